This is an optimization exercise on Yosys and OpenROAD, whose aim is small area, not a production implementation.
RTL that was checked went through simulation tests only; none was proved equivalent to the original.
Runs are listed by start time; runs that overlapped did not see each other's results, and the first one shown may already differ from the original design.
The series may have gaps, and a smaller design here may also do less where the tests do not look.
Function not checked in run 1: the RTL went through the layout flow alone.
Power figures rest on the tool's default switching activity, not on a simulated workload.

==> design.v <==
package cop_issue_pkg;
  localparam logic [5:0] OP_LUI   = 6'h0F;
  localparam logic [5:0] OP_ORI   = 6'h0D;
  localparam logic [5:0] OP_ADDIU = 6'h09;
  localparam logic [5:0] OP_COP1  = 6'h11;
  localparam logic [4:0] FMT_MF   = 5'd0;
  localparam logic [4:0] FMT_MT   = 5'd4;
  localparam int OP_LSB  = 26;
  localparam int FMT_LSB = 21;
  localparam int RS_LSB  = 21;
  localparam int RT_LSB  = 16;
  typedef struct packed {
    logic        lui;
    logic        ori;
    logic        addiu;
    logic        cop1;
    logic        mtc1;
    logic        mfc1;
    logic [4:0]  rs;
    logic [4:0]  rt;
    logic [15:0] imm;
  } dec_t;
  function automatic dec_t decode(input logic [31:0] w);
    dec_t       d;
    logic [5:0] op;
    logic [4:0] fmt;
    op      = w[OP_LSB +: 6];
    fmt     = w[FMT_LSB +: 5];
    d.lui   = (op == OP_LUI);
    d.ori   = (op == OP_ORI);
    d.addiu = (op == OP_ADDIU);
    d.cop1  = (op == OP_COP1);
    d.mtc1  = d.cop1 && (fmt == FMT_MT) && (w[10:0] == 11'd0);
    d.mfc1  = d.cop1 && (fmt == FMT_MF) && (w[10:0] == 11'd0);
    d.rs    = w[RS_LSB +: 5];
    d.rt    = w[RT_LSB +: 5];
    d.imm   = w[15:0];
    decode  = d;
  endfunction
endpackage
module cop_dest_fifo #(
  parameter int DEPTH = 4,
  parameter int W     = 5
) (
  input  logic         clk,
  input  logic         rst_b,
  input  logic         push,
  input  logic [W-1:0] push_data,
  input  logic         pop,
  output logic [W-1:0] head,
  output logic         full,
  output logic         empty
);
  localparam int AW = (DEPTH > 1) ? $clog2(DEPTH) : 1;
  logic [DEPTH-1:0][W-1:0] mem;
  logic [AW-1:0]           rd_idx, wr_idx;
  logic [AW:0]             cnt;
  function automatic logic [AW-1:0] inc(input logic [AW-1:0] i);
    inc = (i == AW'(DEPTH - 1)) ? '0 : i + 1'b1;
  endfunction
  assign full  = (cnt == (AW+1)'(DEPTH));
  assign empty = (cnt == '0);
  assign head  = mem[rd_idx];
  always_ff @(posedge clk) begin
    if (!rst_b) begin
      rd_idx <= '0;
      wr_idx <= '0;
      cnt    <= '0;
    end else begin
      if (push) begin
        mem[wr_idx] <= push_data;
        wr_idx      <= inc(wr_idx);
      end
      if (pop) rd_idx <= inc(rd_idx);
      case ({push, pop})
        2'b10:   cnt <= cnt + 1'b1;
        2'b01:   cnt <= cnt - 1'b1;
        default: ;
      endcase
    end
  end
endmodule
module cop_issue_core #(
  parameter int              XLEN      = 32,
  parameter int              NREG      = 32,
  parameter int              MFC_DEPTH = 4,
  parameter logic [XLEN-1:0] RESET_PC  = '0,
  parameter bit              R0_ZERO   = 1'b1
) (
  input  logic            cpu_clock,
  input  logic            cpu_reset_b,
  output logic            ins_fetch_req,
  output logic [XLEN-1:0] ins_pc,
  input  logic [31:0]     instruction,
  input  logic            cop_hold,
  output logic [31:0]     cop_inst,
  output logic            cop_inst_valid,
  output logic [XLEN-1:0] gpr_to_cop,
  input  logic [XLEN-1:0] gpr_from_cop,
  input  logic            gpr_from_cop_valid,
  output logic            err_spurious
);
  localparam int NW = (NREG > 1) ? $clog2(NREG) : 1;
  cop_issue_pkg::dec_t       d;
  logic [NW-1:0]             rs, rt, head;
  logic [NREG-1:0][XLEN-1:0] gpr;
  logic [NREG-1:0]           sb, sb_nxt;
  logic [XLEN-1:0]           pc, alu;
  logic                      alu_we, haz, stall, consume, push, ret, full, empty;
  function automatic logic wr_ok(input logic [NW-1:0] i);
    wr_ok = !(R0_ZERO && (i == '0));
  endfunction
  assign d      = cop_issue_pkg::decode(instruction);
  assign rs     = d.rs[NW-1:0];
  assign rt     = d.rt[NW-1:0];
  assign alu_we = d.lui | d.ori | d.addiu;
  assign haz   = ((d.ori | d.addiu) & sb[rs])
               | ((d.mtc1 | alu_we | d.mfc1) & sb[rt]);
  assign stall = haz | (d.cop1 & cop_hold) | (d.mfc1 & full);
  assign consume        = ~stall & cpu_reset_b;
  assign ins_fetch_req  = ~stall;
  assign ins_pc         = pc;
  assign cop_inst_valid = d.cop1 & consume;
  assign cop_inst       = cop_inst_valid ? instruction : '0;
  assign gpr_to_cop     = gpr[rt];
  assign push           = d.mfc1 & consume;
  assign ret            = gpr_from_cop_valid & ~empty;
  always_comb begin
    alu = '0;
    if (d.lui)        alu = XLEN'({d.imm, 16'h0000});
    else if (d.ori)   alu = gpr[rs] | XLEN'(d.imm);
    else if (d.addiu) alu = gpr[rs] + XLEN'($signed(d.imm));
  end
  always_comb begin
    sb_nxt = sb;
    if (ret)  sb_nxt[head] = 1'b0;
    if (push) sb_nxt[rt]   = 1'b1;
  end
  always_ff @(posedge cpu_clock) begin
    if (!cpu_reset_b) begin
      pc           <= RESET_PC;
      gpr          <= '0;
      sb           <= '0;
      err_spurious <= 1'b0;
    end else begin
      sb <= sb_nxt;
      if (ret && wr_ok(head)) gpr[head] <= gpr_from_cop;
      if (!stall) begin
        pc <= pc + XLEN'(4);
        if (alu_we && wr_ok(rt)) gpr[rt] <= alu;
      end
      if (gpr_from_cop_valid && empty) err_spurious <= 1'b1;
    end
  end
  cop_dest_fifo #(
    .DEPTH (MFC_DEPTH),
    .W     (NW)
  ) u_fifo (
    .clk       (cpu_clock),
    .rst_b     (cpu_reset_b),
    .push      (push),
    .push_data (rt),
    .pop       (ret),
    .head      (head),
    .full      (full),
    .empty     (empty)
  );
endmodule
==> run.sh <==
#!/bin/bash
# synth_recipe.tcl (not shown) runs the flow's synth.tcl, then flattens the netlist and writes it again
# the make line also repeats each setting of config.mk as NAME=value (left out here)
make -C /OpenROAD-flow-scripts/flow DESIGN_CONFIG=/design/flow/config.mk WORK_HOME=/design/flow/orfs CLKGATE_MAP_FILE= SYNTH_SCRIPT=/design/flow/synth_recipe.tcl finish
==> config.mk <==
export PLATFORM = sky130hd
export DESIGN_NAME = cop_issue_core
export DESIGN_NICKNAME = cop_issue_core
export VERILOG_FILES = /design/flow/design.v
export SDC_FILE = /design/flow/constraint.sdc
export NUM_CORES = 4
export LEC_CHECK = 0
export CAP_MARGIN = 20
export CORE_MARGIN = 2
export CORE_UTILIZATION = 40
export SLEW_MARGIN = 20
==> constraint.sdc <==
create_clock -name core_clock -period 10.0 [get_ports {cpu_clock}]
set_input_delay 2.0000 -clock core_clock [delete_from_list [all_inputs] [get_ports {cpu_clock}]]
set_output_delay 2.0000 -clock core_clock [all_outputs]
set_load 0.01 [all_outputs]
==> results.py, run 1 <==
metrics = {
    "clock_network": {
        "htreeDepth": 3,
        "cts_buffers": 120,
        "clk_pin_slew_worst_paths_ps": 60,
        "clk_latency_ps": 800,
        "cts.repair.resized": 0,
        "cts_tree": "built",
        "cts_root_buffer": "clkbuf_16",
        "cts_buffer_depth": 3,
        "clkSinkCount": 1114,
        "cts_setup_buffers": 0,
        "cts_hold_buf": 0,
    },
    "sta": {
        "tns_ps": 0,
        "period_share": 0.852,
        "skew_ps": 52.8,
        "slew_violations": 0,
        "rsz0062_at_grt": "no",
        "layout_min_cycle_time_ps": 8520,
        "setup_viol": 0,
        "finalHoldViolations": 0,
        "tightest_slew_ps": 1250,
        "slew_headroom": 0.166,
        "fmax_ghz": 0.117,
    },
    "hold_path": {
        "holdCritStartpoint": "gpr[13]",
        "min_to": "gpr[13]",
        "hold_depth": 1,
        "min_path_type": "flop to flop",
    },
    "floorplan": {
        "die_w_um": 423,
        "std_cell_rows": 153,
        "core_area_um2": 174000,
        "initial_core_util": 0.403,
        "die_y_um": 423,
        "boundaryPins": 167,
        "die_area_um2": 179000,
    },
    "worst_setup_path": {
        "crit_type": "primary input to primary output",
        "slowest_stage": "nor4bb_2",
        "worst_ep_required_time_ps": 8000,
        "rr_startpoint": "gpr[992]",
        "r2r_end": "gpr[694]",
        "arrival_ps": 6520,
        "cp-startpoint": "instruction[26]",
        "endpoint_kind": "primary output",
        "startpoint_type": "primary input",
        "cpPeakStageDelay_ps": 940,
        "critPathMaxFanout": 27,
        "r2r_slack_ps": 4050,
        "r2r_cells": 15,
        "path_cells": "clkdlybuf4s50_1, nor4bb_2, nor2b_4, nor2_1, a21oi_1, a221oi_4, and2_1, and3_2, and2_1, clkdlybuf4s50_1",
    },
    "logic_synthesis": {
        "synth_top_area_share": 0.312,
        "synth_top_flop_cell": "dfxtp_1",
        "yosys_warnings": 2,
        "ys_types": 84,
        "synth.most_common_cell": "dfxtp_1",
        "async_flop_share": 0,
        "synth-edff-count": 20,
        "synth_commonest_cells": "dfxtp_1 (1094), a211oi_1 (765), nor2_1 (646)",
        "syn_area_per_cell_um2": 10.1,
        "ys_seq_elements": 1114,
        "syn_inst": 6940,
        "synth_area_leaders": "dfxtp_1 (31%), mux4_2 (20%), mux2_2 (8.9%), a211oi_1 (8.2%), mux2i_1 (5.2%)",
        "netlist_area_um2": 70100,
        "synth.largest_area_cell": "dfxtp_1",
        "synth.yosys.seq_area_share": 0.321,
    },
    "route": {
        "wire_per_inst_um": 32.9,
        "vias_per_cell": 6.76,
        "finalWirelength_um": 297000,
        "first_pass_iters": 8,
        "drcViolationCount": 0,
        "drt-initial-drc-count": 9456,
        "via_count": 61100,
        "drtAntennaViolNets": 0,
    },
    "outcome": {
        "outcome": "finished clean",
    },
    "place": {
        "finalWeightedCongestion": 0.959,
        "dp_hpwl_um": 174000,
        "io_buffers": 160,
        "place_area_um2": 73400,
    },
    "finish": {
        "fill_cells": 16200,
        "seq_area_um2": 22500,
        "fin_area_um2": 77500,
        "fin_nets": 6729,
        "multiInputGateArea_um2": 44400,
        "layout-drive-gt1-share": 0.260,
        "areaGrowthSynthToFinish_pct": 10.5,
    },
    "power": {
        "power.total_mw": 9.93,
        "power.density_nw_per_um2": 128,
        "p_leak_nw": 30.9,
        "max-vdd-ir-drop_uv": 137,
    },
    "flow_run": {
        "maxCapViolations": 0,
    },
    "global_routing": {
        "antenna_found_initial": 37,
        "grt_max_degree": 221,
        "grt_pass1_vias": 56600,
        "grt.overflow.total": 0,
        "grt_usage": 0.321,
        "grt_pass1_wl_um": 420000,
    },
}
[critical path, delay by kind of cell]
kind                   cells  cell delay (ps)
AND/OR/NAND/NOR            6             2880
buffers and inverters      2              980
AO/OA/AOI/OAI              2              650
[cell usage in the layout, fill, tap and decap left out, types with 122 or more instances in the layout]
| cell type | count |
|---|---|
| dfxtp_1 | 1094 |
| nand2_1 | 444 |
| a21oi_1 | 244 |
| o211a_1 | 123 |
| mux2_2 | 553 |
| buf_4 | 202 |
| mux2i_1 | 364 |
| clkdlybuf4s50_1 | 129 |
| a211oi_1 | 763 |
| mux4_2 | 625 |
| o21ai_0 | 241 |
| clkbuf_16 | 122 |
| nor2_1 | 610 |
[layout make-up]
type,count,area share
clock inverters,33,0.00492
inverters,87,0.00431
multi-input cells,4898,0.573
well taps,2325,0.0375
repair buffers,375,0.0426
flip-flops and latches,1114,0.290
clock buffers,190,0.0473
diodes,15,0.000484
[flip-flops by register name (all words and copies together) (netlist names)]
| register | cells |
|---|---|
| gpr | 1024 |
| sb | 32 |
| pc | 30 |
| u_fifo.mem | 20 |
| u_fifo.cnt | 3 |
| u_fifo.rd_idx | 2 |
| u_fifo.wr_idx | 2 |
| err_spurious | 1 |
[power breakdown]
part,total (mW),switching (mW),internal (mW),leakage (nW)
clock,4.69,2.03,2.66,2.00
sequential,4.46,0.00714,4.46,8.97
combinational,0.784,0.554,0.231,19.9
[worst max-delay path by stage]
| stage | endpoint | slack, ps | depth (start not counted) |
|---|---|---|---|
| 5_1_grt | cop_inst[20] | 1370 | 10 |
| 6_report | cop_inst[20] | 1480 | 10 |
| 3_3_place_gp | cop_inst[24] | 1450 | 10 |
| 2_1_floorplan | gpr[213] | 2340 | 24 |
| 4_1_cts | cop_inst[20] | 1270 | 10 |
| 3_5_place_dp | cop_inst[20] | 1340 | 10 |
[layer usage]
metal | track usage | up-vias | share of wire
li1 | - | 25600 | -
met1 | 0.424 | 30400 | 0.38
met2 | 0.473 | 4170 | 0.43
met3 | 0.0876 | 961 | 0.13
met4 | 0.176 | 12 | 0.066
met5 | 0.00161 | - | 0.00024
[metrics by stage]
stage / worst slack [ps] / instances / hold WS (ps) / util
global route: 1370 / 9028 / 501 / 0.445
global placement: 1450 / 8792 / 459 / 0.422
floorplan: 2340 / 6945 / 448 / -
detailed placement: 1340 / 8796 / 469 / 0.422
CTS: 1270 / 9019 / 487 / 0.445
finish: 1480 / 9037 / 482 / 0.445
[logic make-up after synthesis]
kind of cell    count (synthesis)  synth area share
mux                          1569             0.346
simple gates                 1631             0.104
buf+inv                       933            0.0553
xor+xnor                       47           0.00587
flops                        1114             0.321
other cells                     1         0.0000535
compound gates               1580             0.156
fa+ha+maj                      65            0.0118
==> run 2: changes to the inputs <==
--- a/design.v
+++ b/design.v
@@ -48,34 +48,47 @@
   input  logic [W-1:0] push_data,
   input  logic         pop,
+  input  logic [W-1:0] look_a,
+  input  logic [W-1:0] look_b,
   output logic [W-1:0] head,
   output logic         full,
-  output logic         empty
+  output logic         empty,
+  output logic         hit_a,
+  output logic         hit_b
 );
   localparam int AW = (DEPTH > 1) ? $clog2(DEPTH) : 1;
   logic [DEPTH-1:0][W-1:0] mem;
+  logic [DEPTH-1:0]        vld;
   logic [AW-1:0]           rd_idx, wr_idx;
-  logic [AW:0]             cnt;
   function automatic logic [AW-1:0] inc(input logic [AW-1:0] i);
     inc = (i == AW'(DEPTH - 1)) ? '0 : i + 1'b1;
   endfunction
-  assign full  = (cnt == (AW+1)'(DEPTH));
-  assign empty = (cnt == '0);
+  assign full  = &vld;
+  assign empty = ~|vld;
   assign head  = mem[rd_idx];
+  always_comb begin
+    hit_a = 1'b0;
+    hit_b = 1'b0;
+    for (int i = 0; i < DEPTH; i++) begin
+      hit_a = hit_a | (vld[i] & (mem[i] == look_a));
+      hit_b = hit_b | (vld[i] & (mem[i] == look_b));
+    end
+  end
+  always_ff @(posedge clk) begin
+    if (push) mem[wr_idx] <= push_data;
+  end
   always_ff @(posedge clk) begin
     if (!rst_b) begin
       rd_idx <= '0;
       wr_idx <= '0;
-      cnt    <= '0;
+      vld    <= '0;
     end else begin
+      if (pop) begin
+        vld[rd_idx] <= 1'b0;
+        rd_idx      <= inc(rd_idx);
+      end
       if (push) begin
-        mem[wr_idx] <= push_data;
+        vld[wr_idx] <= 1'b1;
         wr_idx      <= inc(wr_idx);
       end
-      if (pop) rd_idx <= inc(rd_idx);
-      case ({push, pop})
-        2'b10:   cnt <= cnt + 1'b1;
-        2'b01:   cnt <= cnt - 1'b1;
-        default: ;
-      endcase
     end
   end
@@ -102,19 +115,17 @@
 );
   localparam int NW = (NREG > 1) ? $clog2(NREG) : 1;
+  localparam int R0 = R0_ZERO ? 1 : 0;
   cop_issue_pkg::dec_t       d;
-  logic [NW-1:0]             rs, rt, head;
+  logic [NW-1:0]             rs, rt, ra, head;
   logic [NREG-1:0][XLEN-1:0] gpr;
-  logic [NREG-1:0]           sb, sb_nxt;
-  logic [XLEN-1:0]           pc, alu;
+  logic [XLEN-1:0]           pc, rdata, alu;
   logic                      alu_we, haz, stall, consume, push, ret, full, empty;
-  function automatic logic wr_ok(input logic [NW-1:0] i);
-    wr_ok = !(R0_ZERO && (i == '0));
-  endfunction
+  logic                      pend_rs, pend_rt, alu_wr;
   assign d      = cop_issue_pkg::decode(instruction);
   assign rs     = d.rs[NW-1:0];
   assign rt     = d.rt[NW-1:0];
   assign alu_we = d.lui | d.ori | d.addiu;
-  assign haz   = ((d.ori | d.addiu) & sb[rs])
-               | ((d.mtc1 | alu_we | d.mfc1) & sb[rt]);
+  assign haz   = ((d.ori | d.addiu) & pend_rs)
+               | ((d.mtc1 | alu_we | d.mfc1) & pend_rt);
   assign stall = haz | (d.cop1 & cop_hold) | (d.mfc1 & full);
   assign consume        = ~stall & cpu_reset_b;
@@ -122,32 +133,38 @@
   assign ins_pc         = pc;
   assign cop_inst_valid = d.cop1 & consume;
-  assign cop_inst       = cop_inst_valid ? instruction : '0;
-  assign gpr_to_cop     = gpr[rt];
+  assign cop_inst       = instruction;
+  assign gpr_to_cop     = rdata;
   assign push           = d.mfc1 & consume;
   assign ret            = gpr_from_cop_valid & ~empty;
+  assign alu_wr         = alu_we & consume;
+  assign ra = instruction[30] ? rt : rs;
   always_comb begin
-    alu = '0;
-    if (d.lui)        alu = XLEN'({d.imm, 16'h0000});
-    else if (d.ori)   alu = gpr[rs] | XLEN'(d.imm);
-    else if (d.addiu) alu = gpr[rs] + XLEN'($signed(d.imm));
+    rdata = '0;
+    for (int i = R0; i < NREG; i++)
+      rdata = rdata | ({XLEN{ra == NW'(i)}} & gpr[i]);
   end
   always_comb begin
-    sb_nxt = sb;
-    if (ret)  sb_nxt[head] = 1'b0;
-    if (push) sb_nxt[rt]   = 1'b1;
+    if (instruction[27])      alu = XLEN'({d.imm, 16'h0000});
+    else if (instruction[28]) alu = rdata | XLEN'(d.imm);
+    else                      alu = rdata + XLEN'($signed(d.imm));
+  end
+  for (genvar i = 0; i < NREG; i++) begin : g_reg
+    if (i < R0) begin : g_zero
+      assign gpr[i] = '0;
+    end else begin : g_ff
+      logic wc, wa, wh;
+      assign wc = cpu_reset_b & ret & (head == NW'(i));
+      assign wa = cpu_reset_b & alu_wr & (rt == NW'(i));
+      assign wh = cpu_reset_b & ~(ret & (head == NW'(i))) & ~(alu_wr & (rt == NW'(i)));
+      always_ff @(posedge cpu_clock)
+        gpr[i] <= ({XLEN{wc}} & gpr_from_cop) | ({XLEN{wa}} & alu) | ({XLEN{wh}} & gpr[i]);
+    end
   end
   always_ff @(posedge cpu_clock) begin
     if (!cpu_reset_b) begin
       pc           <= RESET_PC;
-      gpr          <= '0;
-      sb           <= '0;
       err_spurious <= 1'b0;
     end else begin
-      sb <= sb_nxt;
-      if (ret && wr_ok(head)) gpr[head] <= gpr_from_cop;
-      if (!stall) begin
-        pc <= pc + XLEN'(4);
-        if (alu_we && wr_ok(rt)) gpr[rt] <= alu;
-      end
+      if (!stall) pc <= pc + XLEN'(4);
       if (gpr_from_cop_valid && empty) err_spurious <= 1'b1;
     end
@@ -162,7 +179,11 @@
     .push_data (rt),
     .pop       (ret),
+    .look_a    (rs),
+    .look_b    (rt),
     .head      (head),
     .full      (full),
-    .empty     (empty)
+    .empty     (empty),
+    .hit_a     (pend_rs),
+    .hit_b     (pend_rt)
   );
 endmodule
==> run 2 against run 1 <==
Critical path depth grew 11. First-iteration DRC count grew 2.4%. Clock skew shrank 13 ps. Worst setup slack lost 1200 ps. Via count shrank 15%. Synthesized area shrank 31%. Sequential power shrank 5.8%. Global-route usage grew 8.8 points. Non-clock buffer count grew 48. Sequential cell count shrank 63. Total power shrank 5.8%. Maximum frequency shrank 12%. Critical endpoint is now gpr[204].
==> results.py, run 2 <==
metrics = {
    "clock_network": {
        "clk_latency_ps": 750,
        "clkSinkCount": 1051,
        "cts_tree": "built",
        "cts_setup_buffers": 0,
        "clk_pin_slew_worst_paths_ps": 60,
        "cts.repair.resized": 0,
        "htreeDepth": 3,
        "cts_buffers": 112,
        "cts_hold_buf": 0,
        "cts_buffer_depth": 3,
        "cts_root_buffer": "clkbuf_16",
    },
    "finish": {
        "reg_top3": "gpr: 992 flops, pc: 30 flops, u_fifo.mem: 20 flops",
        "fin_nets": 5395,
        "final_cells": 6990,
        "post-route-util": 0.465,
        "fill_cells": 11400,
        "largest_reg_flops": 992,
        "seq_area_um2": 21200,
        "areaGrowthSynthToFinish_pct": 15.0,
        "multiInputGateArea_um2": 24600,
        "layout-drive-gt1-share": 0.119,
        "largest_register": "gpr",
        "layout_common_cells": "dfxtp_1 (1031), a22oi_1 (936), o21ai_0 (680), nand2_1 (340), nor2_1 (293)",
        "final_common_cell": "dfxtp_1",
    },
    "global_routing": {
        "grt_pass1_vias": 47000,
        "grt_pass1_wl_um": 368000,
        "grt_max_degree": 45,
        "antenna_found_initial": 20,
        "grt_usage": 0.409,
        "grt.overflow.total": 0,
    },
    "sta": {
        "finalHoldViolations": 0,
        "slew_headroom": 0.120,
        "period_share": 0.968,
        "slew_violations": 0,
        "tns_ps": 0,
        "fmax_ghz": 0.103,
        "rsz0062_at_grt": "no",
        "layout_min_cycle_time_ps": 9680,
        "tightest_slew_ps": 1320,
        "skew_ps": 39.9,
        "holdWs_ps": 478,
        "setup_viol": 0,
    },
    "logic_synthesis": {
        "synth.largest_area_cell": "dfxtp_1",
        "synth_top_area_share": 0.426,
        "ys_types": 84,
        "ys_seq_elements": 1051,
        "synth.most_common_cell": "dfxtp_1",
        "yosys_warnings": 2,
        "synth.yosys.seq_area_share": 0.438,
        "async_flop_share": 0,
        "synth-edff-count": 20,
        "synth_commonest_cells": "dfxtp_1 (1031), a22oi_1 (940), o21ai_0 (683)",
        "synth_area_leaders": "dfxtp_1 (43%), a22oi_1 (15%), o21ai_0 (7.1%), a221o_1 (4.5%), clkbuf_1 (3.9%)",
        "synth_top_flop_cell": "dfxtp_1",
        "syn_inst": 5430,
        "netlist_area_um2": 48400,
        "syn_area_per_cell_um2": 8.92,
    },
    "route": {
        "drtAntennaViolNets": 0,
        "drcViolationCount": 0,
        "drt-initial-drc-count": 9686,
        "first_pass_iters": 9,
        "wire_per_inst_um": 38.1,
        "vias_per_cell": 7.42,
        "finalWirelength_um": 267000,
        "via_count": 51900,
    },
    "power": {
        "max-vdd-ir-drop_uv": 134,
        "p_leak_nw": 18.9,
        "power.density_nw_per_um2": 168,
        "power.total_mw": 9.36,
    },
    "place": {
        "io_buffers": 164,
        "finalWeightedCongestion": 1.04,
        "dp_hpwl_um": 155000,
        "placed_cells": 6765,
    },
    "worst_setup_path": {
        "crit_type": "primary input to flop",
        "r2r_end": "gpr[204]",
        "arrival_ps": 10330,
        "critPathMaxFanout": 31,
        "r2r_slack_ps": 3880,
        "rr_startpoint": "gpr[678]",
        "startpoint_type": "primary input",
        "worst_ep_required_time_ps": 10650,
        "r2r_cells": 16,
        "endpoint_kind": "flop",
    },
    "floorplan": {
        "die_w_um": 352,
        "die_area_um2": 124000,
        "std_cell_rows": 127,
        "core_area_um2": 120000,
        "boundaryPins": 167,
        "die_y_um": 352,
        "initial_core_util": 0.404,
    },
    "hold_path": {
        "min_path_type": "flop to flop",
        "hold_depth": 2,
        "holdCritStartpoint": "gpr[810]",
        "min_to": "gpr[810]",
    },
    "flow_run": {
        "maxCapViolations": 0,
    },
    "outcome": {
        "outcome": "finished clean",
    },
}
run 2: how the worst max path moves through the flow:
stage                                from              to  slack, ps  cells past startpoint
after CTS                 instruction[30]  gpr_to_cop[19]       1010                     11
after detailed placement  instruction[24]        gpr[924]        540                     23
final                     instruction[30]        gpr[204]        320                     21
after floorplan           instruction[24]        gpr[124]       2600                     23
after global routing      instruction[30]        gpr[748]        300                     21
after global placement    instruction[30]        gpr[414]        540                     23
run 2: per-layer routing:
| layer | part of all wire | global-route usage | wire (um) | vias to the layer above |
|---|---|---|---|---|
| li1 | - | - | - | 20500 |
| met2 | 0.38 | 0.555 | 102000 | 4901 |
| met5 | 0.00095 | 0.00692 | 252 | - |
| met1 | 0.36 | 0.512 | 95600 | 24900 |
| met3 | 0.16 | 0.172 | 43400 | 1498 |
| met4 | 0.093 | 0.303 | 24900 | 18 |
run 2: final cells by class:
cell class / instances / area share
Multi-Input combinational cell: 3600 / 0.441
Sequential cell: 1051 / 0.381
Timing Repair Buffer: 423 / 0.0657
Clock buffer: 168 / 0.0599
Tap cell: 1612 / 0.0362
Clock inverter: 42 / 0.0103
Inverter: 80 / 0.00539
Antenna cell: 14 / 0.000629
run 2: through the flow:
step,setup WS [ps],cell area (um2)
6_report,322,55700
3_5_place_dp,542,51800
5_1_grt,296,55700
4_1_cts,1010,55700
2_1_floorplan,2600,48400
3_3_place_gp,538,51700
run 2: logic make-up (layout without fill, tap and decap cells):
kind of cell | after synthesis | count (layout) | synth area share
adder cells (fa/ha/maj) | 59 | 59 | 0.0154
buffers and inverters | 780 | 713 | 0.0679
XOR/XNOR | 85 | 85 | 0.0154
other | 1 | 16 | 0.0000774
flip-flops | 1051 | 1051 | 0.438
AO/OA/AOI/OAI | 2399 | 2399 | 0.354
multiplexers | 21 | 21 | 0.00563
AND/OR/NAND/NOR | 1034 | 1034 | 0.103
run 2: report_power, final:
part / switching, mW / leakage [nW] / internal, mW
Clock: 1.88 / 1.92 / 2.60
Combinational: 0.547 / 8.55 / 0.132
Sequential: 0.00285 / 8.46 / 4.20
run 2: worst max-delay path, stage by stage:
cell and delay [ps]:
clkdlybuf4s50_1 960, buf_4 320, nor4bb_1 610, a22o_2 1110, a22o_1 300, a221oi_1 60
nand4b_1 170, or4b_2 160, ha_1 200, inv_1 70, fa_1 430, nand3b_1 230
a2111oi_0 930, buf_4 250, nor2_1 40, nand2_1 120, a21boi_0 110, xor2_1 160
mux2i_1 750, nand2_1 870, o21ai_0 400
==> run 3: changes to the inputs <==
==> flow/run.sh (new file) <==
#!/bin/bash
# Standard ORFS layout with three changes to how it is built:
#  - clock tree: larger leaf clusters of clkbuf_16 and no dummy balancing loads
#  - every input and output port still gets its own buffer, a buf_1
# Each tool's output goes to the ORFS logs (orfs/logs/...) and to run_standard.log here.
set -euo pipefail
cat >> config.mk <<'EOC'
export CTS_ARGS = -sink_clustering_enable -repair_clock_nets -dont_use_dummy_load -buf_list sky130_fd_sc_hd__clkbuf_16 -sink_clustering_size 20 -sink_clustering_max_diameter 100
export BUFFER_PORTS_ARGS = -buffer_cell sky130_fd_sc_hd__buf_1
EOC
bash standard.sh > run_standard.log 2>&1
==> standard.sh (new file) <==
#!/bin/bash
# synth_recipe.tcl (not shown) runs the flow's synth.tcl, then flattens the netlist and writes it again
# the make line also repeats each setting of config.mk as NAME=value (left out here)
make -C /OpenROAD-flow-scripts/flow DESIGN_CONFIG=/design/flow/config.mk WORK_HOME=/design/flow/orfs CLKGATE_MAP_FILE= SYNTH_SCRIPT=/design/flow/synth_recipe.tcl "${@:-finish}"
--- a/config.mk
+++ b/config.mk
@@ -8,4 +8,6 @@
 export CAP_MARGIN = 20
 export CORE_MARGIN = 2
-export CORE_UTILIZATION = 40
+export CORE_UTILIZATION = 65
 export SLEW_MARGIN = 20
+export CTS_ARGS = -sink_clustering_enable -repair_clock_nets -dont_use_dummy_load -buf_list sky130_fd_sc_hd__clkbuf_16 -sink_clustering_size 20 -sink_clustering_max_diameter 100
+export BUFFER_PORTS_ARGS = -buffer_cell sky130_fd_sc_hd__buf_1
removed: run.sh
==> run 3 against run 2 <==
Still clean. Combinational power fell by 7.4%. Cell area fell by 8.1%. Non-clock buffer count fell by 20. Critical path depth did not move. Sequential share of layout area rose by 3.3 points. Total power fell by 22%. Via count rose by 1.2%. Maximum frequency rose by 12%. Hold slack improved by 7.3 ps. Synthesized cell count did not move. Clock power fell by 45%. Clock skew rose by 55 ps. Largest cell class unchanged.
==> results.py, run 3 <==
metrics = {
    "logic_synthesis": {
        "synth.yosys.seq_area_share": 0.438,
        "syn_inst": 5430,
        "synth-edff-count": 20,
        "async_flop_share": 0,
        "netlist_area_um2": 48400,
        "ys_seq_elements": 1051,
        "synth_top_area_share": 0.426,
        "ys_types": 84,
        "synth_commonest_cells": "dfxtp_1 (1031), a22oi_1 (940), o21ai_0 (683)",
        "yosys_warnings": 2,
        "synth_area_leaders": "dfxtp_1 (43%), a22oi_1 (15%), o21ai_0 (7.1%), a221o_1 (4.5%), clkbuf_1 (3.9%)",
        "synth.largest_area_cell": "dfxtp_1",
        "synth_top_flop_cell": "dfxtp_1",
        "synth.most_common_cell": "dfxtp_1",
        "syn_area_per_cell_um2": 8.92,
    },
    "outcome": {
        "outcome": "finished clean",
    },
    "global_routing": {
        "grt_pass1_vias": 46900,
        "grt.overflow.total": 0,
        "grt_usage": 0.605,
        "grt_max_degree": 45,
        "antenna_found_initial": 14,
        "grt_pass1_wl_um": 340000,
    },
    "place": {
        "dp_slack_ps": 1120,
        "io_buffers": 164,
        "finalWeightedCongestion": 1.04,
        "dp_hpwl_um": 135000,
        "placed_cells": 6103,
    },
    "power": {
        "p_int_mw": 5.33,
        "switching_share": 0.270,
        "pwr-share-clk": 0.338,
        "p_sw_mw": 1.97,
        "p_comb_frac": 0.086,
        "power.density_nw_per_um2": 142,
        "max-vdd-ir-drop_uv": 151,
        "p_leak_nw": 17.2,
        "seqPwrFrac": 0.576,
    },
    "finish": {
        "layout_common_cells": "dfxtp_1 (1031), a22oi_1 (936), o21ai_0 (680), nand2_1 (340), nor2_1 (293)",
        "reg_top3": "gpr: 992 flops, pc: 30 flops, u_fifo.mem: 20 flops",
        "final_common_cell": "dfxtp_1",
        "layout-drive-gt1-share": 0.0936,
        "fin_nets": 5321,
        "largest_register": "gpr",
        "areaGrowthSynthToFinish_pct": 5.77,
        "largest_reg_flops": 992,
        "final_cells": 6177,
    },
    "clock_network": {
        "cts.repair.resized": 0,
        "cts_buffers": 58,
        "cts_tree": "built",
        "clkSinkCount": 1051,
        "cts_buffer_depth": 3,
        "htreeDepth": 2,
        "cts_hold_buf": 0,
        "clk_latency_ps": 720,
        "clk_pin_slew_worst_paths_ps": 80,
        "cts_root_buffer": "clkbuf_16",
        "cts_setup_buffers": 0,
    },
    "worst_setup_path": {
        "r2r_cells": 12,
        "worst_ep_required_time_ps": 10570,
        "slowest_stage": "nor4bb_1",
        "endpoint_kind": "flop",
        "cpPeakStageDelay_ps": 960,
        "r2r_slack_ps": 4500,
        "rr_startpoint": "gpr[657]",
        "arrival_ps": 9240,
        "crit_type": "primary input to flop",
        "r2r_end": "gpr[701]",
        "startpoint_type": "primary input",
        "critPathMaxFanout": 31,
        "path_cells": "buf_1, nor4bb_1, o22a_2, buf_4, a22oi_1, nand4_1, nand4b_1, or4b_2, ha_1, inv_1, fa_1, nand3b_1, a2111oi_0, nor4_1, or3b_2, a21oi_1, mux2i_1, a21oi_1, nor2_2, buf_4, o21ai_0",
    },
    "hold_path": {
        "holdCritStartpoint": "gpr[656]",
        "min_to": "gpr[656]",
        "hold_depth": 2,
        "min_path_type": "flop to flop",
    },
    "sta": {
        "slew_headroom": 0.186,
        "period_share": 0.867,
        "slew_violations": 0,
        "timing.final.ws_setup_ps": 1330,
        "rsz0062_at_grt": "no",
        "tns_ps": 0,
        "fmax_ghz": 0.115,
        "finalHoldViolations": 0,
        "tightest_slew_ps": 1220,
        "layout_min_cycle_time_ps": 8670,
        "setup_viol": 0,
        "skew_ps": 94.5,
    },
    "route": {
        "drcViolationCount": 0,
        "first_pass_iters": 13,
        "wire_per_inst_um": 39.4,
        "drtAntennaViolNets": 0,
        "vias_per_cell": 8.50,
        "drt-initial-drc-count": 11800,
        "finalWirelength_um": 243000,
        "via_count": 52500,
    },
    "floorplan": {
        "boundaryPins": 167,
        "die_w_um": 277,
        "die_area_um2": 76700,
        "core_area_um2": 74100,
        "die_y_um": 277,
        "initial_core_util": 0.654,
        "std_cell_rows": 100,
    },
    "flow_run": {
        "maxCapViolations": 0,
    },
}
==> run 3: cell counts after synthesis <==
No cell type changed its count.
==> run 3: metrics by stage <==
stage                     area (um2)  total power, mW  hold WS (ps)   util
final                          51200             7.30           485  0.692
after global routing           51200             7.35           495  0.691
after CTS                      51200             7.16           482  0.691
after floorplan                48400             4.61           442      -
after detailed placement       49700             4.86           461  0.671
after global placement         49700             4.86           450  0.671
==> run 3: kinds of logic after synthesis <==
logic type	count (synthesis)	synth area share
buffers and inverters	780	0.0679
XOR/XNOR	85	0.0154
adder cells (fa/ha/maj)	59	0.0154
AND/OR/NAND/NOR	1034	0.103
multiplexers	21	0.00563
other	1	0.0000774
flip-flops	1051	0.438
AO/OA/AOI/OAI	2399	0.354
==> run 3: worst max path at each step <==
stage | startpoint | endpoint | slack [ps] | cells after the start
global placement | instruction[25] | gpr[190] | 1180 | 20
detailed placement | instruction[25] | gpr[670] | 1120 | 21
CTS | instruction[25] | gpr[670] | 1830 | 21
floorplan | instruction[24] | gpr[124] | 2600 | 23
global route | instruction[25] | gpr[670] | 1250 | 21
finish | instruction[25] | gpr[670] | 1330 | 21
==> run 3: worst max-delay path: cells and delay by family <==
family / cells / cell delay (ps)
AO/OA/AOI/OAI: 6 / 2140
adder cells (fa/ha/maj): 2 / 630
buffers and inverters: 4 / 1390
multiplexers: 1 / 220
AND/OR/NAND/NOR: 8 / 2790
==> run 3: cell type report <==
| cell class | count | area (um2) |
|---|---|---|
| clock buffer | 58 | 1450 |
| multi-input combinational | 3600 | 24600 |
| tap | 969 | 1210 |
| timing repair buffer | 403 | 2430 |
| inverter | 80 | 300 |
| fill | 6033 | 22800 |
| sequential | 1051 | 21200 |
| antenna | 16 | 40.0 |
==> run 3: power by group through the flow <==
stage / clock (mW) / sequential (mW) / combinational (mW)
global placement: 0 / 4.30 / 0.559
detailed placement: 0 / 4.30 / 0.562
finish: 2.47 / 4.20 / 0.629
CTS: 2.40 / 4.20 / 0.563
global route: 2.54 / 4.20 / 0.610
floorplan: 0 / 4.30 / 0.308
==> run 3: layer usage <==
layer | global-route usage | part of all wire
met5 | 0.0344 | 0.0019
met4 | 0.480 | 0.11
met3 | 0.353 | 0.20
met2 | 0.783 | 0.36
met1 | 0.717 | 0.32
==> run 4: changes to the inputs <==
--- a/design.v
+++ b/design.v
@@ -139,8 +139,16 @@
   assign alu_wr         = alu_we & consume;
   assign ra = instruction[30] ? rt : rs;
+  localparam int NG = (NREG + 2) / 3;
+  logic [NREG-1:0]           rsel;
+  logic [NG-1:0][XLEN-1:0]   rgrp;
   always_comb begin
+    for (int i = 0; i < NREG; i++) rsel[i] = (i >= R0) && (ra == NW'(i));
+    for (int g = 0; g < NG; g++) begin
+      rgrp[g] = '0;
+      for (int k = 0; k < 3; k++)
+        if (3 * g + k < NREG) rgrp[g] = rgrp[g] | ({XLEN{rsel[3 * g + k]}} & gpr[3 * g + k]);
+    end
     rdata = '0;
-    for (int i = R0; i < NREG; i++)
-      rdata = rdata | ({XLEN{ra == NW'(i)}} & gpr[i]);
+    for (int g = 0; g < NG; g++) rdata = rdata | rgrp[g];
   end
   always_comb begin
--- a/flow/run.sh
+++ b/flow/run.sh
@@ -3,4 +3,5 @@
 #  - clock tree: larger leaf clusters of clkbuf_16 and no dummy balancing loads
 #  - every input and output port still gets its own buffer, a buf_1
+#  - after global routing, cells on paths with slack are downsized (RECOVER_POWER)
 # Each tool's output goes to the ORFS logs (orfs/logs/...) and to run_standard.log here.
 set -euo pipefail
@@ -8,4 +9,5 @@
 export CTS_ARGS = -sink_clustering_enable -repair_clock_nets -dont_use_dummy_load -buf_list sky130_fd_sc_hd__clkbuf_16 -sink_clustering_size 20 -sink_clustering_max_diameter 100
 export BUFFER_PORTS_ARGS = -buffer_cell sky130_fd_sc_hd__buf_1
+export RECOVER_POWER = 100
 EOC
 bash standard.sh > run_standard.log 2>&1
--- a/config.mk
+++ b/config.mk
@@ -8,6 +8,7 @@
 export CAP_MARGIN = 20
 export CORE_MARGIN = 2
-export CORE_UTILIZATION = 65
+export CORE_UTILIZATION = 55
 export SLEW_MARGIN = 20
 export CTS_ARGS = -sink_clustering_enable -repair_clock_nets -dont_use_dummy_load -buf_list sky130_fd_sc_hd__clkbuf_16 -sink_clustering_size 20 -sink_clustering_max_diameter 100
 export BUFFER_PORTS_ARGS = -buffer_cell sky130_fd_sc_hd__buf_1
+export RECOVER_POWER = 100
==> run 4 against run 3 <==
The layout now fails its checks (max-capacitance violations, max-slew violations). Sequential power hardly changed. Synthesized area fell by 1.6%. Worst setup slack got worse by 650 ps. Core utilization is 9.8 points lower. Cell area shrank 0.86%. Clock skew fell by 52 ps. Critical path depth rose by 1. Critical path type unchanged. Largest cell class unchanged.
==> results.py, run 4 <==
metrics = {
    "sta": {
        "tns_ps": 0,
        "fmax_ghz": 0.107,
        "setup_viol": 0,
        "skew_ps": 42.5,
        "timing.final.ws_setup_ps": 679,
        "slew_violations": 572,
        "slew_headroom": -0.514,
        "rsz0062_at_grt": "no",
        "finalHoldViolations": 0,
        "layout_min_cycle_time_ps": 9320,
        "tightest_slew_ps": 2270,
        "period_share": 0.932,
    },
    "finish": {
        "largest_register": "gpr",
        "reg_top3": "gpr: 992 flops, pc: 30 flops, u_fifo.mem: 20 flops",
        "final_cells": 6276,
        "final_common_cell": "dfxtp_1",
        "areaGrowthSynthToFinish_pct": 6.55,
        "layout-drive-gt1-share": 0.0859,
        "largest_reg_flops": 992,
        "fin_area_um2": 50800,
        "fin_nets": 5242,
        "layout_common_cells": "dfxtp_1 (1031), a22oi_1 (935), o21ai_0 (771), nand2_1 (292), nor2_1 (289)",
    },
    "route": {
        "drt-initial-drc-count": 10200,
        "finalWirelength_um": 253000,
        "drtAntennaViolNets": 0,
        "drcViolationCount": 0,
        "wire_per_inst_um": 40.4,
        "vias_per_cell": 8.00,
        "via_count": 50200,
        "first_pass_iters": 10,
    },
    "hold_path": {
        "min_path_type": "flop to flop",
        "min_to": "gpr[138]",
        "hold_depth": 2,
        "holdCritStartpoint": "gpr[138]",
    },
    "logic_synthesis": {
        "ys_seq_elements": 1051,
        "synth.most_common_cell": "dfxtp_1",
        "syn_inst": 5304,
        "yosys_warnings": 2,
        "synth.yosys.seq_area_share": 0.446,
        "synth_commonest_cells": "dfxtp_1 (1031), a22oi_1 (955), o21ai_0 (722)",
        "syn_area_per_cell_um2": 8.99,
        "ys_types": 81,
        "synth_top_flop_cell": "dfxtp_1",
        "synth_area_leaders": "dfxtp_1 (43%), a22oi_1 (15%), o21ai_0 (7.6%), a221o_1 (4.2%), clkbuf_1 (3.5%)",
        "synth-edff-count": 20,
        "synth.largest_area_cell": "dfxtp_1",
        "async_flop_share": 0,
        "synth_top_area_share": 0.433,
        "netlist_area_um2": 47700,
    },
    "power": {
        "max-vdd-ir-drop_uv": 161,
        "power.density_nw_per_um2": 144,
        "p_leak_nw": 16.9,
        "power.total_mw": 7.31,
    },
    "worst_setup_path": {
        "endpoint_kind": "flop",
        "crit_type": "primary input to flop",
        "r2r_slack_ps": 3870,
        "rr_startpoint": "gpr[681]",
        "arrival_ps": 9800,
        "critPathMaxFanout": 31,
        "r2r_end": "gpr[687]",
        "startpoint_type": "primary input",
        "worst_ep_required_time_ps": 10480,
        "r2r_cells": 16,
    },
    "floorplan": {
        "initial_core_util": 0.557,
        "die_w_um": 298,
        "boundaryPins": 167,
        "die_y_um": 298,
        "die_area_um2": 89000,
        "core_area_um2": 85500,
        "std_cell_rows": 107,
    },
    "global_routing": {
        "grt_pass1_wl_um": 350000,
        "grt_pass1_vias": 45700,
        "grt.overflow.total": 0,
        "grt_usage": 0.545,
        "grt_max_degree": 43,
        "antenna_found_initial": 16,
    },
    "place": {
        "placed_cells": 6199,
        "dp_slack_ps": 1310,
        "place_area_um2": 49600,
        "finalWeightedCongestion": 0.993,
        "io_buffers": 164,
        "dp_hpwl_um": 142000,
    },
    "clock_network": {
        "clk_latency_ps": 710,
        "clkSinkCount": 1051,
        "htreeDepth": 2,
        "cts_tree": "built",
        "cts_root_buffer": "clkbuf_16",
        "cts.repair.resized": 0,
        "cts_buffers": 58,
        "cts_hold_buf": 0,
        "cts_buffer_depth": 3,
        "cts_setup_buffers": 0,
        "clk_pin_slew_worst_paths_ps": 80,
    },
    "outcome": {
        "so_faults": "max-capacitance violations, max-slew violations",
        "outcome": "complete, but fails checks",
    },
    "flow_run": {
        "maxCapViolations": 17,
    },
}
[run 4: how the worst max path moves through the flow]
stage	start	end	slack (ps)	cells past startpoint
6_report	instruction[17]	gpr[820]	680	22
5_1_grt	instruction[17]	gpr[276]	720	22
2_1_floorplan	instruction[30]	gpr[113]	3170	23
4_1_cts	instruction[30]	gpr[1023]	1980	19
3_3_place_gp	instruction[30]	gpr[440]	1280	20
3_5_place_dp	instruction[30]	gpr[982]	1310	20
[run 4: cell type report]
type | count | area, um2
tap | 1144 | 1430
inverter | 70 | 263
sequential | 1051 | 21200
timing repair buffer | 417 | 2500
multi-input combinational | 3517 | 23900
clock buffer | 58 | 1450
fill | 7665 | 34800
antenna | 19 | 47.5
[run 4: logic make-up after synthesis]
| family | share of synthesized area |
|---|---|
| and+or+nand+nor | 0.0913 |
| other | 0.0000787 |
| adders and majority gates | 0.0156 |
| AOI/OAI and AO/OA | 0.360 |
| xor gates and xnor gates | 0.0164 |
| DFF | 0.446 |
| muxes | 0.00488 |
| buffers and inverters | 0.0661 |
[run 4: worst max-delay path: stages]
cell,delay [ps]
clkbuf_1,430
clkbuf_1,840
nand4b_1,410
a22oi_1,1320
clkbuf_1,680
a22o_1,260
a221oi_1,50
and3_1,200
nand4_1,340
a211o_1,260
inv_1,70
ha_1,370
a21o_1,210
a21o_1,180
a21oi_1,210
o21ai_0,230
a21o_1,240
a21oi_1,170
xor2_1,160
o21ai_0,110
o21ai_2,730
o21ai_0,290
[run 4: stage by stage]
stage,utilization,hold slack [ps]
finish,0.594,484
global route,0.593,504
CTS,0.597,483
detailed placement,0.580,462
global placement,0.579,453
floorplan,-,442
[run 4: power by group]
group,internal (mW),switching [mW]
combinational,0.0894,0.535
sequential,4.20,0.00309
clock,1.03,1.46
total,5.31,1.99
[run 4: routing by layer]
layer | GRT usage | vias up | part of all wire
met5 | 0.0159 | - | 0.00075
met4 | 0.410 | 16 | 0.095
met3 | 0.229 | 1465 | 0.17
met2 | 0.735 | 4982 | 0.38
met1 | 0.684 | 23900 | 0.35
li1 | - | 19900 | -
==> run 5: changes to the inputs <==
--- a/design.v
+++ b/design.v
@@ -117,5 +117,5 @@
   localparam int R0 = R0_ZERO ? 1 : 0;
   cop_issue_pkg::dec_t       d;
-  logic [NW-1:0]             rs, rt, ra, head;
+  logic [NW-1:0]             rs, rt, head;
   logic [NREG-1:0][XLEN-1:0] gpr;
   logic [XLEN-1:0]           pc, rdata, alu;
@@ -138,10 +138,10 @@
   assign ret            = gpr_from_cop_valid & ~empty;
   assign alu_wr         = alu_we & consume;
-  assign ra = instruction[30] ? rt : rs;
   localparam int NG = (NREG + 2) / 3;
   logic [NREG-1:0]           rsel;
   logic [NG-1:0][XLEN-1:0]   rgrp;
   always_comb begin
-    for (int i = 0; i < NREG; i++) rsel[i] = (i >= R0) && (ra == NW'(i));
+    for (int i = 0; i < NREG; i++)
+      rsel[i] = (i >= R0) && (instruction[30] ? (rt == NW'(i)) : (rs == NW'(i)));
     for (int g = 0; g < NG; g++) begin
       rgrp[g] = '0;
==> flow/run.sh (replaced) <==
#!/bin/bash
# Standard ORFS layout (standard.sh) with these changes to how it is built:
#  - synthesis maps the logic with an area-oriented ABC script (flow/abc_map.script:
#    strash; dch; amap, then ABC's buffering and sizing). Everything else in synthesis,
#    including register mapping and naming, is ORFS's/the standard flow's own script unchanged.
#  - clock tree: larger leaf clusters of clkbuf_16 and no dummy balancing loads
#  - every input and output port still gets its own buffer, a buf_1
# Each tool's output goes to the ORFS logs (orfs/logs/...) and to run_standard.log here.
set -euo pipefail
here=$(pwd)
rm -rf "$here/scripts_abc"
cp -r "$FLOW_HOME/scripts" "$here/scripts_abc"
cp "$here/flow/abc_map.script" "$here/scripts_abc/abc_speed.script"
cat >> config.mk <<'EOC'
export CTS_ARGS = -sink_clustering_enable -repair_clock_nets -dont_use_dummy_load -buf_list sky130_fd_sc_hd__clkbuf_16 -sink_clustering_size 20 -sink_clustering_max_diameter 100
export BUFFER_PORTS_ARGS = -buffer_cell sky130_fd_sc_hd__buf_1
EOC
bash standard.sh "SCRIPTS_DIR=$here/scripts_abc" finish > run_standard.log 2>&1
==> flow/abc_map.script (new file) <==
strash
dch
amap
topo
stime -c
buffer -c
topo
stime -c
upsize -c
dnsize -c
--- a/config.mk
+++ b/config.mk
@@ -12,3 +12,2 @@
 export CTS_ARGS = -sink_clustering_enable -repair_clock_nets -dont_use_dummy_load -buf_list sky130_fd_sc_hd__clkbuf_16 -sink_clustering_size 20 -sink_clustering_max_diameter 100
 export BUFFER_PORTS_ARGS = -buffer_cell sky130_fd_sc_hd__buf_1
-export RECOVER_POWER = 100
==> run 5 against run 4 <==
The run now finishes clean. Hold slack got worse by 23 ps. Clock power barely moved. Sequential share of layout area rose by 0.89 points. Cell count fell by 2.8%. Core utilization rose by 0.15 points.
==> results.py, run 5 <==
metrics = {
    "worst_setup_path": {
        "crit_type": "primary input to flop",
        "r2r_cells": 34,
        "endpoint_kind": "flop",
        "startpoint_type": "primary input",
        "cpPeakStageDelay_ps": 460,
        "slowest_stage": "a2111oi_0",
        "worst_ep_required_time_ps": 10460,
        "r2r_end": "gpr[666]",
        "r2r_slack_ps": 3270,
        "arrival_ps": 9310,
        "critical_path.top_delay_family": "compound AO/OA/AOI/OAI gates",
        "path_buf_inv": 11,
        "critPathMaxFanout": 31,
        "crit_cells": 39,
        "cp-startpoint": "instruction[18]",
        "rr_startpoint": "gpr[32]",
        "crit_path_end": "gpr[666]",
    },
    "sta": {
        "finalHoldViolations": 0,
        "fmax_ghz": 0.113,
        "tns_ps": 0,
        "skew_ps": 84.1,
        "tightest_slew_ps": 1390,
        "setup_viol": 0,
        "slew_violations": 0,
        "period_share": 0.885,
        "rsz0062_at_grt": "no",
        "slew_headroom": 0.0734,
        "layout_min_cycle_time_ps": 8850,
    },
    "finish": {
        "layout-drive-gt1-share": 0.0867,
        "layout_common_cells": "dfxtp_1 (1031), nand2_1 (932), o221ai_1 (864), a222oi_1 (270), inv_1 (215)",
        "final_common_cell": "dfxtp_1",
        "final_cells": 6100,
        "largest_reg_flops": 992,
        "areaGrowthSynthToFinish_pct": 7.45,
        "reg_top3": "gpr: 992 flops, pc: 30 flops, u_fifo.mem: 20 flops",
        "fin_nets": 5146,
        "fill_cells": 7458,
        "largest_register": "gpr",
    },
    "floorplan": {
        "die_w_um": 294,
        "initial_core_util": 0.554,
        "die_y_um": 294,
        "die_area_um2": 86500,
        "std_cell_rows": 106,
        "core_area_um2": 83600,
        "boundaryPins": 167,
    },
    "power": {
        "max-vdd-ir-drop_uv": 144,
        "switching_share": 0.266,
        "power.density_nw_per_um2": 146,
        "p_leak_nw": 16.9,
        "seqPwrFrac": 0.577,
        "pwr-share-clk": 0.340,
        "p_int_mw": 5.34,
        "p_sw_mw": 1.93,
        "p_comb_frac": 0.082,
    },
    "logic_synthesis": {
        "yosys_warnings": 2,
        "synth.most_common_cell": "dfxtp_1",
        "synth_area_leaders": "dfxtp_1 (45%), o221ai_1 (16%), nand2_1 (7.7%), a222oi_1 (5.8%), clkbuf_1 (4.3%)",
        "synth_top_flop_cell": "dfxtp_1",
        "synth_commonest_cells": "dfxtp_1 (1031), nand2_1 (950), o221ai_1 (864)",
        "syn_area_per_cell_um2": 8.94,
        "synth-edff-count": 20,
        "syn_inst": 5178,
        "synth_top_area_share": 0.446,
        "netlist_area_um2": 46300,
        "synth.largest_area_cell": "dfxtp_1",
        "async_flop_share": 0,
        "ys_seq_elements": 1051,
        "synth.yosys.seq_area_share": 0.459,
        "ys_types": 69,
    },
    "clock_network": {
        "cts_setup_buffers": 0,
        "clk_latency_ps": 710,
        "cts_hold_buf": 0,
        "cts_root_buffer": "clkbuf_16",
        "cts_tree": "built",
        "htreeDepth": 2,
        "clkSinkCount": 1051,
        "cts.repair.resized": 0,
        "cts_buffers": 59,
        "cts_buffer_depth": 3,
        "clk_pin_slew_worst_paths_ps": 80,
    },
    "flow_run": {
        "maxCapViolations": 0,
    },
    "route": {
        "via_count": 47500,
        "finalWirelength_um": 205000,
        "first_pass_iters": 14,
        "vias_per_cell": 7.79,
        "wire_per_inst_um": 33.7,
        "drt-initial-drc-count": 8194,
        "drtAntennaViolNets": 0,
        "drcViolationCount": 0,
    },
    "global_routing": {
        "grt.overflow.total": 0,
        "grt_max_degree": 51,
        "antenna_found_initial": 9,
        "grt_usage": 0.455,
        "grt_pass1_vias": 43300,
        "grt_pass1_wl_um": 296000,
    },
    "outcome": {
        "outcome": "finished clean",
    },
    "hold_path": {
        "hold_depth": 1,
        "min_path_type": "flop to flop",
    },
    "place": {
        "io_buffers": 164,
        "finalWeightedCongestion": 0.999,
        "dp_hpwl_um": 129000,
        "placed_cells": 6035,
    },
}
[run 5: changes by cell type after synthesis, sizes merged, moves of 192 or more]
| cell | previous run | this run |
|---|---|---|
| o21ai | 783 | 137 |
| a222oi | 70 | 270 |
| a221o | 199 | 7 |
| nand2 | 294 | 951 |
| a22oi | 955 | 136 |
| o221ai | 1 | 864 |
[run 5: logic make-up after synthesis]
logic type      count (synthesis)  synth area share
flops                        1051             0.459
simple gates                 1381             0.130
xor+xnor                        5          0.000946
buf+inv                       899            0.0764
fa+ha+maj                      58            0.0158
other cells                     1         0.0000810
compound gates               1783             0.318
[run 5: how the worst min path moves through the flow]
| stage | start | to |
|---|---|---|
| after CTS | gpr[866] | gpr[866] |
| after detailed placement | gpr[866] | gpr[866] |
| after floorplan | gpr[866] | gpr[866] |
| after global routing | gpr[866] | gpr[866] |
| final | pc[31] | pc[31] |
| after global placement | gpr[749] | gpr[749] |
[run 5: layout make-up]
type | instances | area (um2) | share of cell area
multi-input combinational | 3229 | 22100 | 0.443
sequential | 1051 | 21200 | 0.427
timing repair buffer | 385 | 2510 | 0.0504
clock buffer | 59 | 1480 | 0.0297
tap | 1080 | 1350 | 0.0272
inverter | 294 | 1100 | 0.0222
antenna | 2 | 5.00 | 0.000101
[run 5: metal layers]
| metal | GRT usage | wire, um |
|---|---|---|
| met4 | 0.214 | 11600 |
| met2 | 0.654 | 83300 |
| met1 | 0.627 | 78400 |
| met5 | 0 | 39 |
| met3 | 0.130 | 32000 |
[run 5: per-stage QoR]
stage,area [um2],hold WS [ps],total power [mW],worst slack [ps],utilization
detailed placement,48100,441,4.85,624,0.576
global placement,48100,434,4.85,765,0.576
floorplan,46300,424,4.57,1620,-
CTS,49600,463,7.21,1240,0.594
finish,49700,461,7.27,1150,0.595
global route,49700,479,7.41,542,0.595
[run 5: power by group through the flow]
| stage | Clock (mW) | Sequential, mW | Combinational (mW) |
|---|---|---|---|
| after CTS | 2.45 | 4.20 | 0.555 |
| final | 2.47 | 4.20 | 0.598 |
| after global placement | 0 | 4.30 | 0.553 |
| after floorplan | 0 | 4.30 | 0.273 |
| after detailed placement | 0 | 4.30 | 0.554 |
| after global routing | 2.61 | 4.20 | 0.598 |
==> run 6: changes to the inputs <==
--- a/design.v
+++ b/design.v
@@ -117,5 +117,5 @@
   localparam int R0 = R0_ZERO ? 1 : 0;
   cop_issue_pkg::dec_t       d;
-  logic [NW-1:0]             rs, rt, head;
+  logic [NW-1:0]             rs, rt, ra, head;
   logic [NREG-1:0][XLEN-1:0] gpr;
   logic [XLEN-1:0]           pc, rdata, alu;
@@ -138,10 +138,10 @@
   assign ret            = gpr_from_cop_valid & ~empty;
   assign alu_wr         = alu_we & consume;
+  assign ra = instruction[30] ? rt : rs;
   localparam int NG = (NREG + 2) / 3;
   logic [NREG-1:0]           rsel;
   logic [NG-1:0][XLEN-1:0]   rgrp;
   always_comb begin
-    for (int i = 0; i < NREG; i++)
-      rsel[i] = (i >= R0) && (instruction[30] ? (rt == NW'(i)) : (rs == NW'(i)));
+    for (int i = 0; i < NREG; i++) rsel[i] = (i >= R0) && (ra == NW'(i));
     for (int g = 0; g < NG; g++) begin
       rgrp[g] = '0;
==> flow/run.sh (replaced) <==
#!/bin/bash
# Standard ORFS layout with three changes to how it is built:
#  - clock tree: larger leaf clusters of clkbuf_16 and no dummy balancing loads
#  - every input and output port still gets its own buffer, a buf_1
# Each tool's output goes to the ORFS logs (orfs/logs/...) and to run_standard.log here.
set -euo pipefail
cat >> config.mk <<'EOC'
export CTS_ARGS = -sink_clustering_enable -repair_clock_nets -dont_use_dummy_load -buf_list sky130_fd_sc_hd__clkbuf_16 -sink_clustering_size 20 -sink_clustering_max_diameter 100
export BUFFER_PORTS_ARGS = -buffer_cell sky130_fd_sc_hd__buf_1
EOC
bash standard.sh > run_standard.log 2>&1
removed: flow/abc_map.script
==> run 6 against run 5 <==
Global-route usage grew 8.9 points. Cell area is 2.7% higher. Critical endpoint is now gpr[1023]. Die area up 2.9%. Cell count up 2.9%. Maximum frequency rose by 2.6%. Still clean. Total power rose by 0.69%. Routed wire length grew 23%. Combinational power grew 6.2%. Sequential cell count is the same.
==> results.py, run 6 <==
metrics = {
    "worst_setup_path": {
        "critPathMaxFanout": 31,
        "endpoint_kind": "flop",
        "startpoint_type": "primary input",
        "cp-startpoint": "instruction[30]",
        "arrival_ps": 9160,
        "worst_ep_required_time_ps": 10540,
        "rr_startpoint": "gpr[681]",
        "crit_type": "primary input to flop",
    },
    "sta": {
        "finalHoldViolations": 0,
        "setup_viol": 0,
        "tns_ps": 0,
        "fmax_ghz": 0.116,
        "slew_headroom": 0.127,
        "tightest_slew_ps": 1310,
        "period_share": 0.862,
        "skew_ps": 44.5,
        "holdWs_ps": 483,
        "rsz0062_at_grt": "no",
        "layout_min_cycle_time_ps": 8620,
        "slew_violations": 0,
    },
    "route": {
        "drcViolationCount": 0,
        "wire_per_inst_um": 40.4,
        "drtAntennaViolNets": 0,
        "vias_per_cell": 7.98,
        "drt-initial-drc-count": 9834,
        "first_pass_iters": 12,
        "via_count": 50100,
        "finalWirelength_um": 253000,
    },
    "logic_synthesis": {
        "syn_area_per_cell_um2": 8.99,
        "synth-edff-count": 20,
        "synth_top_area_share": 0.433,
        "async_flop_share": 0,
        "synth_commonest_cells": "dfxtp_1 (1031), a22oi_1 (955), o21ai_0 (722)",
        "ys_types": 81,
        "syn_inst": 5304,
        "synth.largest_area_cell": "dfxtp_1",
        "ys_seq_elements": 1051,
        "synth.yosys.seq_area_share": 0.446,
        "synth_area_leaders": "dfxtp_1 (43%), a22oi_1 (15%), o21ai_0 (7.6%), a221o_1 (4.2%), clkbuf_1 (3.5%)",
        "netlist_area_um2": 47700,
        "yosys_warnings": 2,
        "synth.most_common_cell": "dfxtp_1",
        "synth_top_flop_cell": "dfxtp_1",
    },
    "power": {
        "power.density_nw_per_um2": 143,
        "p_leak_nw": 17.1,
        "max-vdd-ir-drop_uv": 161,
    },
    "floorplan": {
        "die_y_um": 298,
        "core_area_um2": 85500,
        "die_w_um": 298,
        "boundaryPins": 167,
        "std_cell_rows": 107,
        "die_area_um2": 89000,
        "initial_core_util": 0.557,
    },
    "outcome": {
        "outcome": "finished clean",
    },
    "clock_network": {
        "cts_buffer_depth": 3,
        "cts_root_buffer": "clkbuf_16",
        "cts_buffers": 58,
        "clkSinkCount": 1051,
        "clk_pin_slew_worst_paths_ps": 90,
        "cts_tree": "built",
        "clk_latency_ps": 710,
        "cts.repair.resized": 0,
        "cts_hold_buf": 0,
        "htreeDepth": 2,
        "cts_setup_buffers": 0,
    },
    "finish": {
        "reg_top3": "gpr: 992 flops, pc: 30 flops, u_fifo.mem: 20 flops",
        "post-route-util": 0.597,
        "layout-drive-gt1-share": 0.0996,
        "final_common_cell": "dfxtp_1",
        "largest_register": "gpr",
        "largest_reg_flops": 992,
        "fin_nets": 5242,
        "areaGrowthSynthToFinish_pct": 7.20,
        "layout_common_cells": "dfxtp_1 (1031), a22oi_1 (932), o21ai_0 (716), nand2_1 (291), nor2_1 (289)",
    },
    "place": {
        "dp_hpwl_um": 142000,
        "io_buffers": 164,
        "finalWeightedCongestion": 0.993,
    },
    "global_routing": {
        "grt_pass1_wl_um": 350000,
        "grt_usage": 0.545,
        "grt.overflow.total": 0,
        "antenna_found_initial": 13,
        "grt_max_degree": 43,
        "grt_pass1_vias": 45700,
    },
    "hold_path": {
        "min_path_type": "flop to flop",
        "holdCritStartpoint": "gpr[810]",
    },
    "flow_run": {
        "maxCapViolations": 0,
    },
}
==> run 6: through the flow <==
| stage | area [um2] | setup slack [ps] | total power, mW | instances |
|---|---|---|---|---|
| after floorplan | 47700 | 3170 | 4.59 | 5305 |
| after global placement | 49600 | 1280 | 4.88 | 6196 |
| after detailed placement | 49600 | 1310 | 4.88 | 6199 |
| after CTS | 51100 | 1980 | 7.23 | 6257 |
| after global routing | 51100 | 1250 | 7.41 | 6258 |
| final | 51100 | 1380 | 7.32 | 6274 |
==> run 6: metal layers <==
metal | GRT usage | wire (um)
met5 | 0.0159 | 233
met4 | 0.410 | 23900
met3 | 0.229 | 43900
met2 | 0.735 | 97000
met1 | 0.684 | 88200
==> run 6: cell families (layout without fill, tap and decap cells) <==
group / Yosys count / in the layout / share of synthesized area
other: 1 / 19 / 0.0000787
AND/OR/NAND/NOR: 933 / 933 / 0.0913
buffers and inverters: 737 / 545 / 0.0661
AO/OA/AOI/OAI: 2417 / 2417 / 0.360
multiplexers: 17 / 17 / 0.00488
flip-flops: 1051 / 1051 / 0.446
adder cells (fa/ha/maj): 59 / 59 / 0.0156
XOR/XNOR: 89 / 89 / 0.0164
==> run 6: path summary, 6_finish.rpt <==
check / end / depth (start not counted) / slack, ps
worst max register to register: gpr[982] / 17 / 4050
worst min-delay path: gpr[810] / 2 / 480
worst min register to register: gpr[810] / 2 / 480
worst max-delay path: gpr[1023] / 20 / 1380
==> run 6: worst max-delay path, cell delays in order <==
cell	delay, ps
buf_1	720
buf_4	380
nor4_1	160
o22a_2	540
buf_4	340
a22o_1	230
a221oi_1	230
nand4_1	130
nor4_1	240
nand4_1	940
ha_1	800
nand3_1	150
nor3_1	210
a32oi_1	120
nand4b_1	220
nand2_1	110
o31ai_1	360
mux2i_1	240
a211o_2	820
o21ai_0	150
==> run 6: area by class of cell <==
cell class	instances	area, um2
fillers	7574	34400
multi-input cells	3517	24100
flip-flops and latches	1051	21200
repair buffers	417	2620
clock buffers	58	1450
well taps	1144	1430
inverters	70	263
diodes	17	42.5
==> run 6: where the power goes <==
group	internal, mW	switching (mW)
logic	0.0962	0.539
registers	4.20	0.00307
clock network	1.03	1.46
total	5.32	2.00
==> run 7: changes to the inputs <==
--- a/design.v
+++ b/design.v
@@ -117,5 +117,5 @@
   localparam int R0 = R0_ZERO ? 1 : 0;
   cop_issue_pkg::dec_t       d;
-  logic [NW-1:0]             rs, rt, ra, head;
+  logic [NW-1:0]             rs, rt, head;
   logic [NREG-1:0][XLEN-1:0] gpr;
   logic [XLEN-1:0]           pc, rdata, alu;
@@ -138,10 +138,10 @@
   assign ret            = gpr_from_cop_valid & ~empty;
   assign alu_wr         = alu_we & consume;
-  assign ra = instruction[30] ? rt : rs;
   localparam int NG = (NREG + 2) / 3;
   logic [NREG-1:0]           rsel;
   logic [NG-1:0][XLEN-1:0]   rgrp;
   always_comb begin
-    for (int i = 0; i < NREG; i++) rsel[i] = (i >= R0) && (ra == NW'(i));
+    for (int i = 0; i < NREG; i++)
+      rsel[i] = (i >= R0) && (instruction[30] ? (rt == NW'(i)) : (rs == NW'(i)));
     for (int g = 0; g < NG; g++) begin
       rgrp[g] = '0;
==> flow/run.sh (replaced) <==
#!/bin/bash
# Standard ORFS layout (standard.sh) with these changes to how it is built:
#  - synthesis maps the logic with an area-oriented ABC script (flow/abc_map.script:
#    strash; dch; amap, then ABC's buffering and sizing). Everything else in synthesis,
#    including register mapping and naming, is ORFS's/the standard flow's own script unchanged.
#  - clock tree: larger leaf clusters of clkbuf_16 and no dummy balancing loads
#  - every input and output port still gets its own buffer, a buf_1
# Each tool's output goes to the ORFS logs (orfs/logs/...) and to run_standard.log here.
set -euo pipefail
here=$(pwd)
rm -rf "$here/scripts_abc"
cp -r "$FLOW_HOME/scripts" "$here/scripts_abc"
cp "$here/flow/abc_map.script" "$here/scripts_abc/abc_speed.script"
cat >> config.mk <<'EOC'
export CTS_ARGS = -sink_clustering_enable -repair_clock_nets -dont_use_dummy_load -buf_list sky130_fd_sc_hd__clkbuf_16 -sink_clustering_size 28 -sink_clustering_max_diameter 100
export BUFFER_PORTS_ARGS = -buffer_cell sky130_fd_sc_hd__buf_1
EOC
bash standard.sh "SCRIPTS_DIR=$here/scripts_abc" finish > run_standard.log 2>&1
==> flow/abc_map.script (new file) <==
strash
dch
amap
topo
stime -c
buffer -c
topo
stime -c
upsize -c
dnsize -c
==> config.mk (replaced) <==
export PLATFORM = sky130hd
export DESIGN_NAME = cop_issue_core
export DESIGN_NICKNAME = cop_issue_core
export VERILOG_FILES = /design/flow/design.v
export SDC_FILE = /design/flow/constraint.sdc
export NUM_CORES = 4
export LEC_CHECK = 0
export CAP_MARGIN = 40
export CORE_MARGIN = 2
export CORE_UTILIZATION = 62
export SETUP_SLACK_MARGIN = 0.35
export SLEW_MARGIN = 40
export CTS_ARGS = -sink_clustering_enable -repair_clock_nets -dont_use_dummy_load -buf_list sky130_fd_sc_hd__clkbuf_16 -sink_clustering_size 28 -sink_clustering_max_diameter 100
export BUFFER_PORTS_ARGS = -buffer_cell sky130_fd_sc_hd__buf_1
==> run 7 against run 6 <==
Sequential power is essentially flat. Cell count shrank 5.1%. Hold slack lost 25 ps. Synthesized area shrank 2.9%. Largest power group unchanged. Combinational power shrank about 10%.
==> results.py, run 7 <==
metrics = {
    "clock_network": {
        "clk_pin_slew_worst_paths_ps": 110,
        "clk_latency_ps": 670,
        "cts_buffer_depth": 3,
        "clkSinkCount": 1051,
        "cts_buffers": 45,
        "cts_root_buffer": "clkbuf_16",
        "htreeDepth": 2,
        "cts.repair.resized": 0,
        "cts_setup_buffers": 0,
        "cts_tree": "built",
        "cts_hold_buf": 0,
    },
    "worst_setup_path": {
        "crit_cells": 36,
        "worst_ep_required_time_ps": 10490,
        "arrival_ps": 9400,
        "critPathMaxFanout": 33,
        "path_buf_inv": 10,
        "r2r_cells": 32,
        "endpoint_kind": "flop",
        "critical_path.top_delay_family": "compound AO/OA/AOI/OAI gates",
        "cpPeakStageDelay_ps": 500,
        "crit_type": "primary input to flop",
        "cp_common_cell": "inv_1",
        "slowest_stage": "a2111oi_0",
        "startpoint_type": "primary input",
    },
    "power": {
        "power.density_nw_per_um2": 141,
        "power.total_mw": 6.93,
        "p_leak_nw": 16.8,
        "max-vdd-ir-drop_uv": 131,
    },
    "logic_synthesis": {
        "async_flop_share": 0,
        "ys_types": 69,
        "yosys_warnings": 2,
        "synth-edff-count": 20,
        "synth.yosys.seq_area_share": 0.459,
        "synth.most_common_cell": "dfxtp_1",
        "syn_area_per_cell_um2": 8.94,
        "synth_top_area_share": 0.446,
        "ys_seq_elements": 1051,
        "synth.largest_area_cell": "dfxtp_1",
        "netlist_area_um2": 46300,
        "syn_inst": 5178,
        "synth_commonest_cells": "dfxtp_1 (1031), nand2_1 (950), o221ai_1 (864)",
        "synth_top_flop_cell": "dfxtp_1",
        "synth_xor_area_frac": 0.000946,
        "synth_mux_area_frac": 0,
        "synthAdderAreaFrac": 0.0158,
        "synth_simple_gate_area_frac": 0.130,
        "synth_area_leaders": "dfxtp_1 (45%), o221ai_1 (16%), nand2_1 (7.7%), a222oi_1 (5.8%), clkbuf_1 (4.3%)",
        "synth_comb_area_leader": "compound AO/OA/AOI/OAI gates",
        "synth-compound-area-share": 0.318,
    },
    "hold_path": {
        "min_path_type": "flop to flop",
        "hold_depth": 1,
    },
    "finish": {
        "fin_area_um2": 49100,
        "layout-drive-gt1-share": 0.0882,
        "final_cells": 5953,
        "largest_register": "gpr",
        "layout_common_cells": "dfxtp_1 (1031), nand2_1 (931), o221ai_1 (864), a222oi_1 (270), inv_1 (210)",
        "largest_reg_flops": 992,
        "final_common_cell": "dfxtp_1",
        "areaGrowthSynthToFinish_pct": 6.06,
        "fin_nets": 5108,
        "fill_cells": 6222,
        "reg_top3": "gpr: 992 flops, pc: 30 flops, u_fifo.mem: 20 flops",
    },
    "route": {
        "wire_per_inst_um": 32.8,
        "drtAntennaViolNets": 0,
        "drcViolationCount": 0,
        "vias_per_cell": 7.99,
        "first_pass_iters": 10,
        "drt-initial-drc-count": 9432,
        "finalWirelength_um": 195000,
        "via_count": 47600,
    },
    "sta": {
        "tightest_slew_ps": 1020,
        "layout_min_cycle_time_ps": 8910,
        "period_share": 0.891,
        "setup_viol": 0,
        "fmax_ghz": 0.112,
        "rsz0062_at_grt": "no",
        "finalHoldViolations": 0,
        "tns_ps": 0,
        "skew_ps": 89.2,
        "slew_violations": 0,
        "slew_headroom": 0.317,
    },
    "floorplan": {
        "die_w_um": 277,
        "die_area_um2": 76900,
        "die_y_um": 277,
        "boundaryPins": 167,
        "std_cell_rows": 100,
        "initial_core_util": 0.624,
        "core_area_um2": 74200,
    },
    "outcome": {
        "outcome": "finished clean",
    },
    "place": {
        "io_buffers": 164,
        "dp_hpwl_um": 123000,
        "finalWeightedCongestion": 0.999,
        "placed_cells": 5902,
        "place_area_um2": 47900,
    },
    "global_routing": {
        "antenna_found_initial": 10,
        "grt.overflow.total": 0,
        "grt_pass1_vias": 43800,
        "grt_pass1_wl_um": 288000,
        "grt_max_degree": 59,
        "grt_usage": 0.486,
    },
    "flow_run": {
        "maxCapViolations": 0,
    },
}
-- run 7: changes by cell type after synthesis, sizes merged, moves of 180 or more --
cell	delta
o221ai	+863
a22oi	-819
nand2	+657
o21ai	-646
a222oi	+200
a221o	-192
inv	+180
-- run 7: cell families (layout without fill, tap and decap cells) --
logic type,count (synthesis),count (layout)
flip-flops,1051,1051
adder cells (fa/ha/maj),58,58
XOR/XNOR,5,5
AO/OA/AOI/OAI,1783,1783
other,1,6
AND/OR/NAND/NOR,1381,1381
buffers and inverters,899,700
-- run 7: report_power, final --
group          total [mW]  internal, mW  switching [mW]
logic               0.571        0.0857           0.485
registers            4.20          4.20         0.00289
clock network        2.16         0.812            1.35
total                6.93          5.10            1.84
-- run 7: worst register-to-register path: cells and delay by family, from the launching register on --
family,cells,cell delay (ps)
adder cells (fa/ha/maj),2,410
flip-flops,1,340
AND/OR/NAND/NOR,8,1050
buffers and inverters,7,920
AO/OA/AOI/OAI,15,4080
-- run 7: cell type report --
cell class / instances / area (um2) / area share
multi-input cells: 3229 / 22200 / 0.452
diodes: 4 / 10.0 / 0.000204
flip-flops and latches: 1051 / 21200 / 0.433
inverters: 294 / 1140 / 0.0232
clock buffers: 45 / 1130 / 0.0229
well taps: 969 / 1210 / 0.0247
repair buffers: 361 / 2190 / 0.0447
-- run 7: per-layer routing --
metal	routed length, um	GRT usage	up-vias	part of all wire
li1	-	-	19700	-
met1	71100	0.657	22700	0.36
met2	78600	0.690	4289	0.40
met3	33100	0.163	850	0.17
met5	48	0	-	0.00025
met4	12100	0.245	8	0.062
-- run 7: final timing paths --
| check | start | endpoint | slack (ps) |
|---|---|---|---|
| setup / recovery | instruction[30] | gpr[124] | 1090 |
| hold / removal | pc[31] | pc[31] | 460 |
| setup reg to reg | gpr[96] | gpr[124] | 3050 |
| hold reg to reg | pc[31] | pc[31] | 460 |
-- run 7: stage by stage --
step | worst slack [ps] | utilization | hold slack (ps)
after floorplan | 1620 | - | 424
after global placement | 289 | 0.642 | 435
after detailed placement | 421 | 0.646 | 439
after CTS | 1020 | 0.661 | 464
after global routing | 391 | 0.662 | 483
final | 1090 | 0.662 | 458

[afterwards: timing with drivers on the ports]
No port has a modelled driver above. Below, the same layouts with a new extraction and two added sets of constraints.
Step 1 (the two cells are an assumption about what drives the block):
set clk [get_ports {cpu_clock}]
set_driving_cell -lib_cell sky130_fd_sc_hd__clkbuf_16 $clk
set_driving_cell -lib_cell sky130_fd_sc_hd__buf_2 [delete_from_list [all_inputs] $clk]
Step 2, shift: input delay + t, output delay - t, t = (earliest + latest rising clock arrival at the registers) / 2. This alone moves slack from input paths to output paths.
a / b / c = ideal / step 1 / step 2; a / b = the first two.
run	t, ns	setup WS [ns]	worst setup path after step 2	latest minus earliest clock arrival (ns)	pins driven straight from the clock port
run 1	0.869	1.478 / 1.453 / 1.391	input to register	0.053 / 0.053	1
run 2	0.813	0.322 / 0.382 / -0.431	input to register	0.040 / 0.040	1
run 3	0.750	1.329 / 1.379 / 0.628	input to register	0.095 / 0.095	1
run 4	0.758	0.679 / 0.733 / -0.026	input to register	0.060 / 0.061	1
run 5	0.738	1.152 / 1.200 / 0.462	input to register	0.084 / 0.084	1
run 6	0.757	1.375 / 1.382 / 0.625	input to register	0.055 / 0.056	1
run 7	0.695	1.093 / 1.142 / 0.448	input to register	0.089 / 0.089	1
The setup slack of run 2, which loses most, moves by +0.060 ns with the drivers and by -0.753 ns with both steps.
